Background: an optimization exercise with open tools, aiming at small area, a short achievable clock period and few clock cycles. Do not read the settings as production practice. The RTL was checked by simulation tests, not by an equivalence proof against the original design. Runs are listed by start time; runs that overlapped did not see each other's results, and the first one shown may already differ from the original design. Some runs may be left out. An edit can pass the tests and still lose a function that they never use. No activity file was given, so power comes from the tool's default toggle rates.

## run.sh

```bash
#!/bin/bash
# synth_recipe.tcl (not shown) runs the flow's synth.tcl, then flattens the netlist and writes it again
# the make line also repeats each setting of config.mk as NAME=value (left out here)
make -C /OpenROAD-flow-scripts/flow DESIGN_CONFIG=/design/flow/config.mk WORK_HOME=/design/flow/orfs CLKGATE_MAP_FILE= SYNTH_SCRIPT=/design/flow/synth_recipe.tcl finish
```

## config.mk

```make
export PLATFORM = sky130hd
export DESIGN_NAME = minimum_spanning_tree_weight
export DESIGN_NICKNAME = minimum_spanning_tree_weight
export VERILOG_FILES = /design/flow/design.v
export SDC_FILE = /design/flow/constraint.sdc
export NUM_CORES = 4
export LEC_CHECK = 0
export CAP_MARGIN = 20
export CORE_MARGIN = 2
export CORE_UTILIZATION = 40
export SLEW_MARGIN = 20
```

## constraint.sdc

```tcl
create_clock -name core_clock -period 6.0 [get_ports {clock}]
set_input_delay 1.2000 -clock core_clock [delete_from_list [all_inputs] [get_ports {clock}]]
set_output_delay 1.2000 -clock core_clock [all_outputs]
set_load 0.01 [all_outputs]
```

## design.v

```verilog
`default_nettype none
package mstw_pkg;
   localparam int DEF_MAX_NODES = 64;
   localparam int DEF_MAX_EDGES = 128;
   localparam int WEIGHT_W      = 16;
   localparam int STATUS_W      = 2;
   localparam logic [STATUS_W-1:0] ST_OK    = 2'd0;
   localparam logic [STATUS_W-1:0] ST_RANGE = 2'd1;
   localparam logic [STATUS_W-1:0] ST_FULL  = 2'd2;
   typedef enum logic [3:0] {
      S_IDLE,
      S_INIT,
      S_SCAN_RD,
      S_SCAN_CHK,
      S_PROC_RD,
      S_PROC_CHK,
      S_FINDA_RD,
      S_FINDA_CHK,
      S_FINDB_RD,
      S_FINDB_CHK,
      S_JOIN,
      S_OUT
   } back_state_type;
   typedef struct packed {
      logic idle;
      logic result_valid;
   } back_status_type;
endpackage
`default_nettype wire
`default_nettype none
module mstw_ram #(
   parameter int WIDTH  = 8,
   parameter int DEPTH  = 16,
   parameter int ADDR_W = (DEPTH > 1) ? $clog2(DEPTH) : 1
) (
   input  wire logic              clock,
   input  wire logic              wr_en,
   input  wire logic [ADDR_W-1:0] wr_addr,
   input  wire logic [WIDTH-1:0]  wr_data,
   input  wire logic [ADDR_W-1:0] rd_addr,
   output logic      [WIDTH-1:0]  rd_data
);
   logic [WIDTH-1:0] mem [DEPTH];
   logic [WIDTH-1:0] rd_data_ff;
   always_ff @(posedge clock) begin
      if (wr_en) begin
         mem[wr_addr] <= wr_data;
      end
      rd_data_ff <= mem[rd_addr];
   end
   assign rd_data = rd_data_ff;
endmodule
`default_nettype wire
`default_nettype none
module mstw_queue #(
   parameter int WIDTH = 8
) (
   input  wire logic             clock,
   input  wire logic             reset,
   input  wire logic             push,
   input  wire logic [WIDTH-1:0] push_data,
   output logic                  full,
   input  wire logic             pop,
   output logic                  not_empty,
   output logic      [WIDTH-1:0] head
);
   logic [WIDTH-1:0] slot_ff [2];
   logic             wr_ptr_ff, wr_ptr_in;
   logic             rd_ptr_ff, rd_ptr_in;
   logic [1:0]       count_ff, count_in;
   logic             do_push, do_pop;
   assign full      = (count_ff == 2'd2);
   assign not_empty = (count_ff != 2'd0);
   assign head      = slot_ff[rd_ptr_ff];
   assign do_push   = push && !full;
   assign do_pop    = pop && not_empty;
   always_comb begin
      wr_ptr_in = wr_ptr_ff ^ do_push;
      rd_ptr_in = rd_ptr_ff ^ do_pop;
      count_in  = count_ff + {1'b0, do_push} - {1'b0, do_pop};
   end
   always_ff @(posedge clock) begin
      if (reset) begin
         wr_ptr_ff <= 1'b0;
         rd_ptr_ff <= 1'b0;
         count_ff  <= 2'd0;
      end else begin
         wr_ptr_ff <= wr_ptr_in;
         rd_ptr_ff <= rd_ptr_in;
         count_ff  <= count_in;
      end
      if (do_push) begin
         slot_ff[wr_ptr_ff] <= push_data;
      end
   end
endmodule
`default_nettype wire
`default_nettype none
import mstw_pkg::*;
module mstw_front #(
   parameter int MAX_NODES = mstw_pkg::DEF_MAX_NODES,
   parameter int MAX_EDGES = mstw_pkg::DEF_MAX_EDGES,
   parameter int NODE_W    = $clog2(MAX_NODES),
   parameter int CNT_W     = $clog2(MAX_NODES + 1),
   parameter int FILL_W    = $clog2(MAX_EDGES + 1),
   parameter int ADDR_W    = (MAX_EDGES > 1) ? $clog2(MAX_EDGES) : 1,
   parameter int EDGE_W    = 2 * NODE_W + mstw_pkg::WEIGHT_W,
   parameter int JOB_W     = FILL_W + mstw_pkg::STATUS_W
) (
   input  wire logic                            clock,
   input  wire logic                            reset,
   input  wire logic                            item_valid,
   output logic                                 item_ready,
   input  wire logic [NODE_W-1:0]               src_node,
   input  wire logic [NODE_W-1:0]               dst_node,
   input  wire logic [mstw_pkg::WEIGHT_W-1:0]   edge_weight,
   input  wire logic                            last_edge,
   input  wire logic                            csr_valid,
   output logic                                 csr_ready,
   input  wire logic [CNT_W-1:0]                csr_data,
   input  wire mstw_pkg::back_status_type       back_status,
   input  wire logic                            job_pending,
   output logic                                 job_push,
   output logic      [JOB_W-1:0]                job_data,
   output logic                                 edge_wr_en,
   output logic      [ADDR_W-1:0]               edge_wr_addr,
   output logic      [EDGE_W-1:0]               edge_wr_data
);
   localparam logic [CNT_W-1:0]  NODE_LIMIT = CNT_W'(MAX_NODES);
   localparam logic [FILL_W-1:0] EDGE_LIMIT = FILL_W'(MAX_EDGES);
   logic [CNT_W-1:0]    node_count_ff, node_count_in;
   logic [FILL_W-1:0]   fill_ff, fill_in;
   logic [STATUS_W-1:0] err_ff, err_in;
   logic                accept, in_range, has_room, store;
   logic [STATUS_W-1:0] item_err, err_now;
   logic [FILL_W-1:0]   fill_now;
   assign csr_ready  = 1'b1;
   assign item_ready = back_status.idle && !job_pending;
   assign accept     = item_valid && item_ready;
   always_comb begin
      in_range = (CNT_W'(src_node) < node_count_ff) && (CNT_W'(src_node) < NODE_LIMIT)
              && (CNT_W'(dst_node) < node_count_ff) && (CNT_W'(dst_node) < NODE_LIMIT);
      has_room = (fill_ff < EDGE_LIMIT);
      store    = accept && in_range && has_room;
      item_err = !in_range ? ST_RANGE : (!has_room ? ST_FULL : ST_OK);
      err_now  = (err_ff != ST_OK) ? err_ff : item_err;
      fill_now = fill_ff + FILL_W'(store);
      node_count_in = (csr_valid && csr_ready) ? csr_data : node_count_ff;
      fill_in       = fill_ff;
      err_in        = err_ff;
      if (accept) begin
         fill_in = last_edge ? '0 : fill_now;
         err_in  = last_edge ? ST_OK : err_now;
      end
   end
   assign job_push     = accept && last_edge;
   assign job_data     = {err_now, fill_now};
   assign edge_wr_en   = store;
   assign edge_wr_addr = fill_ff[ADDR_W-1:0];
   assign edge_wr_data = {src_node, dst_node, edge_weight};
   always_ff @(posedge clock) begin
      if (reset) begin
         node_count_ff <= NODE_LIMIT;
         fill_ff       <= '0;
         err_ff        <= ST_OK;
      end else begin
         node_count_ff <= node_count_in;
         fill_ff       <= fill_in;
         err_ff        <= err_in;
      end
   end
endmodule
`default_nettype wire
`default_nettype none
import mstw_pkg::*;
module mstw_back #(
   parameter int MAX_NODES = mstw_pkg::DEF_MAX_NODES,
   parameter int MAX_EDGES = mstw_pkg::DEF_MAX_EDGES,
   parameter int NODE_W    = $clog2(MAX_NODES),
   parameter int FILL_W    = $clog2(MAX_EDGES + 1),
   parameter int ADDR_W    = (MAX_EDGES > 1) ? $clog2(MAX_EDGES) : 1,
   parameter int EDGE_W    = 2 * NODE_W + mstw_pkg::WEIGHT_W,
   parameter int JOB_W     = FILL_W + mstw_pkg::STATUS_W,
   parameter int TOT_W     = mstw_pkg::WEIGHT_W + NODE_W
) (
   input  wire logic                          clock,
   input  wire logic                          reset,
   input  wire logic                          job_valid,
   input  wire logic [JOB_W-1:0]              job_data,
   output logic                               job_pop,
   output logic      [ADDR_W-1:0]             edge_rd_addr,
   input  wire logic [EDGE_W-1:0]             edge_rd_data,
   output mstw_pkg::back_status_type          back_status,
   output logic                               rsp_valid,
   input  wire logic                          rsp_ready,
   output logic      [TOT_W-1:0]              rsp_total,
   output logic      [mstw_pkg::STATUS_W-1:0] rsp_status
);
   localparam logic [NODE_W-1:0] LAST_NODE = NODE_W'(MAX_NODES - 1);
   mstw_pkg::back_state_type         state_ff, state_in;
   logic [FILL_W-1:0]      idx_ff, idx_in;
   logic [FILL_W-1:0]      fill_ff, fill_in;
   logic signed [WEIGHT_W-1:0] cur_ff, cur_in, best_ff, best_in, ew_ff, ew_in;
   logic                   have_cur_ff, have_cur_in, found_ff, found_in;
   logic [NODE_W-1:0]      node_ff, node_in, root_a_ff, root_a_in, dst_ff, dst_in;
   logic [TOT_W-1:0]       total_ff, total_in;
   logic [STATUS_W-1:0]    status_ff, status_in;
   logic                   rsp_valid_ff, rsp_valid_in;
   logic [TOT_W-1:0]       rsp_total_ff, rsp_total_in;
   logic [STATUS_W-1:0]    rsp_status_ff, rsp_status_in;
   logic                   par_wr_en;
   logic [NODE_W-1:0]      par_wr_addr, par_wr_data, par_rd_data;
   logic [NODE_W-1:0]      e_src, e_dst;
   logic signed [WEIGHT_W-1:0] e_w;
   assign {e_src, e_dst, e_w} = edge_rd_data;
   mstw_ram #(.WIDTH(NODE_W), .DEPTH(MAX_NODES), .ADDR_W(NODE_W)) u_parent (
      .clock   (clock),
      .wr_en   (par_wr_en),
      .wr_addr (par_wr_addr),
      .wr_data (par_wr_data),
      .rd_addr (node_ff),
      .rd_data (par_rd_data)
   );
   always_comb begin
      state_in      = state_ff;
      idx_in        = idx_ff;
      fill_in       = fill_ff;
      cur_in        = cur_ff;
      best_in       = best_ff;
      ew_in         = ew_ff;
      have_cur_in   = have_cur_ff;
      found_in      = found_ff;
      node_in       = node_ff;
      root_a_in     = root_a_ff;
      dst_in        = dst_ff;
      total_in      = total_ff;
      status_in     = status_ff;
      rsp_valid_in  = rsp_valid_ff && !rsp_ready;
      rsp_total_in  = rsp_total_ff;
      rsp_status_in = rsp_status_ff;
      job_pop       = 1'b0;
      par_wr_en     = 1'b0;
      par_wr_addr   = node_ff;
      par_wr_data   = node_ff;
      unique case (state_ff)
         S_IDLE: begin
            if (job_valid) begin
               job_pop                = 1'b1;
               {status_in, fill_in}   = job_data;
               total_in               = '0;
               node_in                = '0;
               state_in = (job_data[JOB_W-1 -: STATUS_W] != ST_OK) ? S_OUT : S_INIT;
            end
         end
         S_INIT: begin
            par_wr_en = 1'b1;
            node_in   = node_ff + 1'b1;
            if (node_ff == LAST_NODE) begin
               have_cur_in = 1'b0;
               found_in    = 1'b0;
               idx_in      = '0;
               state_in    = S_SCAN_RD;
            end
         end
         S_SCAN_RD: begin
            if (idx_ff == fill_ff) begin
               idx_in   = '0;
               cur_in   = best_ff;
               have_cur_in = 1'b1;
               state_in = found_ff ? S_PROC_RD : S_OUT;
            end else begin
               state_in = S_SCAN_CHK;
            end
         end
         S_SCAN_CHK: begin
            if ((!have_cur_ff || e_w > cur_ff) && (!found_ff || e_w < best_ff)) begin
               best_in  = e_w;
               found_in = 1'b1;
            end
            idx_in   = idx_ff + 1'b1;
            state_in = S_SCAN_RD;
         end
         S_PROC_RD: begin
            if (idx_ff == fill_ff) begin
               idx_in   = '0;
               found_in = 1'b0;
               state_in = S_SCAN_RD;
            end else begin
               state_in = S_PROC_CHK;
            end
         end
         S_PROC_CHK: begin
            if (e_w == cur_ff) begin
               node_in  = e_src;
               dst_in   = e_dst;
               ew_in    = e_w;
               state_in = S_FINDA_RD;
            end else begin
               idx_in   = idx_ff + 1'b1;
               state_in = S_PROC_RD;
            end
         end
         S_FINDA_RD: state_in = S_FINDA_CHK;
         S_FINDA_CHK: begin
            if (par_rd_data == node_ff) begin
               root_a_in = node_ff;
               node_in   = dst_ff;
               state_in  = S_FINDB_RD;
            end else begin
               node_in   = par_rd_data;
               state_in  = S_FINDA_RD;
            end
         end
         S_FINDB_RD: state_in = S_FINDB_CHK;
         S_FINDB_CHK: begin
            if (par_rd_data == node_ff) begin
               state_in = S_JOIN;
            end else begin
               node_in  = par_rd_data;
               state_in = S_FINDB_RD;
            end
         end
         S_JOIN: begin
            if (root_a_ff != node_ff) begin
               par_wr_en   = 1'b1;
               par_wr_addr = root_a_ff;
               par_wr_data = node_ff;
               total_in    = total_ff + TOT_W'(ew_ff);
            end
            idx_in   = idx_ff + 1'b1;
            state_in = S_PROC_RD;
         end
         S_OUT: begin
            if (!rsp_valid_ff || rsp_ready) begin
               rsp_valid_in  = 1'b1;
               rsp_total_in  = total_ff;
               rsp_status_in = status_ff;
               state_in      = S_IDLE;
            end
         end
         default: state_in = S_IDLE;
      endcase
   end
   assign edge_rd_addr            = idx_ff[ADDR_W-1:0];
   assign back_status.idle        = (state_ff == S_IDLE);
   assign back_status.result_valid = rsp_valid_ff;
   assign rsp_valid               = rsp_valid_ff;
   assign rsp_total               = rsp_total_ff;
   assign rsp_status              = rsp_status_ff;
   always_ff @(posedge clock) begin
      if (reset) begin
         state_ff     <= S_IDLE;
         rsp_valid_ff <= 1'b0;
      end else begin
         state_ff     <= state_in;
         rsp_valid_ff <= rsp_valid_in;
      end
      idx_ff        <= idx_in;
      fill_ff       <= fill_in;
      cur_ff        <= cur_in;
      best_ff       <= best_in;
      ew_ff         <= ew_in;
      have_cur_ff   <= have_cur_in;
      found_ff      <= found_in;
      node_ff       <= node_in;
      root_a_ff     <= root_a_in;
      dst_ff        <= dst_in;
      total_ff      <= total_in;
      status_ff     <= status_in;
      rsp_total_ff  <= rsp_total_in;
      rsp_status_ff <= rsp_status_in;
   end
endmodule
`default_nettype wire
`default_nettype none
import mstw_pkg::*;
module minimum_spanning_tree_weight #(
   parameter int MAX_NODES = mstw_pkg::DEF_MAX_NODES,
   parameter int MAX_EDGES = mstw_pkg::DEF_MAX_EDGES,
   parameter int NODE_W    = $clog2(MAX_NODES),
   parameter int CNT_W     = $clog2(MAX_NODES + 1),
   parameter int IN_W      = ((2 * NODE_W + mstw_pkg::WEIGHT_W + 7) / 8) * 8,
   parameter int TOT_W     = mstw_pkg::WEIGHT_W + NODE_W,
   parameter int OUT_W     = ((TOT_W + 7) / 8) * 8
) (
   input  wire logic                          clock,
   input  wire logic                          reset,
   input  wire logic                          req_tvalid,
   output logic                               req_tready,
   input  wire logic [IN_W-1:0]               req_tdata,   
   input  wire logic                          req_tlast,   
   output logic                               rsp_tvalid,
   input  wire logic                          rsp_tready,
   output logic      [OUT_W-1:0]              rsp_tdata,   
   output logic      [mstw_pkg::STATUS_W-1:0] rsp_tuser,   
   input  wire logic                          csr_valid,
   output logic                               csr_ready,
   input  wire logic [CNT_W-1:0]              csr_data
);
   localparam int FILL_W = $clog2(MAX_EDGES + 1);
   localparam int ADDR_W = (MAX_EDGES > 1) ? $clog2(MAX_EDGES) : 1;
   localparam int EDGE_W = 2 * NODE_W + WEIGHT_W;
   localparam int JOB_W  = FILL_W + STATUS_W;
   mstw_pkg::back_status_type     back_status;
   logic                job_push, job_full, job_pop, job_valid;
   logic [JOB_W-1:0]    job_in, job_head;
   logic                edge_wr_en;
   logic [ADDR_W-1:0]   edge_wr_addr, edge_rd_addr;
   logic [EDGE_W-1:0]   edge_wr_data, edge_rd_data;
   logic [TOT_W-1:0]    rsp_total;
   mstw_front #(
      .MAX_NODES (MAX_NODES), .MAX_EDGES (MAX_EDGES), .NODE_W (NODE_W), .CNT_W (CNT_W),
      .FILL_W (FILL_W), .ADDR_W (ADDR_W), .EDGE_W (EDGE_W), .JOB_W (JOB_W)
   ) u_front (
      .clock        (clock),
      .reset        (reset),
      .item_valid   (req_tvalid),
      .item_ready   (req_tready),
      .src_node     (req_tdata[NODE_W-1:0]),
      .dst_node     (req_tdata[2*NODE_W-1:NODE_W]),
      .edge_weight  (req_tdata[EDGE_W-1:2*NODE_W]),
      .last_edge    (req_tlast),
      .csr_valid    (csr_valid),
      .csr_ready    (csr_ready),
      .csr_data     (csr_data),
      .back_status  (back_status),
      .job_pending  (job_valid || job_full),
      .job_push     (job_push),
      .job_data     (job_in),
      .edge_wr_en   (edge_wr_en),
      .edge_wr_addr (edge_wr_addr),
      .edge_wr_data (edge_wr_data)
   );
   mstw_ram #(.WIDTH(EDGE_W), .DEPTH(MAX_EDGES), .ADDR_W(ADDR_W)) u_edges (
      .clock   (clock),
      .wr_en   (edge_wr_en),
      .wr_addr (edge_wr_addr),
      .wr_data (edge_wr_data),
      .rd_addr (edge_rd_addr),
      .rd_data (edge_rd_data)
   );
   mstw_queue #(.WIDTH(JOB_W)) u_jobs (
      .clock     (clock),
      .reset     (reset),
      .push      (job_push),
      .push_data (job_in),
      .full      (job_full),
      .pop       (job_pop),
      .not_empty (job_valid),
      .head      (job_head)
   );
   mstw_back #(
      .MAX_NODES (MAX_NODES), .MAX_EDGES (MAX_EDGES), .NODE_W (NODE_W), .FILL_W (FILL_W),
      .ADDR_W (ADDR_W), .EDGE_W (EDGE_W), .JOB_W (JOB_W), .TOT_W (TOT_W)
   ) u_back (
      .clock        (clock),
      .reset        (reset),
      .job_valid    (job_valid),
      .job_data     (job_head),
      .job_pop      (job_pop),
      .edge_rd_addr (edge_rd_addr),
      .edge_rd_data (edge_rd_data),
      .back_status  (back_status),
      .rsp_valid    (rsp_tvalid),
      .rsp_ready    (rsp_tready),
      .rsp_total    (rsp_total),
      .rsp_status   (rsp_tuser)
   );
   assign rsp_tdata = OUT_W'(rsp_total);
endmodule
`default_nettype wire
```

==> results.cfg, run 1 <==
[critical_path]
cp_max_fo = 45
cp.arrival_ns = 5.77
cp-start-kind = register
reg2reg_setup_slack_ns = 0.87
critPathKind = reg2reg
crit_required_ns = 6.64
worst_setup_path_end_kind = register

[sta]
tightest_slew_ns = 1.31
slew_viol_final = 0
fmax_mhz = 195
setup_viol = 0
hold_viol_final = 0
skew_ns = 0.0872
rsz0062_at_grt = no
post-route-period-util = 0.855
tns_ns = 0
slew_headroom = 0.120
finalCriticalPeriod_ns = 5.13

[die]
ios = 74
start_util = 0.402
fp.coreArea_um2 = 407000
num_rows = 234
die_h_um = 644
fp.dieW_um = 644
dieArea_um2 = 414000

[clock_network]
cts_hold_buf = 0
ctsResizeCount = 0
cts.sinks = 4180
clk_pin_slew_worst_paths_ns = 0.06
insertion_delay_ns = 1.02
cts_root_buf = clkbuf_16
postCtsSetupBuffers = 0
cts_tree = done
clk_path_buf_depth = 4
numCtsBuffers = 417
h-tree-depth = 5

[synthesis]
synthMuxAreaShare = 0.156
synthArstFlopShare = 0
yosysWarningCount = 5
synth_edf_count = 4120
synth_area_um2 = 164000
synth_xor_area_frac = 0.00267
synth_flop_cell = edfxtp_1
synth-compound-area-share = 0.0295
synth-adder-area-share = 0.00547
ys_seq_area_frac = 0.763
postSynthAreaPerCell_um2 = 20.8
synth.distinct_cells = 75
yosys.area_share.simple = 0.0274
netlist_instances = 7869
synth_comb_area_leader = multiplexers
synth-seq-cells = 4180

[route]
post_drt_wl_per_cell_um = 31.1
wl_met3_um = 40500
drtIter0Drc = 10800
wl_met2_um = 207000
first_pass_iters = 6
drc_errors = 0
top_layer = met5
routed_wl_um = 438000
vias = 81700
avgViaCountPerCell = 5.81
drtAntennaViolNets = 0
wirelength_met1_um = 176000

[outcome]
outcome = finished clean

[place]
dp_hpwl_um = 265000
buffer_ports.inserted = 66
routabilityCongestion = 0.874

[cells_and_area]
fillCellCount = 33700
area_delta_synth_final_pct = 13.7
drive_above_1_share = 0.258
final_nets = 8391

[grt]
gr-total-overflow = 0
antenna_found_initial = 35
grt_pass1_vias = 81600
grt_max_degree = 171
grt_pass1_wl_um = 616000
grt_usage = 0.207

[power_and_ir_drop]
powerDensity_nw_per_um2 = 421
peakVddDrop_v = 0.000323
total_power_mw = 78.3
p_leak_nw = 58.3

[min_path]
min_path_type = reg2reg

[run]
drv_cap = 0
[report_power, final]
part	switching, mW	internal, mW	leakage (nW)
Clock	11.0	14.2	6.40
Combinational	12.0	7.39	14.3
Sequential	0.579	33.0	37.6
Total	23.6	54.6	58.3
[path summary, 6_finish.rpt]
check                                                      from                      endpoint  cells after the start
worst max register to register  u_back.state_ff[2]$_SDFFE_PP0P_  u_edges.mem[50][6]$_DFFE_PP_                      8
worst max-delay path            u_back.state_ff[2]$_SDFFE_PP0P_  u_edges.mem[50][6]$_DFFE_PP_                      8
worst min-delay path             u_edges.rd_data_ff[18]$_DFF_P_    u_back.dst_ff[2]$_DFFE_PP_                      0
worst min register to register   u_edges.rd_data_ff[18]$_DFF_P_    u_back.dst_ff[2]$_DFFE_PP_                      0
[synth_stat cells, types with 24 or more instances]
| cell | instances | area share |
|---|---|---|
| a21o_1 | 24 | 0.0011 |
| o21ai_0 | 91 | 0.0028 |
| xor2_1 | 31 | 0.0017 |
| nor2_1 | 176 | 0.0040 |
| mux2_2 | 112 | 0.0077 |
| nand2_1 | 408 | 0.0094 |
| o22ai_1 | 87 | 0.0033 |
| ha_1 | 70 | 0.0053 |
| buf_4 | 86 | 0.0039 |
| a221oi_1 | 26 | 0.0014 |
| dfxtp_1 | 60 | 0.0073 |
| buf_6 | 26 | 0.0018 |
| mux2i_1 | 260 | 0.016 |
| a31oi_1 | 55 | 0.0021 |
| inv_1 | 56 | 0.0013 |
| clkbuf_1 | 213 | 0.0049 |
| a21oi_1 | 182 | 0.0056 |
| and2_1 | 97 | 0.0037 |
| edfxtp_1 | 4120 | 0.76 |
| buf_1 | 52 | 0.0012 |
| mux4_2 | 965 | 0.13 |
| nand2b_1 | 24 | 0.00092 |
| a211oi_1 | 118 | 0.0054 |
| nand3_1 | 26 | 0.00079 |
| nor3_1 | 155 | 0.0047 |
| buf_2 | 83 | 0.0025 |
[per-stage QoR]
step                utilization  setup WS [ns]  instance area (µm²)  cells  hold slack (ns)
global placement          0.424          0.557               173000  13300            0.392
floorplan                     -          0.864               164000   7870            0.386
finish                    0.457          0.867               186000  14100            0.398
CTS                       0.457           1.02               186000  14100            0.395
detailed placement        0.425          0.617               173000  13300            0.401
global route              0.457          0.711               186000  14100            0.416
[critical path, cell delays in order, from the launching register on]
cell      delay [ns]
dfxtp_1         0.50
nor2_2          0.36
nand2_1         0.19
nor3_2          0.36
and2_1          0.81
nand2b_4        0.70
buf_4           0.53
nor3_2          0.77
buf_4           0.47
[sequential cells by signal (all words and copies together), names as in the netlist, 2 cells and up]
signal	cells
u_back.idx_ff	8
u_edges.rd_data_ff	28
u_front.node_count_ff	7
u_back.dst_ff	6
u_back.status_ff	2
u_jobs.slot_ff	20
u_back.u_parent.rd_data_ff	6
u_back.node_ff	6
u_back.rsp_status_ff	2
u_back.fill_ff	8
u_back.best_ff	16
u_back.rsp_total_ff	22
u_back.total_ff	22
u_front.fill_ff	8
u_edges.mem	3584
u_back.root_a_ff	6
u_back.ew_ff	16
u_back.state_ff	4
u_back.cur_ff	16
u_jobs.count_ff	2
u_back.u_parent.mem	384
u_front.err_ff	2
[layout by cell type (no fill, tap or decap), types with 17 or more instances in the layout]
cell,count
edfxtp_1,4120
mux4_2,965
clkbuf_16,420
nand2_1,408
buf_4,369
mux2i_1,260
a21oi_1,179
nor2_1,171
nor3_2,128
a211oi_1,116
mux2_2,112
clkbuf_1,102
and2_1,97
clkinv_1,94
o21ai_0,90
o22ai_1,87
clkinv_2,78
ha_1,70
dfxtp_1,60
a31oi_1,55
inv_1,54
clkdlybuf4s50_1,38
buf_12,32
xor2_1,31
bufinv_16,29
nand3_1,26
a221oi_1,26
diode_2,24
a21o_1,24
nor3_1,24
nand2b_1,22
a32oi_1,21
xnor2_1,19
a22oi_1,18
o211ai_1,18
a311oi_1,17
[cells by family (layout without fill, tap and decap cells)]
kind of cell,Yosys count,in the layout
AND/OR/NAND/NOR,979,979
XOR/XNOR,50,50
adder cells (fa/ha/maj),71,71
flip-flops,4180,4180
AO/OA/AOI/OAI,733,733
multiplexers,1337,1337
other,2,27
buffers and inverters,517,1273
[area by class of cell]
class,instances,area (µm²),share of cell area
Sequential cell,4180,125000,0.671
Multi-Input combinational cell,3173,37100,0.199
Clock buffer,529,11000,0.0590
Tap cell,5428,6790,0.0365
Timing Repair Buffer,446,3920,0.0211
Clock inverter,241,2150,0.0116
Inverter,57,226,0.00122
Antenna cell,24,60.1,0.000323
[layer usage]
metal | global-route usage | up-vias
li1 | - | 33600
met1 | 0.289 | 43700
met3 | 0.0436 | 696
met2 | 0.326 | 3765
met4 | 0.0681 | 16
met5 | 0 | -
Testbench counts, summed over its fixed seeds: cycles 765,420.
==> inputs of run 2 (changes only) <==
==> design.v (replaced) <==
`default_nettype none
package mstw_pkg;
   localparam int DEF_MAX_NODES = 64;
   localparam int DEF_MAX_EDGES = 128;
   localparam int WEIGHT_W      = 16;
   localparam int STATUS_W      = 2;
   localparam logic [STATUS_W-1:0] ST_OK    = 2'd0;
   localparam logic [STATUS_W-1:0] ST_RANGE = 2'd1;
   localparam logic [STATUS_W-1:0] ST_FULL  = 2'd2;
endpackage
`default_nettype wire
`default_nettype none
module mstw_ram #(
   parameter int DEPTH  = 128,
   parameter int KEY_W  = 16,
   parameter int DATA_W = 12
) (
   input  wire logic              clock,
   input  wire logic              reset,
   input  wire logic              ins,
   input  wire logic              ins_gen,
   input  wire logic [KEY_W-1:0]  ins_key,    
   input  wire logic [DATA_W-1:0] ins_data,
   input  wire logic              pop,
   output logic      [KEY_W-1:0]  head_key,
   output logic      [DATA_W-1:0] head_data
);
   localparam int ENT_W = 1 + KEY_W + DATA_W;
   logic             vld_ff [DEPTH];
   logic [ENT_W-1:0] ent_ff [DEPTH];    
   logic [DEPTH+1:0] ahead;            
   logic [ENT_W-1:0] ins_ent;
   assign ins_ent = {ins_gen, ins_key, ins_data};
   always_comb begin
      ahead[0]       = 1'b0;
      ahead[DEPTH+1] = 1'b1;
      for (int i = 0; i < DEPTH; i++) begin
         ahead[i+1] = !vld_ff[i]
                    || ((ent_ff[i][ENT_W-1] == ins_gen)
                        && ({!ins_key[KEY_W-1], ins_key[KEY_W-2:0]}
                            < {!ent_ff[i][ENT_W-2], ent_ff[i][ENT_W-3 -: KEY_W-1]}));
      end
   end
   for (genvar i = 0; i < DEPTH; i++) begin : g_slot
      logic             c_prev, c_this, c_next;
      logic             sel_next, sel_new, sel_prev;
      logic [ENT_W-1:0] e_prev, e_next;
      logic             v_prev, v_next;
      assign c_prev = ahead[i];
      assign c_this = ahead[i+1];
      assign c_next = ahead[i+2];
      if (i == 0) begin : g_first
         assign e_prev = '0;
         assign v_prev = 1'b0;
      end else begin : g_mid
         assign e_prev = ent_ff[i-1];
         assign v_prev = vld_ff[i-1];
      end
      if (i == DEPTH - 1) begin : g_last
         assign e_next = '0;
         assign v_next = 1'b0;
      end else begin : g_low
         assign e_next = ent_ff[i+1];
         assign v_next = vld_ff[i+1];
      end
      assign sel_next = pop && (!ins || !c_next);
      assign sel_new  = ins && (pop ? (c_next && !c_this) : (c_this && !c_prev));
      assign sel_prev = ins && !pop && c_prev;
      always_ff @(posedge clock) begin
         if (reset) begin
            vld_ff[i] <= 1'b0;
         end else if (sel_next) begin
            vld_ff[i] <= v_next;
         end else if (sel_new) begin
            vld_ff[i] <= 1'b1;
         end else if (sel_prev) begin
            vld_ff[i] <= v_prev;
         end
         if (sel_next) begin
            ent_ff[i] <= e_next;
         end else if (sel_new) begin
            ent_ff[i] <= ins_ent;
         end else if (sel_prev) begin
            ent_ff[i] <= e_prev;
         end
      end
   end
   assign head_key  = ent_ff[0][ENT_W-2 -: KEY_W];
   assign head_data = ent_ff[0][DATA_W-1:0];
endmodule
`default_nettype wire
`default_nettype none
module mstw_queue #(
   parameter int WIDTH = 8
) (
   input  wire logic             clock,
   input  wire logic             reset,
   input  wire logic             push,
   input  wire logic [WIDTH-1:0] push_data,
   input  wire logic             pop,
   output logic      [1:0]       count,
   output logic      [WIDTH-1:0] head
);
   logic [WIDTH-1:0] slot_ff [2];
   logic             wr_ptr_ff, rd_ptr_ff;
   logic [1:0]       count_ff;
   assign count = count_ff;
   assign head  = slot_ff[rd_ptr_ff];
   always_ff @(posedge clock) begin
      if (reset) begin
         wr_ptr_ff <= 1'b0;
         rd_ptr_ff <= 1'b0;
         count_ff  <= 2'd0;
      end else begin
         wr_ptr_ff <= wr_ptr_ff ^ push;
         rd_ptr_ff <= rd_ptr_ff ^ pop;
         count_ff  <= count_ff + {1'b0, push} - {1'b0, pop};
      end
      if (push) begin
         slot_ff[wr_ptr_ff] <= push_data;
      end
   end
endmodule
`default_nettype wire
`default_nettype none
import mstw_pkg::*;
module mstw_front #(
   parameter int MAX_NODES = mstw_pkg::DEF_MAX_NODES,
   parameter int MAX_EDGES = mstw_pkg::DEF_MAX_EDGES,
   parameter int NODE_W    = $clog2(MAX_NODES),
   parameter int CNT_W     = $clog2(MAX_NODES + 1),
   parameter int FILL_W    = $clog2(MAX_EDGES + 1),
   parameter int JOB_W     = FILL_W + mstw_pkg::STATUS_W
) (
   input  wire logic                            clock,
   input  wire logic                            reset,
   input  wire logic                            item_valid,
   output logic                                 item_ready,
   input  wire logic [NODE_W-1:0]               src_node,
   input  wire logic [NODE_W-1:0]               dst_node,
   input  wire logic [mstw_pkg::WEIGHT_W-1:0]   edge_weight,
   input  wire logic                            last_edge,
   input  wire logic                            csr_valid,
   output logic                                 csr_ready,
   input  wire logic [CNT_W-1:0]                csr_data,
   input  wire logic                            store_pop,    
   input  wire logic                            job_pop,      
   input  wire logic [1:0]                      job_count,    
   output logic                                 job_push,
   output logic      [JOB_W-1:0]                job_data,
   output logic                                 ins,
   output logic                                 ins_gen,
   output logic      [mstw_pkg::WEIGHT_W-1:0]   ins_key,
   output logic      [2*NODE_W-1:0]             ins_data
);
   localparam logic [CNT_W-1:0]  NODE_LIMIT = CNT_W'(MAX_NODES);
   localparam logic [FILL_W-1:0] EDGE_LIMIT = FILL_W'(MAX_EDGES);
   logic                          in_v_ff, in_last_ff;
   logic [NODE_W-1:0]             in_src_ff, in_dst_ff;
   logic [mstw_pkg::WEIGHT_W-1:0] in_w_ff;
   logic                          ready_ff, accept;
   logic [CNT_W-1:0]    node_count_ff;
   logic [FILL_W-1:0]   fill_ff, fill_now;
   logic [STATUS_W-1:0] err_ff, err_now, item_err;
   logic                gen_ff;
   logic [FILL_W-1:0]   occ_ff, occ_in;
   logic                in_range, has_room, store, close;
   logic [2:0]          jobs_in;
   logic                room_ok, gen_ok;
   assign csr_ready  = 1'b1;
   assign item_ready = ready_ff;
   assign accept     = item_valid && ready_ff;
   always_comb begin
      in_range = (node_count_ff >= NODE_LIMIT)
              || ((CNT_W'(in_src_ff) < node_count_ff) && (CNT_W'(in_dst_ff) < node_count_ff));
      has_room = (fill_ff < EDGE_LIMIT);
      store    = in_v_ff && in_range && has_room;
      close    = in_v_ff && in_last_ff;
      item_err = !in_range ? ST_RANGE : (!has_room ? ST_FULL : ST_OK);
      err_now  = (err_ff != ST_OK) ? err_ff : item_err;
      fill_now = fill_ff + FILL_W'(store);
      occ_in   = occ_ff + FILL_W'(store) - FILL_W'(store_pop);
      jobs_in  = 3'(job_count) + 3'(close) - 3'(job_pop);
      room_ok  = (occ_in + FILL_W'(accept) < EDGE_LIMIT)
              || ((jobs_in == 3'd0) && !(accept && last_edge));
      gen_ok   = (jobs_in + 3'(accept && last_edge)) < 3'd2;
   end
   assign job_push = close;
   assign job_data = {err_now, fill_now};
   assign ins      = store;
   assign ins_gen  = gen_ff;
   assign ins_key  = in_w_ff;
   assign ins_data = {in_src_ff, in_dst_ff};
   always_ff @(posedge clock) begin
      if (reset) begin
         node_count_ff <= NODE_LIMIT;
         fill_ff       <= '0;
         err_ff        <= ST_OK;
         gen_ff        <= 1'b0;
         occ_ff        <= '0;
         in_v_ff       <= 1'b0;
         ready_ff      <= 1'b1;
      end else begin
         if (csr_valid) begin
            node_count_ff <= csr_data;
         end
         if (in_v_ff) begin
            fill_ff <= in_last_ff ? '0 : fill_now;
            err_ff  <= in_last_ff ? ST_OK : err_now;
            gen_ff  <= gen_ff ^ in_last_ff;
         end
         occ_ff   <= occ_in;
         in_v_ff  <= accept;
         ready_ff <= room_ok && gen_ok;
      end
      if (accept) begin
         in_src_ff  <= src_node;
         in_dst_ff  <= dst_node;
         in_w_ff    <= edge_weight;
         in_last_ff <= last_edge;
      end
   end
endmodule
`default_nettype wire
`default_nettype none
import mstw_pkg::*;
module mstw_back #(
   parameter int MAX_NODES = mstw_pkg::DEF_MAX_NODES,
   parameter int MAX_EDGES = mstw_pkg::DEF_MAX_EDGES,
   parameter int NODE_W    = $clog2(MAX_NODES),
   parameter int FILL_W    = $clog2(MAX_EDGES + 1),
   parameter int JOB_W     = FILL_W + mstw_pkg::STATUS_W,
   parameter int TOT_W     = mstw_pkg::WEIGHT_W + NODE_W
) (
   input  wire logic                          clock,
   input  wire logic                          reset,
   input  wire logic [1:0]                    job_count,
   input  wire logic [JOB_W-1:0]              job_data,
   output logic                               job_pop,
   output logic                               store_pop,
   input  wire logic [mstw_pkg::WEIGHT_W-1:0] head_w,
   input  wire logic [2*NODE_W-1:0]           head_nodes,
   output logic                               rsp_valid,
   input  wire logic                          rsp_ready,
   output logic      [TOT_W-1:0]              rsp_total,
   output logic      [mstw_pkg::STATUS_W-1:0] rsp_status
);
   logic [FILL_W-1:0]   job_fill;
   logic [STATUS_W-1:0] job_status;
   logic [FILL_W-2:0]   pos_ff;
   logic                is_first, is_last, issue, owed;
   logic                s1_v_ff, s1_e_ff, s1_f_ff, s1_l_ff;
   logic                s2_v_ff, s2_e_ff, s2_f_ff, s2_l_ff;
   logic                s3_v_ff, s3_j_ff, s3_f_ff, s3_l_ff;
   logic [STATUS_W-1:0] s1_st_ff, s2_st_ff, s3_st_ff;
   logic [NODE_W-1:0]   s1_a_ff, s1_b_ff, s2_a_ff, s2_b_ff;
   logic signed [WEIGHT_W-1:0] s1_w_ff, s2_w_ff, s3_w_ff;
   logic [NODE_W-1:0]   lab_ff [MAX_NODES];
   logic                pu_v_ff;
   logic [NODE_W-1:0]   pu_from_ff, pu_to_ff;
   logic [NODE_W-1:0]   la, lb, ra, rb;
   logic                join_now;
   logic [TOT_W-1:0]    total_ff, total_sum;
   logic                rsp_valid_ff;
   logic [TOT_W-1:0]    rsp_total_ff;
   logic [STATUS_W-1:0] rsp_status_ff;
   assign {job_status, job_fill} = job_data;
   always_comb begin
      owed      = (s1_v_ff && s1_l_ff) || (s2_v_ff && s2_l_ff) || (s3_v_ff && s3_l_ff)
               || rsp_valid_ff;
      is_first  = (pos_ff == '0);
      is_last   = (job_fill == '0) || (FILL_W'(pos_ff) + 1'b1 == job_fill);
      issue     = (job_count != 2'd0) && (!is_last || !owed);
      store_pop = issue && (job_fill != '0);
      job_pop   = issue && is_last;
   end
   always_comb begin
      ra = s1_f_ff ? s1_a_ff : lab_ff[s1_a_ff];
      rb = s1_f_ff ? s1_b_ff : lab_ff[s1_b_ff];
   end
   always_comb begin
      la = (!s2_f_ff && pu_v_ff && (s2_a_ff == pu_from_ff)) ? pu_to_ff : s2_a_ff;
      lb = (!s2_f_ff && pu_v_ff && (s2_b_ff == pu_from_ff)) ? pu_to_ff : s2_b_ff;
      join_now = s2_v_ff && s2_e_ff && (la != lb);
   end
   always_comb begin
      total_sum = (s3_f_ff ? '0 : total_ff) + (s3_j_ff ? TOT_W'(s3_w_ff) : '0);
   end
   always_ff @(posedge clock) begin
      if (reset) begin
         pos_ff       <= '0;
         s1_v_ff      <= 1'b0;
         s2_v_ff      <= 1'b0;
         s3_v_ff      <= 1'b0;
         rsp_valid_ff <= 1'b0;
      end else begin
         if (issue) begin
            pos_ff <= is_last ? '0 : pos_ff + 1'b1;
         end
         s1_v_ff      <= issue;
         s2_v_ff      <= s1_v_ff;
         s3_v_ff      <= s2_v_ff;
         if (s3_v_ff && s3_l_ff) begin
            rsp_valid_ff <= 1'b1;
         end else if (rsp_ready) begin
            rsp_valid_ff <= 1'b0;
         end
      end
      s1_e_ff  <= store_pop;
      s1_f_ff  <= is_first;
      s1_l_ff  <= is_last;
      s1_st_ff <= job_status;
      {s1_a_ff, s1_b_ff} <= head_nodes;
      s1_w_ff  <= head_w;
      s2_e_ff  <= s1_e_ff;
      s2_f_ff  <= s1_f_ff;
      s2_l_ff  <= s1_l_ff;
      s2_st_ff <= s1_st_ff;
      s2_a_ff  <= ra;
      s2_b_ff  <= rb;
      s2_w_ff  <= s1_w_ff;
      s3_j_ff    <= join_now;
      s3_f_ff    <= s2_f_ff;
      s3_l_ff    <= s2_l_ff;
      s3_st_ff   <= s2_st_ff;
      s3_w_ff    <= s2_w_ff;
      pu_v_ff    <= join_now;
      pu_from_ff <= la;
      pu_to_ff   <= lb;
      for (int v = 0; v < MAX_NODES; v++) begin
         if (s1_v_ff && s1_f_ff) begin
            lab_ff[v] <= NODE_W'(v);
         end else if (join_now && (lab_ff[v] == la)) begin
            lab_ff[v] <= lb;
         end
      end
      if (s3_v_ff) begin
         total_ff <= total_sum;
      end
      if (s3_v_ff && s3_l_ff) begin
         rsp_total_ff  <= (s3_st_ff == ST_OK) ? total_sum : '0;
         rsp_status_ff <= s3_st_ff;
      end
   end
   assign rsp_valid  = rsp_valid_ff;
   assign rsp_total  = rsp_total_ff;
   assign rsp_status = rsp_status_ff;
endmodule
`default_nettype wire
`default_nettype none
import mstw_pkg::*;
module minimum_spanning_tree_weight #(
   parameter int MAX_NODES = mstw_pkg::DEF_MAX_NODES,
   parameter int MAX_EDGES = mstw_pkg::DEF_MAX_EDGES,
   parameter int NODE_W    = $clog2(MAX_NODES),
   parameter int CNT_W     = $clog2(MAX_NODES + 1),
   parameter int IN_W      = ((2 * NODE_W + mstw_pkg::WEIGHT_W + 7) / 8) * 8,
   parameter int TOT_W     = mstw_pkg::WEIGHT_W + NODE_W,
   parameter int OUT_W     = ((TOT_W + 7) / 8) * 8
) (
   input  wire logic                          clock,
   input  wire logic                          reset,
   input  wire logic                          req_tvalid,
   output logic                               req_tready,
   input  wire logic [IN_W-1:0]               req_tdata,   
   input  wire logic                          req_tlast,   
   output logic                               rsp_tvalid,
   input  wire logic                          rsp_tready,
   output logic      [OUT_W-1:0]              rsp_tdata,   
   output logic      [mstw_pkg::STATUS_W-1:0] rsp_tuser,   
   input  wire logic                          csr_valid,
   output logic                               csr_ready,
   input  wire logic [CNT_W-1:0]              csr_data
);
   localparam int FILL_W = $clog2(MAX_EDGES + 1);
   localparam int JOB_W  = FILL_W + STATUS_W;
   logic                job_push, job_pop, store_pop, ins, ins_gen;
   logic [1:0]          job_count;
   logic [JOB_W-1:0]    job_in, job_head;
   logic [WEIGHT_W-1:0] ins_key, head_key;
   logic [2*NODE_W-1:0] ins_data, head_data;
   logic [TOT_W-1:0]    rsp_total;
   mstw_front #(
      .MAX_NODES (MAX_NODES), .MAX_EDGES (MAX_EDGES), .NODE_W (NODE_W), .CNT_W (CNT_W),
      .FILL_W (FILL_W), .JOB_W (JOB_W)
   ) u_front (
      .clock       (clock),
      .reset       (reset),
      .item_valid  (req_tvalid),
      .item_ready  (req_tready),
      .src_node    (req_tdata[NODE_W-1:0]),
      .dst_node    (req_tdata[2*NODE_W-1:NODE_W]),
      .edge_weight (req_tdata[2*NODE_W+WEIGHT_W-1:2*NODE_W]),
      .last_edge   (req_tlast),
      .csr_valid   (csr_valid),
      .csr_ready   (csr_ready),
      .csr_data    (csr_data),
      .store_pop   (store_pop),
      .job_pop     (job_pop),
      .job_count   (job_count),
      .job_push    (job_push),
      .job_data    (job_in),
      .ins         (ins),
      .ins_gen     (ins_gen),
      .ins_key     (ins_key),
      .ins_data    (ins_data)
   );
   mstw_ram #(.DEPTH(MAX_EDGES), .KEY_W(WEIGHT_W), .DATA_W(2 * NODE_W)) u_edges (
      .clock     (clock),
      .reset     (reset),
      .ins       (ins),
      .ins_gen   (ins_gen),
      .ins_key   (ins_key),
      .ins_data  (ins_data),
      .pop       (store_pop),
      .head_key  (head_key),
      .head_data (head_data)
   );
   mstw_queue #(.WIDTH(JOB_W)) u_jobs (
      .clock     (clock),
      .reset     (reset),
      .push      (job_push),
      .push_data (job_in),
      .pop       (job_pop),
      .count     (job_count),
      .head      (job_head)
   );
   mstw_back #(
      .MAX_NODES (MAX_NODES), .MAX_EDGES (MAX_EDGES), .NODE_W (NODE_W), .FILL_W (FILL_W),
      .JOB_W (JOB_W), .TOT_W (TOT_W)
   ) u_back (
      .clock      (clock),
      .reset      (reset),
      .job_count  (job_count),
      .job_data   (job_head),
      .job_pop    (job_pop),
      .store_pop  (store_pop),
      .head_w     (head_key),
      .head_nodes (head_data),
      .rsp_valid  (rsp_tvalid),
      .rsp_ready  (rsp_tready),
      .rsp_total  (rsp_total),
      .rsp_status (rsp_tuser)
   );
   assign rsp_tdata = OUT_W'(rsp_total);
endmodule
`default_nettype wire
==> run 2 against run 1 <==
Compared with the run above:
- still clean on timing, DRC and antenna
- clock skew down 0.013 ns
- global-route usage up 8.1 points
- final cell count rose to 2.7 times the previous value
- largest cell class is now multi-input gates
- largest power group unchanged
- highest routed layer unchanged
==> results.cfg, run 2 <==
[grt]
grt_pass1_wl_um = 1510000
met1_usage = 0.400
grt_util_met2 = 0.445
busiest_layer = met2
grt_max_degree = 187
grt_usage = 0.288
antenna_found_initial = 62
met3_usage = 0.0479
grt_pass1_vias = 218000
gr-total-overflow = 0

[power_and_ir_drop]
peakVddDrop_v = 0.000384
powerDensity_nw_per_um2 = 420
total_power_mw = 129
p_leak_nw = 124

[synthesis]
postSynthAreaPerCell_um2 = 9.58
synth.distinct_cells = 98
synth_top_area_cell = edfxtp_1
synth_flop_cell = edfxtp_1
synth_area_um2 = 276000
synth_common_cells = 3778 x edfxtp_1, 3428 x nand2_1, 2468 x a21oi_1, 2431 x nor2_1, 1969 x ha_1
synthTopCellsByArea = edfxtp_1 41%, ha_1 8.9%, mux2i_1 7.1%
synth_edf_count = 3778
ys_seq_area_frac = 0.461
yosysWarningCount = 7
netlist_instances = 28800
synthArstFlopShare = 0
yosysMostFrequentCell = edfxtp_1
synth-seq-cells = 4461
synth_top_area_frac = 0.412

[sta]
setup_viol = 0
tightest_slew_ns = 1.27
slew_headroom = 0.154
finalCriticalPeriod_ns = 5.25
slew_viol_final = 0
hold_slack_ns = 0.314
hold_viol_final = 0
fmax_mhz = 190
rsz0062_at_grt = no
fin_ws_ns = 0.745
skew_ns = 0.0738
post-route-period-util = 0.876

[cells_and_area]
multi_input_area_um2 = 135000
regArea_um2 = 127000
area_delta_synth_final_pct = 11.7
fin_cells = 37800
largest_reg_flops = 3712
largest_register = u_edges.ent_ff
layout_common_cells = 3778 x edfxtp_1, 3389 x nand2_1, 2406 x a21oi_1
reg_top3 = u_edges.ent_ff: 3712 flops, u_back.lab_ff: 384 flops, u_edges.vld_ff: 128 flops
final_nets = 30100
final_common_cell = edfxtp_1
fillCellCount = 64900
drive_above_1_share = 0.0743

[place]
buffer_ports.inserted = 66
routabilityCongestion = 1.03
place_ws_ns = 0.836
dp.cells = 36800
dp_hpwl_um = 756000

[critical_path]
timing.rr.start = u_jobs.rd_ptr_ff$_SDFF_PP0_
worst_setup_path_end_kind = register
cp.arrival_ns = 6.16
critPathKind = reg2reg
cp_max_fo = 15
crit_required_ns = 6.90
cp-start-kind = register
startpoint = u_jobs.rd_ptr_ff$_SDFF_PP0_

[clock_network]
clk_pin_slew_worst_paths_ns = 0.06
cts_root_buf = clkbuf_16
cts_tree = done
postCtsSetupBuffers = 0
h-tree-depth = 6
cts_hold_buf = 0
clk_path_buf_depth = 4
ctsResizeCount = 0
numCtsBuffers = 540
insertion_delay_ns = 1.14
cts.sinks = 4461

[route]
avgViaCountPerCell = 6.06
drtAntennaViolNets = 0
first_pass_iters = 7
drc_errors = 0
drtIter0Drc = 24700
post_drt_wl_per_cell_um = 27.6
vias = 229000
routed_wl_um = 1040000

[die]
die_h_um = 834
fp.coreArea_um2 = 686000
start_util = 0.402
dieArea_um2 = 696000
fp.dieW_um = 834
ios = 74
num_rows = 304

[min_path]
min_path_type = reg2reg
hold_path_startpoint = u_back.s2_w_ff[11]$_DFF_P_

[outcome]
outcome = finished clean

[run]
drv_cap = 0
-- run 2: routing by layer --
metal,share of wire,vias up
met2,0.44,9700
met1,0.43,113000
met4,0.050,38
met5,0.00024,-
met3,0.080,1950
li1,-,104000
-- run 2: cell families (layout without fill, tap and decap cells) --
logic type	Yosys count	in the layout	share of synthesized area
flip-flops	4461	4461	0.461
AO/OA/AOI/OAI	7339	7339	0.169
adder cells (fa/ha/maj)	1972	1972	0.0896
buffers and inverters	4130	3950	0.0584
XOR/XNOR	576	576	0.0185
other	2	20	0.0000273
multiplexers	1989	1989	0.0725
AND/OR/NAND/NOR	8284	8284	0.131
-- run 2: power breakdown --
group          total [mW]  internal [mW]  switching, mW
combinational        41.5           15.0           26.5
sequential           55.1           46.8           8.31
clock                33.0           18.7           14.2
-- run 2: path summary, 6_finish.rpt --
check,cells after the start,end,slack [ns]
hold / removal,0,u_back.s3_w_ff[11]$_DFF_P_,0.31
setup / recovery,19,u_front.ready_ff$_SDFF_PP1_,0.75
hold reg to reg,0,u_back.s3_w_ff[11]$_DFF_P_,0.31
setup reg to reg,19,u_front.ready_ff$_SDFF_PP1_,0.75
-- run 2: cell type report --
class / instances / area share
multi-input cells: 20200 / 0.438
diodes: 17 / 0.000138
inverters: 1961 / 0.0241
repair buffers: 1004 / 0.0314
clock buffers: 723 / 0.0478
well taps: 9180 / 0.0373
clock inverters: 262 / 0.00837
flip-flops and latches: 4461 / 0.413
-- run 2: through the flow --
step | TNS [ns] | cell area [µm²] | utilization
4_1_cts | 0 | 308000 | 0.449
2_1_floorplan | -49.74 | 276000 | -
3_5_place_dp | 0 | 290000 | 0.424
6_report | 0 | 308000 | 0.449
3_3_place_gp | 0 | 290000 | 0.423
5_1_grt | 0 | 308000 | 0.449
-- run 2: worst max-delay path, cell delays in order (launching register included) --
cell and delay (ns):
dfxtp_1 0.75, mux2i_1 0.40, xor3_1 0.37, a211oi_1 0.24
o2111ai_2 0.20, o221ai_4 0.25, buf_12 0.24, inv_8 0.09
ha_1 0.23, inv_1 0.34, ha_1 0.32, a21o_1 0.16
a21oi_1 0.21, o21bai_1 0.09, a21oi_1 0.21, xor2_1 0.11
nor4_1 0.38, xnor2_1 0.19, o31a_1 0.16, o31ai_1 0.07
Testbench counts for the RTL of run 2, summed over its fixed seeds: cycles 4,014.
==> inputs of run 3 (changes only) <==
--- a/design.v
+++ b/design.v
@@ -19,5 +19,7 @@
    input  wire logic              reset,
+   input  wire logic [KEY_W-1:0]  cmp_key,     
+   input  wire logic              cmp_new,     
    input  wire logic              ins,
-   input  wire logic              ins_gen,
-   input  wire logic [KEY_W-1:0]  ins_key,    
+   input  wire logic              close,       
+   input  wire logic [KEY_W-1:0]  ins_key,
    input  wire logic [DATA_W-1:0] ins_data,
@@ -27,8 +29,28 @@
 );
-   localparam int ENT_W = 1 + KEY_W + DATA_W;
+   localparam int ENT_W = KEY_W + DATA_W;
+   function automatic logic key_lt(input logic [KEY_W-1:0] a, input logic [KEY_W-1:0] b);
+      logic [KEY_W-1:0] lt, eq;
+      int               span;
+      lt = ~a & b;
+      eq = ~(a ^ b);
+      for (span = 1; span < KEY_W; span = span * 2) begin
+         for (int i = KEY_W - 1; i >= 0; i--) begin
+            if ((i % (2 * span)) == (2 * span - 1) && i - span >= 0) begin
+               lt[i] = lt[i] | (eq[i] & lt[i-span]);
+               eq[i] = eq[i] & eq[i-span];
+            end
+         end
+      end
+      key_lt = lt[KEY_W-1];
+   endfunction
    logic             vld_ff [DEPTH];
+   logic             opn_ff [DEPTH];
+   logic             lt_ff  [DEPTH];
    logic [ENT_W-1:0] ent_ff [DEPTH];    
-   logic [DEPTH+1:0] ahead;            
+   logic [DEPTH+1:0] ahead;             
+   logic [DEPTH+1:0] cmp;               
    logic [ENT_W-1:0] ins_ent;
-   assign ins_ent = {ins_gen, ins_key, ins_data};
+   logic [KEY_W-1:0] cmp_ob;
+   assign ins_ent = {ins_key, ins_data};
+   assign cmp_ob  = {!cmp_key[KEY_W-1], cmp_key[KEY_W-2:0]};
    always_comb begin
@@ -36,7 +58,7 @@
       ahead[DEPTH+1] = 1'b1;
+      cmp[0]         = 1'b0;
+      cmp[DEPTH+1]   = 1'b0;
       for (int i = 0; i < DEPTH; i++) begin
-         ahead[i+1] = !vld_ff[i]
-                    || ((ent_ff[i][ENT_W-1] == ins_gen)
-                        && ({!ins_key[KEY_W-1], ins_key[KEY_W-2:0]}
-                            < {!ent_ff[i][ENT_W-2], ent_ff[i][ENT_W-3 -: KEY_W-1]}));
+         ahead[i+1] = !vld_ff[i] || (opn_ff[i] && lt_ff[i]);
+         cmp[i+1]   = key_lt(cmp_ob, {!ent_ff[i][ENT_W-1], ent_ff[i][ENT_W-2 -: KEY_W-1]});
       end
@@ -44,9 +66,5 @@
    for (genvar i = 0; i < DEPTH; i++) begin : g_slot
-      logic             c_prev, c_this, c_next;
-      logic             sel_next, sel_new, sel_prev;
+      logic             sel_next, sel_new, sel_prev, sel_hold;
       logic [ENT_W-1:0] e_prev, e_next;
-      logic             v_prev, v_next;
-      assign c_prev = ahead[i];
-      assign c_this = ahead[i+1];
-      assign c_next = ahead[i+2];
+      logic             v_prev, v_next, o_prev, o_next;
       if (i == 0) begin : g_first
@@ -54,2 +72,3 @@
          assign v_prev = 1'b0;
+         assign o_prev = 1'b0;
       end else begin : g_mid
@@ -57,2 +76,3 @@
          assign v_prev = vld_ff[i-1];
+         assign o_prev = opn_ff[i-1];
       end
@@ -61,2 +81,3 @@
          assign v_next = 1'b0;
+         assign o_next = 1'b0;
       end else begin : g_low
@@ -64,6 +85,8 @@
          assign v_next = vld_ff[i+1];
+         assign o_next = opn_ff[i+1];
       end
-      assign sel_next = pop && (!ins || !c_next);
-      assign sel_new  = ins && (pop ? (c_next && !c_this) : (c_this && !c_prev));
-      assign sel_prev = ins && !pop && c_prev;
+      assign sel_next = pop && (!ins || !ahead[i+2]);
+      assign sel_new  = ins && (pop ? (ahead[i+2] && !ahead[i+1]) : (ahead[i+1] && !ahead[i]));
+      assign sel_prev = ins && !pop && ahead[i];
+      assign sel_hold = !sel_next && !sel_new && !sel_prev;
       always_ff @(posedge clock) begin
@@ -71,19 +94,15 @@
             vld_ff[i] <= 1'b0;
-         end else if (sel_next) begin
-            vld_ff[i] <= v_next;
-         end else if (sel_new) begin
-            vld_ff[i] <= 1'b1;
-         end else if (sel_prev) begin
-            vld_ff[i] <= v_prev;
-         end
-         if (sel_next) begin
-            ent_ff[i] <= e_next;
-         end else if (sel_new) begin
-            ent_ff[i] <= ins_ent;
-         end else if (sel_prev) begin
-            ent_ff[i] <= e_prev;
+         end else begin
+            vld_ff[i] <= (sel_next && v_next) || sel_new || (sel_prev && v_prev)
+                      || (sel_hold && vld_ff[i]);
          end
+         opn_ff[i] <= !close && ((sel_next && o_next) || sel_new
+                                 || (sel_prev && o_prev) || (sel_hold && opn_ff[i]));
+         lt_ff[i]  <= (sel_next && cmp[i+2]) || (sel_new && cmp_new)
+                   || (sel_prev && cmp[i]) || (sel_hold && cmp[i+1]);
+         ent_ff[i] <= ({ENT_W{sel_next}} & e_next) | ({ENT_W{sel_new}} & ins_ent)
+                    | ({ENT_W{sel_prev}} & e_prev) | ({ENT_W{sel_hold}} & ent_ff[i]);
       end
    end
-   assign head_key  = ent_ff[0][ENT_W-2 -: KEY_W];
+   assign head_key  = ent_ff[0][ENT_W-1 -: KEY_W];
    assign head_data = ent_ff[0][DATA_W-1:0];
@@ -93,3 +112,6 @@
 module mstw_queue #(
-   parameter int WIDTH = 8
+   parameter int WIDTH = 8,
+   parameter int DEPTH = 4,
+   parameter int PTR_W = $clog2(DEPTH),
+   parameter int CNT_W = $clog2(DEPTH + 1)
 ) (
@@ -100,8 +122,8 @@
    input  wire logic             pop,
-   output logic      [1:0]       count,
+   output logic      [CNT_W-1:0] count,
    output logic      [WIDTH-1:0] head
 );
-   logic [WIDTH-1:0] slot_ff [2];
-   logic             wr_ptr_ff, rd_ptr_ff;
-   logic [1:0]       count_ff;
+   logic [WIDTH-1:0] slot_ff [DEPTH];
+   logic [PTR_W-1:0] wr_ptr_ff, rd_ptr_ff;
+   logic [CNT_W-1:0] count_ff;
    assign count = count_ff;
@@ -110,9 +132,9 @@
       if (reset) begin
-         wr_ptr_ff <= 1'b0;
-         rd_ptr_ff <= 1'b0;
-         count_ff  <= 2'd0;
+         wr_ptr_ff <= '0;
+         rd_ptr_ff <= '0;
+         count_ff  <= '0;
       end else begin
-         wr_ptr_ff <= wr_ptr_ff ^ push;
-         rd_ptr_ff <= rd_ptr_ff ^ pop;
-         count_ff  <= count_ff + {1'b0, push} - {1'b0, pop};
+         wr_ptr_ff <= wr_ptr_ff + PTR_W'(push);
+         rd_ptr_ff <= rd_ptr_ff + PTR_W'(pop);
+         count_ff  <= count_ff + CNT_W'(push) - CNT_W'(pop);
       end
@@ -132,3 +154,5 @@
    parameter int FILL_W    = $clog2(MAX_EDGES + 1),
-   parameter int JOB_W     = FILL_W + mstw_pkg::STATUS_W
+   parameter int JOB_W     = FILL_W + mstw_pkg::STATUS_W,
+   parameter int JOBS      = 4,
+   parameter int JCNT_W    = $clog2(JOBS + 1)
 ) (
@@ -146,8 +170,10 @@
    input  wire logic                            store_pop,    
-   input  wire logic                            job_pop,      
-   input  wire logic [1:0]                      job_count,    
+   input  wire logic [JCNT_W-1:0]               job_count,    
+   input  wire logic                            job_busy,     
    output logic                                 job_push,
    output logic      [JOB_W-1:0]                job_data,
+   output logic      [mstw_pkg::WEIGHT_W-1:0]   cmp_key,
+   output logic                                 cmp_new,
    output logic                                 ins,
-   output logic                                 ins_gen,
+   output logic                                 close,
    output logic      [mstw_pkg::WEIGHT_W-1:0]   ins_key,
@@ -157,14 +183,18 @@
    localparam logic [FILL_W-1:0] EDGE_LIMIT = FILL_W'(MAX_EDGES);
-   logic                          in_v_ff, in_last_ff;
-   logic [NODE_W-1:0]             in_src_ff, in_dst_ff;
-   logic [mstw_pkg::WEIGHT_W-1:0] in_w_ff;
    logic                          ready_ff, accept;
-   logic [CNT_W-1:0]    node_count_ff;
+   logic [CNT_W-1:0]              node_count_ff;
+   logic                          a_v_ff, a_last_ff, a_rng_ff;
+   logic [NODE_W-1:0]             a_src_ff, a_dst_ff;
+   logic [mstw_pkg::WEIGHT_W-1:0] a_w_ff;
    logic [FILL_W-1:0]   fill_ff, fill_now;
    logic [STATUS_W-1:0] err_ff, err_now, item_err;
-   logic                gen_ff;
-   logic [FILL_W-1:0]   occ_ff, occ_in;
-   logic                in_range, has_room, store, close;
-   logic [2:0]          jobs_in;
-   logic                room_ok, gen_ok;
+   logic                has_room, store;
+   logic                          c_store_ff, c_close_ff;
+   logic [NODE_W-1:0]             c_src_ff, c_dst_ff;
+   logic [mstw_pkg::WEIGHT_W-1:0] c_w_ff;
+   logic [JOB_W-1:0]              c_job_ff;
+   logic [FILL_W-1:0]   occ_ff;
+   logic [FILL_W:0]     occ_need;
+   logic [JCNT_W+1:0]   jobs_need;
+   logic                only_open, ready_in;
    assign csr_ready  = 1'b1;
@@ -173,22 +203,25 @@
    always_comb begin
-      in_range = (node_count_ff >= NODE_LIMIT)
-              || ((CNT_W'(in_src_ff) < node_count_ff) && (CNT_W'(in_dst_ff) < node_count_ff));
       has_room = (fill_ff < EDGE_LIMIT);
-      store    = in_v_ff && in_range && has_room;
-      close    = in_v_ff && in_last_ff;
-      item_err = !in_range ? ST_RANGE : (!has_room ? ST_FULL : ST_OK);
+      store    = a_v_ff && a_rng_ff && has_room;
+      item_err = !a_rng_ff ? ST_RANGE : (!has_room ? ST_FULL : ST_OK);
       err_now  = (err_ff != ST_OK) ? err_ff : item_err;
       fill_now = fill_ff + FILL_W'(store);
-      occ_in   = occ_ff + FILL_W'(store) - FILL_W'(store_pop);
-      jobs_in  = 3'(job_count) + 3'(close) - 3'(job_pop);
-      room_ok  = (occ_in + FILL_W'(accept) < EDGE_LIMIT)
-              || ((jobs_in == 3'd0) && !(accept && last_edge));
-      gen_ok   = (jobs_in + 3'(accept && last_edge)) < 3'd2;
+      occ_need  = (FILL_W+1)'(occ_ff) + (FILL_W+1)'(c_store_ff) + (FILL_W+1)'(a_v_ff)
+                + (FILL_W+1)'(accept);
+      only_open = (job_count == '0) && !job_busy && !c_close_ff && !(a_v_ff && a_last_ff)
+               && !(accept && last_edge);
+      jobs_need = (JCNT_W+2)'(job_count) + (JCNT_W+2)'(c_close_ff)
+                + (JCNT_W+2)'(a_v_ff && a_last_ff) + (JCNT_W+2)'(accept && last_edge);
+      ready_in  = ((occ_need < (FILL_W+1)'(MAX_EDGES)) || only_open)
+               && (jobs_need < (JCNT_W+2)'(JOBS));
    end
-   assign job_push = close;
-   assign job_data = {err_now, fill_now};
-   assign ins      = store;
-   assign ins_gen  = gen_ff;
-   assign ins_key  = in_w_ff;
-   assign ins_data = {in_src_ff, in_dst_ff};
+   assign cmp_key  = a_w_ff;
+   assign cmp_new  = {!a_w_ff[WEIGHT_W-1], a_w_ff[WEIGHT_W-2:0]}
+                   < {!c_w_ff[WEIGHT_W-1], c_w_ff[WEIGHT_W-2:0]};
+   assign ins      = c_store_ff;
+   assign close    = c_close_ff;
+   assign ins_key  = c_w_ff;
+   assign ins_data = {c_src_ff, c_dst_ff};
+   assign job_push = c_close_ff;
+   assign job_data = c_job_ff;
    always_ff @(posedge clock) begin
@@ -196,8 +229,9 @@
          node_count_ff <= NODE_LIMIT;
+         ready_ff      <= 1'b1;
+         a_v_ff        <= 1'b0;
          fill_ff       <= '0;
          err_ff        <= ST_OK;
-         gen_ff        <= 1'b0;
+         c_store_ff    <= 1'b0;
+         c_close_ff    <= 1'b0;
          occ_ff        <= '0;
-         in_v_ff       <= 1'b0;
-         ready_ff      <= 1'b1;
       end else begin
@@ -206,17 +240,24 @@
          end
-         if (in_v_ff) begin
-            fill_ff <= in_last_ff ? '0 : fill_now;
-            err_ff  <= in_last_ff ? ST_OK : err_now;
-            gen_ff  <= gen_ff ^ in_last_ff;
+         ready_ff <= ready_in;
+         a_v_ff   <= accept;
+         if (a_v_ff) begin
+            fill_ff <= a_last_ff ? '0 : fill_now;
+            err_ff  <= a_last_ff ? ST_OK : err_now;
          end
-         occ_ff   <= occ_in;
-         in_v_ff  <= accept;
-         ready_ff <= room_ok && gen_ok;
+         c_store_ff <= store;
+         c_close_ff <= a_v_ff && a_last_ff;
+         occ_ff     <= occ_ff + FILL_W'(c_store_ff) - FILL_W'(store_pop);
       end
       if (accept) begin
-         in_src_ff  <= src_node;
-         in_dst_ff  <= dst_node;
-         in_w_ff    <= edge_weight;
-         in_last_ff <= last_edge;
-      end
+         a_src_ff  <= src_node;
+         a_dst_ff  <= dst_node;
+         a_w_ff    <= edge_weight;
+         a_last_ff <= last_edge;
+         a_rng_ff  <= (node_count_ff >= NODE_LIMIT)
+                   || ((CNT_W'(src_node) < node_count_ff) && (CNT_W'(dst_node) < node_count_ff));
+      end
+      c_src_ff <= a_src_ff;
+      c_dst_ff <= a_dst_ff;
+      c_w_ff   <= a_w_ff;
+      c_job_ff <= {err_now, fill_now};
    end
@@ -232,2 +273,3 @@
    parameter int JOB_W     = FILL_W + mstw_pkg::STATUS_W,
+   parameter int JCNT_W    = 3,
    parameter int TOT_W     = mstw_pkg::WEIGHT_W + NODE_W
@@ -236,5 +278,6 @@
    input  wire logic                          reset,
-   input  wire logic [1:0]                    job_count,
+   input  wire logic [JCNT_W-1:0]             job_count,
    input  wire logic [JOB_W-1:0]              job_data,
    output logic                               job_pop,
+   output logic                               job_busy,
    output logic                               store_pop,
@@ -247,6 +290,11 @@
 );
+   logic                cur_v_ff, cur_v_in;
+   logic [FILL_W-1:0]   cur_rem_ff, cur_rem_in;
+   logic                cur_last_ff, cur_last_in;
+   logic                cur_nz_ff, cur_nz_in;
+   logic                cur_first_ff, cur_first_in;
+   logic [STATUS_W-1:0] cur_st_ff, cur_st_in;
+   logic                issue_ff, issue_in, pop_ff, owed_in, load;
    logic [FILL_W-1:0]   job_fill;
    logic [STATUS_W-1:0] job_status;
-   logic [FILL_W-2:0]   pos_ff;
-   logic                is_first, is_last, issue, owed;
    logic                s1_v_ff, s1_e_ff, s1_f_ff, s1_l_ff;
@@ -260,6 +308,7 @@
    logic [NODE_W-1:0]   pu_from_ff, pu_to_ff;
-   logic [NODE_W-1:0]   la, lb, ra, rb;
-   logic                join_now;
+   logic [NODE_W-1:0]   ra, rb, la, lb;
+   logic                fix_a, fix_b, join_now;
+   logic [MAX_NODES-1:0] hit;
    logic [TOT_W-1:0]    total_ff, total_sum;
-   logic                rsp_valid_ff;
+   logic                rsp_valid_ff, rsp_valid_in;
    logic [TOT_W-1:0]    rsp_total_ff;
@@ -268,10 +317,30 @@
    always_comb begin
-      owed      = (s1_v_ff && s1_l_ff) || (s2_v_ff && s2_l_ff) || (s3_v_ff && s3_l_ff)
-               || rsp_valid_ff;
-      is_first  = (pos_ff == '0);
-      is_last   = (job_fill == '0) || (FILL_W'(pos_ff) + 1'b1 == job_fill);
-      issue     = (job_count != 2'd0) && (!is_last || !owed);
-      store_pop = issue && (job_fill != '0);
-      job_pop   = issue && is_last;
+      load         = (job_count != '0) && (!cur_v_ff || (issue_ff && cur_last_ff));
+      cur_v_in     = cur_v_ff;
+      cur_rem_in   = cur_rem_ff;
+      cur_last_in  = cur_last_ff;
+      cur_nz_in    = cur_nz_ff;
+      cur_first_in = cur_first_ff;
+      cur_st_in    = cur_st_ff;
+      if (load) begin
+         cur_v_in     = 1'b1;
+         cur_rem_in   = job_fill;
+         cur_last_in  = (job_fill <= FILL_W'(1));
+         cur_nz_in    = (job_fill != '0);
+         cur_first_in = 1'b1;
+         cur_st_in    = job_status;
+      end else if (issue_ff) begin
+         cur_v_in     = !cur_last_ff;
+         cur_rem_in   = cur_rem_ff - 1'b1;
+         cur_last_in  = (cur_rem_ff == FILL_W'(2));
+         cur_first_in = 1'b0;
+      end
+      rsp_valid_in = (s3_v_ff && s3_l_ff) || (rsp_valid_ff && !rsp_ready);
+      owed_in      = (issue_ff && cur_last_ff) || (s1_v_ff && s1_l_ff) || (s2_v_ff && s2_l_ff)
+                  || rsp_valid_in;
+      issue_in     = cur_v_in && (!cur_last_in || !owed_in);
    end
+   assign job_pop   = load;
+   assign job_busy  = cur_v_ff;
+   assign store_pop = pop_ff;
    always_comb begin
@@ -281,5 +350,10 @@
    always_comb begin
-      la = (!s2_f_ff && pu_v_ff && (s2_a_ff == pu_from_ff)) ? pu_to_ff : s2_a_ff;
-      lb = (!s2_f_ff && pu_v_ff && (s2_b_ff == pu_from_ff)) ? pu_to_ff : s2_b_ff;
+      fix_a    = !s2_f_ff && pu_v_ff && (s2_a_ff == pu_from_ff);
+      fix_b    = !s2_f_ff && pu_v_ff && (s2_b_ff == pu_from_ff);
+      la       = fix_a ? pu_to_ff : s2_a_ff;
+      lb       = fix_b ? pu_to_ff : s2_b_ff;
       join_now = s2_v_ff && s2_e_ff && (la != lb);
+      for (int v = 0; v < MAX_NODES; v++) begin
+         hit[v] = fix_a ? (lab_ff[v] == pu_to_ff) : (lab_ff[v] == s2_a_ff);
+      end
    end
@@ -290,3 +364,5 @@
       if (reset) begin
-         pos_ff       <= '0;
+         cur_v_ff     <= 1'b0;
+         issue_ff     <= 1'b0;
+         pop_ff       <= 1'b0;
          s1_v_ff      <= 1'b0;
@@ -296,18 +372,19 @@
       end else begin
-         if (issue) begin
-            pos_ff <= is_last ? '0 : pos_ff + 1'b1;
-         end
-         s1_v_ff      <= issue;
+         cur_v_ff     <= cur_v_in;
+         issue_ff     <= issue_in;
+         pop_ff       <= issue_in && cur_nz_in;
+         s1_v_ff      <= issue_ff;
          s2_v_ff      <= s1_v_ff;
          s3_v_ff      <= s2_v_ff;
-         if (s3_v_ff && s3_l_ff) begin
-            rsp_valid_ff <= 1'b1;
-         end else if (rsp_ready) begin
-            rsp_valid_ff <= 1'b0;
-         end
+         rsp_valid_ff <= rsp_valid_in;
       end
-      s1_e_ff  <= store_pop;
-      s1_f_ff  <= is_first;
-      s1_l_ff  <= is_last;
-      s1_st_ff <= job_status;
+      cur_rem_ff   <= cur_rem_in;
+      cur_last_ff  <= cur_last_in;
+      cur_nz_ff    <= cur_nz_in;
+      cur_first_ff <= cur_first_in;
+      cur_st_ff    <= cur_st_in;
+      s1_e_ff  <= cur_nz_ff;
+      s1_f_ff  <= cur_first_ff;
+      s1_l_ff  <= cur_last_ff;
+      s1_st_ff <= cur_st_ff;
       {s1_a_ff, s1_b_ff} <= head_nodes;
@@ -332,3 +409,3 @@
             lab_ff[v] <= NODE_W'(v);
-         end else if (join_now && (lab_ff[v] == la)) begin
+         end else if (join_now && hit[v]) begin
             lab_ff[v] <= lb;
@@ -376,6 +453,8 @@
    localparam int JOB_W  = FILL_W + STATUS_W;
-   logic                job_push, job_pop, store_pop, ins, ins_gen;
-   logic [1:0]          job_count;
+   localparam int JOBS   = 4;
+   localparam int JCNT_W = $clog2(JOBS + 1);
+   logic                job_push, job_pop, job_busy, store_pop, ins, close, cmp_new;
+   logic [JCNT_W-1:0]   job_count;
    logic [JOB_W-1:0]    job_in, job_head;
-   logic [WEIGHT_W-1:0] ins_key, head_key;
+   logic [WEIGHT_W-1:0] cmp_key, ins_key, head_key;
    logic [2*NODE_W-1:0] ins_data, head_data;
@@ -384,3 +463,3 @@
       .MAX_NODES (MAX_NODES), .MAX_EDGES (MAX_EDGES), .NODE_W (NODE_W), .CNT_W (CNT_W),
-      .FILL_W (FILL_W), .JOB_W (JOB_W)
+      .FILL_W (FILL_W), .JOB_W (JOB_W), .JOBS (JOBS), .JCNT_W (JCNT_W)
    ) u_front (
@@ -398,8 +477,10 @@
       .store_pop   (store_pop),
-      .job_pop     (job_pop),
       .job_count   (job_count),
+      .job_busy    (job_busy),
       .job_push    (job_push),
       .job_data    (job_in),
+      .cmp_key     (cmp_key),
+      .cmp_new     (cmp_new),
       .ins         (ins),
-      .ins_gen     (ins_gen),
+      .close       (close),
       .ins_key     (ins_key),
@@ -410,4 +491,6 @@
       .reset     (reset),
+      .cmp_key   (cmp_key),
+      .cmp_new   (cmp_new),
       .ins       (ins),
-      .ins_gen   (ins_gen),
+      .close     (close),
       .ins_key   (ins_key),
@@ -418,3 +501,3 @@
    );
-   mstw_queue #(.WIDTH(JOB_W)) u_jobs (
+   mstw_queue #(.WIDTH(JOB_W), .DEPTH(JOBS)) u_jobs (
       .clock     (clock),
@@ -429,3 +512,3 @@
       .MAX_NODES (MAX_NODES), .MAX_EDGES (MAX_EDGES), .NODE_W (NODE_W), .FILL_W (FILL_W),
-      .JOB_W (JOB_W), .TOT_W (TOT_W)
+      .JOB_W (JOB_W), .JCNT_W (JCNT_W), .TOT_W (TOT_W)
    ) u_back (
@@ -436,2 +519,3 @@
       .job_pop    (job_pop),
+      .job_busy   (job_busy),
       .store_pop  (store_pop),
==> run 3 against run 2 <==
Compared with the run above:
- flip-flop and latch count up 200
- combinational power down 24%
- area after synthesis down 12%
- global-route usage up 6.0 points
- clock power up 4%
- core utilization up 0.065 points
- total power down 12%
==> results.cfg, run 3 <==
[route]
drtIter0Drc = 50800
first_pass_iters = 14
post_drt_wl_per_cell_um = 31.7
avgViaCountPerCell = 6.81
drc_errors = 0
drtAntennaViolNets = 0
vias = 242000
routed_wl_um = 1130000

[place]
placed_area_um2 = 254000
dp_hpwl_um = 811000
place_ws_ns = 1.10
dp.cells = 34600
buffer_ports.inserted = 66
routabilityCongestion = 1.12

[cells_and_area]
drive_above_1_share = 0.0952
fin_cells = 35600
reg_top3 = u_edges.ent_ff: 3584 flops, u_back.lab_ff: 384 flops
largest_reg_flops = 3584
layout_common_cells = 8034 x nand2_1, 4491 x dfxtp_1, 3615 x a222oi_1
final_common_cell = nand2_1
largest_register = u_edges.ent_ff
final_nets = 29100
final_cell_area_um2 = 272000
area_delta_synth_final_pct = 12.3

[power_and_ir_drop]
powerDensity_nw_per_um2 = 417
p_leak_nw = 120
peakVddDrop_v = 0.000329

[clock_network]
h-tree-depth = 6
cts_hold_buf = 0
clk_pin_slew_worst_paths_ns = 0.06
clk_path_buf_depth = 4
ctsResizeCount = 0
numCtsBuffers = 543
cts.sinks = 4661
cts_tree = done
postCtsSetupBuffers = 0
cts_root_buf = clkbuf_16
insertion_delay_ns = 1.14

[die]
fp.dieW_um = 783
dieArea_um2 = 613000
ios = 74
start_util = 0.401
num_rows = 286
die_h_um = 783
fp.coreArea_um2 = 605000

[synthesis]
netlist_instances = 27900
synth_edf_count = 126
synth_flop_cell = dfxtp_1
ys_seq_area_frac = 0.390
synth_top_area_cell = dfxtp_1
yosysWarningCount = 9
synth-seq-cells = 4661
synth_top_area_frac = 0.374
synthArstFlopShare = 0
synth.distinct_cells = 107
synthTopCellsByArea = dfxtp_1 37%, a222oi_1 15%, nand2_1 12%
synth_common_cells = 8040 x nand2_1, 4535 x dfxtp_1, 3615 x a222oi_1, 2193 x clkbuf_1, 1993 x ha_1
synth_area_um2 = 243000
yosysMostFrequentCell = nand2_1
postSynthAreaPerCell_um2 = 8.69

[sta]
finalCriticalPeriod_ns = 5.44
slew_headroom = 0.0885
slew_viol_final = 0
skew_ns = 0.0893
hold_slack_ns = 0.319
hold_viol_final = 0
fin_ws_ns = 0.562
rsz0062_at_grt = no
tightest_slew_ns = 1.36
fmax_mhz = 184
tns_ns = 0
post-route-period-util = 0.906
setup_viol = 0

[critical_path]
critPathKind = reg2reg
cp.arrival_ns = 6.46
cp-start-kind = register
cp_slowest_cell = a311oi_1
worst_setup_path_end_kind = register
cp_common_cell = buf_4
cp_max_fo = 14
crit_required_ns = 7.02
critical_path.cell_chain = nand4bb_1, nor2_1, a221oi_1, nand3_1, nor4_1, buf_4, a311oi_1, buf_4, a21o_1
max_stage_delay_ns = 1.11

[grt]
grt_pass1_wl_um = 1610000
grt_usage = 0.348
gr-total-overflow = 0
grt_max_degree = 116
grt_pass1_vias = 219000
antenna_found_initial = 87

[outcome]
outcome = finished clean

[min_path]
min_path_type = reg2reg

[run]
drv_cap = 0
[run 3: cell types whose count changed in the layout (fill, tap and decap cells not counted), moves of 394 or more]
| cell | delta |
|---|---|
| nor2_1 | -1800 |
| o221ai_1 | -394 |
| o21ai_0 | -1060 |
| mux2i_1 | -1860 |
| inv_1 | -1519 |
| edfxtp_1 | -3652 |
| a222oi_1 | +3609 |
| nand3_1 | -603 |
| dfxtp_1 | +3814 |
| nand2_1 | +4645 |
| a21oi_1 | -1696 |
[run 3: final timing paths]
kind              depth (start not counted)                        end  slack [ns]                 startpoint
hold reg to reg                           0  u_back.s2_w_ff[3]$_DFF_P_        0.32  u_back.s1_w_ff[3]$_DFF_P_
hold / removal                            0  u_back.s2_w_ff[3]$_DFF_P_        0.32  u_back.s1_w_ff[3]$_DFF_P_
setup / recovery                          9  u_back.s2_b_ff[4]$_DFF_P_        0.56  u_back.s1_b_ff[0]$_DFF_P_
setup reg to reg                          9  u_back.s2_b_ff[4]$_DFF_P_        0.56  u_back.s1_b_ff[0]$_DFF_P_
[run 3: area by class of cell]
type | count | area [µm²]
Tap cell | 8064 | 10100
Clock buffer | 799 | 16000
Sequential cell | 4661 | 94700
Multi-Input combinational cell | 20400 | 139000
Inverter | 444 | 1790
Antenna cell | 42 | 105
Fill cell | 58100 | 333000
Timing Repair Buffer | 1003 | 8490
Clock inverter | 165 | 2130
[run 3: routing by layer]
layer	GRT usage	part of all wire	up-vias
li1	-	-	106000
met1	0.506	0.43	118000
met2	0.491	0.40	15900
met3	0.0841	0.12	2448
met4	0.135	0.043	54
met5	0.000548	0.00043	-
[run 3: cell families after synthesis]
kind of cell,count (synthesis),synth area share
AOI/OAI and AO/OA,7450,0.261
buffers and inverters,2866,0.0451
other,2,0.0000310
adders and majority gates,1997,0.103
xor gates and xnor gates,452,0.0163
and+or+nand+nor,10300,0.174
DFF,4661,0.390
muxes,206,0.00963
[run 3: stage by stage]
| stage | util | power [mW] |
|---|---|---|
| floorplan | - | 62.5 |
| detailed placement | 0.419 | 78.0 |
| global route | 0.450 | 118 |
| finish | 0.450 | 114 |
| global placement | 0.419 | 77.2 |
| CTS | 0.449 | 112 |
[run 3: power by group]
part	switching [mW]	leakage [nW]	total [mW]	internal, mW
sequential	10.2	37.8	47.8	37.6
clock	14.4	8.95	34.4	20.0
combinational	21.3	73.0	31.4	10.1
[run 3: critical path: cells and delay by family (launching register included)]
kind / cells / cell delay [ns]
AND/OR/NAND/NOR: 4 / 2.32
AO/OA/AOI/OAI: 3 / 1.58
flip-flops: 1 / 0.95
buffers and inverters: 2 / 0.43
Testbench counts for the RTL of run 3, summed over its fixed seeds: cycles 3,740.
==> inputs of run 4 (changes only) <==
--- a/design.v
+++ b/design.v
@@ -20,2 +20,3 @@
    input  wire logic [KEY_W-1:0]  cmp_key,     
+   input  wire logic [KEY_W-1:0]  cmp_key2,    
    input  wire logic              cmp_new,     
@@ -30,7 +31,7 @@
    localparam int ENT_W = KEY_W + DATA_W;
-   function automatic logic key_lt(input logic [KEY_W-1:0] a, input logic [KEY_W-1:0] b);
-      logic [KEY_W-1:0] lt, eq;
+   function automatic logic key_lt(input logic [KEY_W-1:0] k, input logic [KEY_W-1:0] b);
+      logic [KEY_W-1:0] g, p;
       int               span;
-      lt = ~a & b;
-      eq = ~(a ^ b);
+      g = k & b;
+      p = k | b;
       for (span = 1; span < KEY_W; span = span * 2) begin
@@ -38,4 +39,4 @@
             if ((i % (2 * span)) == (2 * span - 1) && i - span >= 0) begin
-               lt[i] = lt[i] | (eq[i] & lt[i-span]);
-               eq[i] = eq[i] & eq[i-span];
+               g[i] = g[i] | (p[i] & g[i-span]);
+               p[i] = p[i] & p[i-span];
             end
@@ -43,3 +44,3 @@
       end
-      key_lt = lt[KEY_W-1];
+      key_lt = g[KEY_W-1];
    endfunction
@@ -52,5 +53,3 @@
    logic [ENT_W-1:0] ins_ent;
-   logic [KEY_W-1:0] cmp_ob;
    assign ins_ent = {ins_key, ins_data};
-   assign cmp_ob  = {!cmp_key[KEY_W-1], cmp_key[KEY_W-2:0]};
    always_comb begin
@@ -62,3 +61,3 @@
          ahead[i+1] = !vld_ff[i] || (opn_ff[i] && lt_ff[i]);
-         cmp[i+1]   = key_lt(cmp_ob, {!ent_ff[i][ENT_W-1], ent_ff[i][ENT_W-2 -: KEY_W-1]});
+         cmp[i+1]   = key_lt((i < DEPTH / 2) ? cmp_key : cmp_key2, {!ent_ff[i][ENT_W-1], ent_ff[i][ENT_W-2 -: KEY_W-1]});
       end
@@ -154,3 +153,3 @@
    parameter int FILL_W    = $clog2(MAX_EDGES + 1),
-   parameter int JOB_W     = FILL_W + mstw_pkg::STATUS_W,
+   parameter int JOB_W     = NODE_W + mstw_pkg::STATUS_W + FILL_W,
    parameter int JOBS      = 4,
@@ -174,3 +173,4 @@
    output logic      [JOB_W-1:0]                job_data,
-   output logic      [mstw_pkg::WEIGHT_W-1:0]   cmp_key,
+   output logic      [mstw_pkg::WEIGHT_W-1:0]   cmp_key,      
+   output logic      [mstw_pkg::WEIGHT_W-1:0]   cmp_key2,     
    output logic                                 cmp_new,
@@ -185,8 +185,12 @@
    logic [CNT_W-1:0]              node_count_ff;
-   logic                          a_v_ff, a_last_ff, a_rng_ff;
+   logic                          a_v_ff, a_last_ff, a_rng_ff, a_loop_ff;
    logic [NODE_W-1:0]             a_src_ff, a_dst_ff;
-   logic [mstw_pkg::WEIGHT_W-1:0] a_w_ff;
-   logic [FILL_W-1:0]   fill_ff, fill_now;
+   logic [mstw_pkg::WEIGHT_W-1:0] a_w_ff, a_k_ff;
+   logic [FILL_W-1:0]   fill_ff, fill_now;    
+   logic [FILL_W-1:0]   cnt_ff, cnt_now;      
    logic [STATUS_W-1:0] err_ff, err_now, item_err;
-   logic                has_room, store;
+   logic                has_room, keep, store;
+   logic [MAX_NODES-1:0] seen_ff;
+   logic [CNT_W-1:0]    nodes_ff, nodes_now;
+   logic                new_s, new_d, c_new_s_ff, c_new_d_ff;
    logic                          c_store_ff, c_close_ff;
@@ -194,7 +198,7 @@
    logic [mstw_pkg::WEIGHT_W-1:0] c_w_ff;
-   logic [JOB_W-1:0]              c_job_ff;
+   logic [STATUS_W+FILL_W-1:0]    c_job_ff;
    logic [FILL_W-1:0]   occ_ff;
    logic [FILL_W:0]     occ_need;
-   logic [JCNT_W+1:0]   jobs_need;
-   logic                only_open, ready_in;
+   logic [JCNT_W:0]     jobs_need;
+   logic                open_only, ready_idle, ready_more, ready_end, ready_in;
    assign csr_ready  = 1'b1;
@@ -204,16 +208,27 @@
       has_room = (fill_ff < EDGE_LIMIT);
-      store    = a_v_ff && a_rng_ff && has_room;
+      keep     = a_v_ff && a_rng_ff && has_room;
+      store    = keep && !a_loop_ff;
       item_err = !a_rng_ff ? ST_RANGE : (!has_room ? ST_FULL : ST_OK);
       err_now  = (err_ff != ST_OK) ? err_ff : item_err;
-      fill_now = fill_ff + FILL_W'(store);
-      occ_need  = (FILL_W+1)'(occ_ff) + (FILL_W+1)'(c_store_ff) + (FILL_W+1)'(a_v_ff)
-                + (FILL_W+1)'(accept);
-      only_open = (job_count == '0) && !job_busy && !c_close_ff && !(a_v_ff && a_last_ff)
-               && !(accept && last_edge);
-      jobs_need = (JCNT_W+2)'(job_count) + (JCNT_W+2)'(c_close_ff)
-                + (JCNT_W+2)'(a_v_ff && a_last_ff) + (JCNT_W+2)'(accept && last_edge);
-      ready_in  = ((occ_need < (FILL_W+1)'(MAX_EDGES)) || only_open)
-               && (jobs_need < (JCNT_W+2)'(JOBS));
+      fill_now = fill_ff + FILL_W'(keep);
+      cnt_now  = cnt_ff + FILL_W'(store);
+      new_s = c_close_ff || (!seen_ff[a_src_ff] && !(c_store_ff
+              && ((a_src_ff == c_src_ff) || (a_src_ff == c_dst_ff))));
+      new_d = c_close_ff || (!seen_ff[a_dst_ff] && !(c_store_ff
+              && ((a_dst_ff == c_src_ff) || (a_dst_ff == c_dst_ff))));
+      nodes_now = nodes_ff + CNT_W'(c_store_ff && c_new_s_ff) + CNT_W'(c_store_ff && c_new_d_ff);
+      occ_need  = (FILL_W+1)'(occ_ff) + (FILL_W+1)'(c_store_ff) + (FILL_W+1)'(a_v_ff);
+      open_only = (job_count == '0) && !job_busy && !c_close_ff && !(a_v_ff && a_last_ff);
+      jobs_need = (JCNT_W+1)'(job_count) + (JCNT_W+1)'(c_close_ff)
+                + (JCNT_W+1)'(a_v_ff && a_last_ff);
+      ready_idle = ((occ_need < (FILL_W+1)'(MAX_EDGES)) || open_only)
+                && (jobs_need < (JCNT_W+1)'(JOBS));
+      ready_more = ((occ_need < (FILL_W+1)'(MAX_EDGES - 1)) || open_only)
+                && (jobs_need < (JCNT_W+1)'(JOBS));
+      ready_end  = (occ_need < (FILL_W+1)'(MAX_EDGES - 1))
+                && (jobs_need < (JCNT_W+1)'(JOBS - 1));
+      ready_in   = !accept ? ready_idle : (last_edge ? ready_end : ready_more);
    end
-   assign cmp_key  = a_w_ff;
+   assign cmp_key  = a_k_ff;
+   assign cmp_key2 = ~{!a_w_ff[WEIGHT_W-1], a_w_ff[WEIGHT_W-2:0]};
    assign cmp_new  = {!a_w_ff[WEIGHT_W-1], a_w_ff[WEIGHT_W-2:0]}
@@ -225,3 +240,3 @@
    assign job_push = c_close_ff;
-   assign job_data = c_job_ff;
+   assign job_data = {NODE_W'(nodes_now - 1'b1), c_job_ff};
    always_ff @(posedge clock) begin
@@ -232,2 +247,5 @@
          fill_ff       <= '0;
+         cnt_ff        <= '0;
+         nodes_ff      <= '0;
+         seen_ff       <= '0;
          err_ff        <= ST_OK;
@@ -244,2 +262,3 @@
             fill_ff <= a_last_ff ? '0 : fill_now;
+            cnt_ff  <= a_last_ff ? '0 : cnt_now;
             err_ff  <= a_last_ff ? ST_OK : err_now;
@@ -248,12 +267,18 @@
          c_close_ff <= a_v_ff && a_last_ff;
+         nodes_ff   <= c_close_ff ? '0 : nodes_now;
+         if (c_close_ff) begin
+            seen_ff <= '0;
+         end else if (c_store_ff) begin
+            seen_ff <= seen_ff | (MAX_NODES'(1) << c_src_ff) | (MAX_NODES'(1) << c_dst_ff);
+         end
          occ_ff     <= occ_ff + FILL_W'(c_store_ff) - FILL_W'(store_pop);
       end
-      if (accept) begin
-         a_src_ff  <= src_node;
-         a_dst_ff  <= dst_node;
-         a_w_ff    <= edge_weight;
-         a_last_ff <= last_edge;
-         a_rng_ff  <= (node_count_ff >= NODE_LIMIT)
-                   || ((CNT_W'(src_node) < node_count_ff) && (CNT_W'(dst_node) < node_count_ff));
-      end
+      a_src_ff  <= src_node;
+      a_dst_ff  <= dst_node;
+      a_w_ff    <= edge_weight;
+      a_k_ff    <= {edge_weight[WEIGHT_W-1], ~edge_weight[WEIGHT_W-2:0]};
+      a_last_ff <= last_edge;
+      a_loop_ff <= (src_node == dst_node);
+      a_rng_ff  <= (node_count_ff >= NODE_LIMIT)
+                || ((CNT_W'(src_node) < node_count_ff) && (CNT_W'(dst_node) < node_count_ff));
       c_src_ff <= a_src_ff;
@@ -261,3 +286,5 @@
       c_w_ff   <= a_w_ff;
-      c_job_ff <= {err_now, fill_now};
+      c_job_ff <= {err_now, cnt_now};
+      c_new_s_ff <= new_s;
+      c_new_d_ff <= new_d;
    end
@@ -272,3 +299,3 @@
    parameter int FILL_W    = $clog2(MAX_EDGES + 1),
-   parameter int JOB_W     = FILL_W + mstw_pkg::STATUS_W,
+   parameter int JOB_W     = NODE_W + mstw_pkg::STATUS_W + FILL_W,
    parameter int JCNT_W    = 3,
@@ -296,2 +323,3 @@
    logic [STATUS_W-1:0] cur_st_ff, cur_st_in;
+   logic [NODE_W-1:0]   cur_need_ff, cur_need_in;
    logic                issue_ff, issue_in, pop_ff, owed_in, load;
@@ -299,14 +327,18 @@
    logic [STATUS_W-1:0] job_status;
+   logic [NODE_W-1:0]   job_need;
    logic                s1_v_ff, s1_e_ff, s1_f_ff, s1_l_ff;
    logic                s2_v_ff, s2_e_ff, s2_f_ff, s2_l_ff;
-   logic                s3_v_ff, s3_j_ff, s3_f_ff, s3_l_ff;
+   logic                s3_v_ff, s3_j_ff, s3_f_ff, s3_l_ff, s3_d_ff;
+   logic [NODE_W-1:0]   s1_need_ff, s2_need_ff;    
+   logic [NODE_W-1:0]   left_ff, left_base;        
+   logic                done_now, sent_ff, sent_base, emit;
    logic [STATUS_W-1:0] s1_st_ff, s2_st_ff, s3_st_ff;
    logic [NODE_W-1:0]   s1_a_ff, s1_b_ff, s2_a_ff, s2_b_ff;
+   logic [MAX_NODES-1:0] s1_aoh_ff, s1_boh_ff;    
    logic signed [WEIGHT_W-1:0] s1_w_ff, s2_w_ff, s3_w_ff;
    logic [NODE_W-1:0]   lab_ff [MAX_NODES];
-   logic                pu_v_ff;
    logic [NODE_W-1:0]   pu_from_ff, pu_to_ff;
-   logic [NODE_W-1:0]   ra, rb, la, lb;
-   logic                fix_a, fix_b, join_now;
-   logic [MAX_NODES-1:0] hit;
+   logic [NODE_W-1:0]   ra, rb, la, lb, lab_a, lab_b;
+   logic                fix_a, fix_b, ne, join_now, join_a, join_t;
+   logic [MAX_NODES-1:0] hit_a, hit_t, upd;
    logic [TOT_W-1:0]    total_ff, total_sum;
@@ -315,3 +347,3 @@
    logic [STATUS_W-1:0] rsp_status_ff;
-   assign {job_status, job_fill} = job_data;
+   assign {job_need, job_status, job_fill} = job_data;
    always_comb begin
@@ -324,2 +356,3 @@
       cur_st_in    = cur_st_ff;
+      cur_need_in  = cur_need_ff;
       if (load) begin
@@ -331,2 +364,3 @@
          cur_st_in    = job_status;
+         cur_need_in  = job_need;
       end else if (issue_ff) begin
@@ -337,3 +371,3 @@
       end
-      rsp_valid_in = (s3_v_ff && s3_l_ff) || (rsp_valid_ff && !rsp_ready);
+      rsp_valid_in = emit || (rsp_valid_ff && !rsp_ready);
       owed_in      = (issue_ff && cur_last_ff) || (s1_v_ff && s1_l_ff) || (s2_v_ff && s2_l_ff)
@@ -346,13 +380,27 @@
    always_comb begin
-      ra = s1_f_ff ? s1_a_ff : lab_ff[s1_a_ff];
-      rb = s1_f_ff ? s1_b_ff : lab_ff[s1_b_ff];
+      lab_a = '0;
+      lab_b = '0;
+      for (int v = 0; v < MAX_NODES; v++) begin
+         lab_a = lab_a | (lab_ff[v] & {NODE_W{s1_aoh_ff[v]}});
+         lab_b = lab_b | (lab_ff[v] & {NODE_W{s1_boh_ff[v]}});
+      end
+      ra = s1_f_ff ? s1_a_ff : lab_a;
+      rb = s1_f_ff ? s1_b_ff : lab_b;
    end
    always_comb begin
-      fix_a    = !s2_f_ff && pu_v_ff && (s2_a_ff == pu_from_ff);
-      fix_b    = !s2_f_ff && pu_v_ff && (s2_b_ff == pu_from_ff);
-      la       = fix_a ? pu_to_ff : s2_a_ff;
-      lb       = fix_b ? pu_to_ff : s2_b_ff;
-      join_now = s2_v_ff && s2_e_ff && (la != lb);
+      fix_a  = !s2_f_ff && s3_j_ff && (s2_a_ff == pu_from_ff);
+      fix_b  = !s2_f_ff && s3_j_ff && (s2_b_ff == pu_from_ff);
+      la     = fix_a ? pu_to_ff : s2_a_ff;
+      lb     = fix_b ? pu_to_ff : s2_b_ff;
+      ne     = fix_a ? (!fix_b && (pu_to_ff != s2_b_ff))
+                     : (fix_b ? (s2_a_ff != pu_to_ff) : (s2_a_ff != s2_b_ff));
+      join_now = s2_v_ff && s2_e_ff && ne;
+      left_base = s2_f_ff ? s2_need_ff : left_ff;
+      done_now  = join_now && (left_base == NODE_W'(1));
+      join_a   = join_now && !fix_a;
+      join_t   = join_now && fix_a;
       for (int v = 0; v < MAX_NODES; v++) begin
-         hit[v] = fix_a ? (lab_ff[v] == pu_to_ff) : (lab_ff[v] == s2_a_ff);
+         hit_a[v] = (lab_ff[v] == s2_a_ff);
+         hit_t[v] = (lab_ff[v] == pu_to_ff);
+         upd[v]   = (hit_a[v] && join_a) || (hit_t[v] && join_t);
       end
@@ -361,2 +409,4 @@
       total_sum = (s3_f_ff ? '0 : total_ff) + (s3_j_ff ? TOT_W'(s3_w_ff) : '0);
+      sent_base = !s3_f_ff && sent_ff;
+      emit      = s3_v_ff && !sent_base && (s3_l_ff || (s3_d_ff && !rsp_valid_ff));
    end
@@ -385,2 +435,3 @@
       cur_st_ff    <= cur_st_in;
+      cur_need_ff  <= cur_need_in;
       s1_e_ff  <= cur_nz_ff;
@@ -389,3 +440,6 @@
       s1_st_ff <= cur_st_ff;
+      s1_need_ff <= cur_need_ff;
       {s1_a_ff, s1_b_ff} <= head_nodes;
+      s1_aoh_ff <= MAX_NODES'(1) << head_nodes[2*NODE_W-1:NODE_W];
+      s1_boh_ff <= MAX_NODES'(1) << head_nodes[NODE_W-1:0];
       s1_w_ff  <= head_w;
@@ -395,2 +449,3 @@
       s2_st_ff <= s1_st_ff;
+      s2_need_ff <= s1_need_ff;
       s2_a_ff  <= ra;
@@ -402,4 +457,7 @@
       s3_st_ff   <= s2_st_ff;
+      s3_d_ff    <= done_now;
+      if (s2_v_ff) begin
+         left_ff <= left_base - NODE_W'(join_now);
+      end
       s3_w_ff    <= s2_w_ff;
-      pu_v_ff    <= join_now;
       pu_from_ff <= la;
@@ -409,3 +467,3 @@
             lab_ff[v] <= NODE_W'(v);
-         end else if (join_now && hit[v]) begin
+         end else if (upd[v]) begin
             lab_ff[v] <= lb;
@@ -416,3 +474,6 @@
       end
-      if (s3_v_ff && s3_l_ff) begin
+      if (s3_v_ff) begin
+         sent_ff <= sent_base || emit;
+      end
+      if (emit) begin
          rsp_total_ff  <= (s3_st_ff == ST_OK) ? total_sum : '0;
@@ -452,3 +513,3 @@
    localparam int FILL_W = $clog2(MAX_EDGES + 1);
-   localparam int JOB_W  = FILL_W + STATUS_W;
+   localparam int JOB_W  = NODE_W + STATUS_W + FILL_W;
    localparam int JOBS   = 4;
@@ -458,3 +519,3 @@
    logic [JOB_W-1:0]    job_in, job_head;
-   logic [WEIGHT_W-1:0] cmp_key, ins_key, head_key;
+   logic [WEIGHT_W-1:0] cmp_key, cmp_key2, ins_key, head_key;
    logic [2*NODE_W-1:0] ins_data, head_data;
@@ -482,2 +543,3 @@
       .cmp_key     (cmp_key),
+      .cmp_key2    (cmp_key2),
       .cmp_new     (cmp_new),
@@ -492,2 +554,3 @@
       .cmp_key   (cmp_key),
+      .cmp_key2  (cmp_key2),
       .cmp_new   (cmp_new),
--- a/config.mk
+++ b/config.mk
@@ -9,3 +9,5 @@
 export CORE_MARGIN = 2
-export CORE_UTILIZATION = 40
+export CORE_UTILIZATION = 45
+export SETUP_SLACK_MARGIN = 3.0
 export SLEW_MARGIN = 20
+export SYNTH_HIERARCHICAL = 1
==> run 4 against run 3 <==
Compared with the run above:
- still clean
- critical path depth decreased by 5
- clock skew down 0.030 ns
- sequential power hardly changed
- register-to-register slack improved by 2.1 ns
- via count is 5.7% higher
- sequential share of layout area up 1.6 points
- core utilization is 5.7 points higher
- critical path type unchanged
- critical endpoint is now u_back.s2_b_ff[2]$_DFF_P_
==> results.cfg, run 4 <==
[critical_path]
worst_setup_path_end_kind = register
cp_max_fo = 6
crit_required_ns = 6.87
r2r_cells = 4
timing.rr.start = u_back.s1_boh_ff[28]$_SDFF_PP0_
reg2reg_setup_slack_ns = 2.71
cp.arrival_ns = 4.16
r2r_end = u_back.s2_b_ff[2]$_DFF_P_
critPathKind = reg2reg
cp-start-kind = register

[route]
first_pass_iters = 17
avgViaCountPerCell = 7.11
drc_errors = 0
drtIter0Drc = 57100
drtAntennaViolNets = 0
vias = 256000
post_drt_wl_per_cell_um = 30.9
routed_wl_um = 1110000

[clock_network]
cts.sinks = 4935
cts_root_buf = clkbuf_16
numCtsBuffers = 564
cts_tree = done
h-tree-depth = 6
insertion_delay_ns = 1.12
clk_pin_slew_worst_paths_ns = 0.06
clk_path_buf_depth = 4
cts_hold_buf = 0

[die]
dieArea_um2 = 553000
fp.coreArea_um2 = 545000
num_rows = 271
fp.dieW_um = 744
start_util = 0.452
ios = 74
die_h_um = 744

[sta]
setup_viol = 0
tightest_slew_ns = 1.21
finalCriticalPeriod_ns = 3.29
slew_headroom = 0.191
slew_viol_final = 0
post-route-period-util = 0.549
rsz0062_at_grt = yes
skew_ns = 0.0595
fmax_mhz = 304
fin_ws_ns = 2.71
hold_viol_final = 0
tns_ns = 0

[synthesis]
ys_seq_area_frac = 0.406
synth-seq-cells = 4935
synthArstFlopShare = 0
synth_flop_cell = dfxtp_1
synthTopCellsByArea = dfxtp_1 39%, a222oi_1 14%, nand2_1 12%
synth_top_area_frac = 0.390
synth_common_cells = 8138 x nand2_1, 4802 x dfxtp_1, 3556 x a222oi_1, 2200 x clkbuf_1, 1405 x nor2_1
postSynthAreaPerCell_um2 = 8.25
yosysMostFrequentCell = nand2_1
netlist_instances = 29800
synth_edf_count = 133
synth_top_area_cell = dfxtp_1
synth_area_um2 = 246000
yosysWarningCount = 15
synth.distinct_cells = 100

[cells_and_area]
largest_register = u_edges.ent_ff
drive_above_1_share = 0.0939
layout_common_cells = 8128 x nand2_1, 4737 x dfxtp_1, 3556 x a222oi_1
largest_reg_flops = 3584
final_nets = 28500
reg_top3 = u_edges.ent_ff: 3584 flops, u_back.lab_ff: 384 flops
final_common_cell = nand2_1
area_delta_synth_final_pct = 12.1

[outcome]
outcome = finished clean

[power_and_ir_drop]
p_leak_nw = 110
peakVddDrop_v = 0.000371
powerDensity_nw_per_um2 = 417
total_power_mw = 115

[grt]
grt_max_degree = 158
antenna_found_initial = 50
grt_pass1_wl_um = 1590000
grt_usage = 0.372
gr-total-overflow = 0
grt_pass1_vias = 225000

[min_path]
min_to = u_back.s2_w_ff[4]$_DFF_P_
min_path_type = reg2reg
hold_path_startpoint = u_back.s1_w_ff[4]$_DFF_P_
holdPathStages = 0

[place]
routabilityCongestion = 1.08
buffer_ports.inserted = 66
place_ws_ns = 1.64
dp_hpwl_um = 716000

[run]
drv_cap = 0
run 4: worst max-delay path: stages, from the launching register on:
cell,delay [ns]
dfxtp_1,0.51
a22oi_2,0.77
nand4_1,0.60
nor4_1,0.85
a21oi_1,0.32
run 4: layout make-up:
cell class,instances,area (µm²)
antenna,34,85.1
clock buffer,855,16900
clock inverter,156,1720
fill,50500,269000
inverter,191,890
multi-input combinational,21800,138000
sequential,4935,100000
tap,7234,9050
timing repair buffer,863,8700
timing repair inverter,1,8.76
run 4: how the worst max path moves through the flow:
stage,slack [ns],to,startpoint
finish,2.71,u_back.s2_b_ff[2]$_DFF_P_,u_back.s1_boh_ff[28]$_SDFF_PP0_
global route,2.73,u_back.lab_ff[0][2]$_SDFFE_PP0P_,u_back.s2_f_ff$_DFF_P_
CTS,2.87,u_back.lab_ff[44][5]$_SDFFE_PP1P_,u_back.s2_f_ff$_DFF_P_
detailed placement,1.64,u_back.lab_ff[55][2]$_SDFFE_PP1P_,u_back.s3_j_ff$_DFF_P_
global placement,1.71,u_back.lab_ff[55][3]$_SDFFE_PP0P_,u_back.s3_j_ff$_DFF_P_
floorplan,3.10,u_jobs.slot_ff[0][15]$_DFFE_PP_,u_front.c_store_ff$_SDFF_PP0_
run 4: kinds of logic (layout without fill, tap and decap cells):
kind of cell | Yosys count | count (layout) | share of synthesized area
flops | 4935 | 4935 | 0.406
simple gates | 11000 | 11000 | 0.185
buf+inv | 3177 | 2066 | 0.0520
other cells | 2 | 37 | 0.0000305
xor+xnor | 874 | 874 | 0.0311
mux | 476 | 476 | 0.0214
compound gates | 9126 | 9151 | 0.293
fa+ha+maj | 236 | 236 | 0.0106
run 4: power breakdown:
group | internal, mW | switching, mW
Clock | 20.3 | 14.9
Combinational | 10.1 | 22.1
Sequential | 38.4 | 9.40
Total | 68.8 | 46.4
run 4: per-stage QoR:
step / area, µm² / std cells / hold WS [ns] / util
2_1_floorplan: 246000 / 29800 / 0.310 / -
3_3_place_gp: 252000 / 34800 / 0.312 / 0.462
3_5_place_dp: 252000 / 34800 / 0.312 / 0.463
4_1_cts: 274000 / 35900 / 0.326 / 0.502
5_1_grt: 276000 / 36000 / 0.329 / 0.506
6_report: 276000 / 36000 / 0.323 / 0.507
run 4: per-layer routing:
| layer | up-vias | share of wire | global-route usage |
|---|---|---|---|
| li1 | 111000 | - | - |
| met1 | 124000 | 0.41 | 0.535 |
| met2 | 18400 | 0.40 | 0.518 |
| met3 | 2663 | 0.13 | 0.0857 |
| met4 | 30 | 0.055 | 0.187 |
| met5 | - | 0.00019 | 0 |
run 4: timing repair:
item                       4_1_cts  5_1_grt
gates cloned                    25       32
setup buffers                   96       71
setup endpoints to repair     3958     1208
hold endpoints to repair         0        0
resized for setup              277      192
pin swaps                       48       53
Testbench counts for the RTL of run 4, summed over its fixed seeds: cycles 3,507.
==> inputs of run 5 (changes only) <==
--- a/config.mk
+++ b/config.mk
@@ -9,3 +9,5 @@
 export CORE_MARGIN = 2
-export CORE_UTILIZATION = 45
+export CORE_UTILIZATION = 50
+export CTS_CLUSTER_DIAMETER = 100
+export CTS_CLUSTER_SIZE = 20
 export SETUP_SLACK_MARGIN = 3.0
==> run 5 against run 4 <==
Compared with the run above:
- flip-flop and latch count is the same
- count of clock-buffer cells in the layout shrank 516
- non-clock buffer count grew 37
- via count shrank 0.45%
- still clean on timing, DRC and antenna
==> results.cfg, run 5 <==
[synthesis]
synthArstFlopShare = 0
postSynthAreaPerCell_um2 = 8.25
synth_edf_count = 133
synth_common_cells = 8138 x nand2_1, 4802 x dfxtp_1, 3556 x a222oi_1, 2200 x clkbuf_1, 1405 x nor2_1
yosysMostFrequentCell = nand2_1
synthTopCellsByArea = dfxtp_1 39%, a222oi_1 14%, nand2_1 12%
synth-seq-cells = 4935
synth_flop_cell = dfxtp_1
synth_area_um2 = 246000
yosysWarningCount = 15
synth.distinct_cells = 100
synth_top_area_frac = 0.390
netlist_instances = 29800
ys_seq_area_frac = 0.406
synth_top_area_cell = dfxtp_1

[critical_path]
worst_setup_path_end_kind = register
r2r_cells = 4
cp-start-kind = register
crit_required_ns = 6.80
max_stage_delay_ns = 0.87
cp_max_fo = 6
cp.arrival_ns = 4.07
cp_top_family = simple AND/OR/NAND/NOR gates
r2r_end = u_back.s2_b_ff[2]$_DFF_P_
cp_slowest_cell = a22oi_1
critical_path.cell_chain = a22oi_1, nand4_1, nor4_1, a21oi_1
timing.rr.start = u_back.s1_boh_ff[28]$_SDFF_PP0_
critPathKind = reg2reg
cp_num_buf_inv = 0
reg2reg_setup_slack_ns = 2.72

[sta]
slew_headroom = 0.138
rsz0062_at_grt = yes
finalCriticalPeriod_ns = 3.28
setup_viol = 0
slew_viol_final = 0
tns_ns = 0
post-route-period-util = 0.546
hold_viol_final = 0
fmax_mhz = 305
tightest_slew_ns = 1.29
skew_ns = 0.0608

[min_path]
min_path_type = reg2reg
hold_path_startpoint = u_back.s2_w_ff[14]$_DFF_P_
holdPathStages = 0
min_to = u_back.s3_w_ff[14]$_DFF_P_

[grt]
grt_pass1_vias = 223000
grt_usage = 0.419
gr-total-overflow = 0
antenna_found_initial = 49
grt_pass1_wl_um = 1600000
grt_max_degree = 149

[power_and_ir_drop]
pwr-share-seq = 0.468
peakVddDrop_v = 0.000397
sw_frac_of_total = 0.434
switchingPower_mw = 44.1
power_frac_comb = 0.323
clkPwrFrac = 0.209
powerDensity_nw_per_um2 = 384
p_int_mw = 57.6
p_leak_nw = 105
total_power_mw = 102

[die]
fp.coreArea_um2 = 490000
num_rows = 257
die_h_um = 706
dieArea_um2 = 498000
start_util = 0.502
fp.dieW_um = 706
ios = 74

[clock_network]
cts_root_buf = clkbuf_16
h-tree-depth = 5
clk_pin_slew_worst_paths_ns = 0.09
numCtsBuffers = 289
insertion_delay_ns = 1.04
cts_tree = done
clk_path_buf_depth = 4
cts.sinks = 4935

[cells_and_area]
layout_common_cells = 8131 x nand2_1, 4731 x dfxtp_1, 3556 x a222oi_1
fin_cells = 34700
final_common_cell = nand2_1
fin_util = 0.540
largest_reg_flops = 3584
area_delta_synth_final_pct = 7.45
fillCellCount = 45100
regArea_um2 = 100000
multi_input_area_um2 = 138000
final_nets = 28200
reg_top3 = u_edges.ent_ff: 3584 flops, u_back.lab_ff: 384 flops
largest_register = u_edges.ent_ff
drive_above_1_share = 0.0766

[route]
drtIter0Drc = 58300
post_drt_wl_per_cell_um = 32.7
drtAntennaViolNets = 0
first_pass_iters = 17
vias = 255000
avgViaCountPerCell = 7.35
drc_errors = 0
routed_wl_um = 1130000

[place]
buffer_ports.inserted = 66
routabilityCongestion = 1.08
dp.cells = 34000
dp_hpwl_um = 735000

[outcome]
outcome = finished clean

[run]
drv_cap = 0
run 5: cell counts after synthesis:
Identical to the previous run, type by type.
run 5: stage by stage:
| stage | setup slack, ns | hold WS [ns] | instance area [µm²] |
|---|---|---|---|
| final | 2.72 | 0.330 | 265000 |
| after global routing | 2.85 | 0.330 | 265000 |
| after CTS | 2.96 | 0.331 | 262000 |
| after detailed placement | 1.67 | 0.312 | 252000 |
| after global placement | 1.65 | 0.310 | 252000 |
| after floorplan | 3.10 | 0.310 | 246000 |
run 5: cells by family (layout without fill, tap and decap cells):
logic type | count (synthesis) | after routing | share of synthesized area
AO/OA/AOI/OAI | 9126 | 9158 | 0.293
XOR/XNOR | 874 | 874 | 0.0311
buffers and inverters | 3177 | 1459 | 0.0520
flip-flops | 4935 | 4935 | 0.406
adder cells (fa/ha/maj) | 236 | 236 | 0.0106
AND/OR/NAND/NOR | 11000 | 11000 | 0.185
other | 2 | 55 | 0.0000305
multiplexers | 476 | 476 | 0.0214
run 5: layout make-up:
cell class / count / area share
Inverter: 191 / 0.00322
Clock inverter: 29 / 0.00178
Clock buffer: 339 / 0.0285
Multi-Input combinational cell: 21800 / 0.521
Antenna cell: 52 / 0.000492
Timing Repair Buffer: 900 / 0.0347
Tap cell: 6475 / 0.0306
Sequential cell: 4935 / 0.379
run 5: per-layer routing:
metal | vias up | GRT usage | wire length [µm]
met2 | 18900 | 0.587 | 456000
met4 | 14 | 0.206 | 66400
met3 | 2704 | 0.0966 | 155000
li1 | 110000 | - | -
met5 | - | 0 | 143
met1 | 123000 | 0.601 | 457000
run 5: worst max path at each step:
| stage | from | end | slack [ns] | cells after the start |
|---|---|---|---|---|
| finish | u_back.s1_boh_ff[28]$_SDFF_PP0_ | u_back.s2_b_ff[2]$_DFF_P_ | 2.72 | 4 |
| global route | u_front.c_store_ff$_SDFF_PP0_ | u_edges.ent_ff[109][20]$_DFF_P_ | 2.85 | 7 |
| CTS | u_front.c_store_ff$_SDFF_PP0_ | u_edges.lt_ff[55]$_DFF_P_ | 2.96 | 6 |
| detailed placement | u_back.s2_f_ff$_DFF_P_ | u_back.lab_ff[56][4]$_SDFFE_PP1P_ | 1.67 | 10 |
| global placement | u_front.c_w_ff[9]$_DFF_P_ | u_edges.lt_ff[77]$_DFF_P_ | 1.65 | 13 |
| floorplan | u_front.c_store_ff$_SDFF_PP0_ | u_jobs.slot_ff[0][15]$_DFFE_PP_ | 3.10 | 13 |
run 5: what timing repair did:
| item | CTS | global route |
|---|---|---|
| setup endpoints to repair | 3201 | 1988 |
| resized for setup | 201 | 154 |
| hold buffers | 0 | 0 |
| pin swaps | 29 | 63 |
| gates cloned | 17 | 42 |
| setup buffers | 86 | 78 |
run 5: power groups by stage:
| stage | combinational, mW | sequential, mW | clock, mW |
|---|---|---|---|
| after floorplan | 21.5 | 42.9 | 0 |
| after global placement | 29.0 | 47.9 | 0 |
| after detailed placement | 29.5 | 48.0 | 0 |
| after CTS | 30.7 | 47.0 | 21.4 |
| after global routing | 34.7 | 47.7 | 22.5 |
| final | 32.8 | 47.6 | 21.3 |

[port drivers added, routing unchanged]
How much do the figures lean on ideal ports? The routed layouts below were timed once more, with nothing changed but the port constraints.
Step 1 sets driving cells, clkbuf_16 on the clock port and buf_2 on the other inputs (assumed; they add their load-dependent delay and slew).
Step 2 times the ports against the registers' clock, not the clock port: input delays grow and output delays shrink by t, the midpoint of the rising clock arrivals with the driver on.
Slacks: ideal / step 1 / step 2; pairs: ideal / step 1.
run | t (ns) | slack for setup (ns) | worst register clock-pin slew, ns | worst data-port slew with drivers (ns) | pins driven straight from the clock port
run 1 | 1.063 | 0.867 / 0.867 / 0.493 | 0.07 / 0.07 | 0.16 | 1
run 2 | 1.230 | 0.745 / 0.745 / 0.745 | 0.07 / 0.07 | 0.06 | 1
run 3 | 1.235 | 0.562 / 0.562 / 0.562 | 0.07 / 0.07 | 0.10 | 1
run 4 | 1.225 | 2.709 / 2.709 / 2.709 | 0.07 / 0.07 | 0.25 | 1
run 5 | 1.133 | 2.725 / 2.725 / 2.725 | 0.10 / 0.10 | 0.08 | 1
After both steps every run listed still meets setup and hold. The setup slack of run 1, which loses most, moves by 0.000 ns with the drivers and by -0.374 ns with both steps.
